What follows belongs to an exercise in optimizing a design on an open flow for small area and a short achievable clock period; a production flow would make more cautious choices.
Where RTL was checked, it was by simulation tests only, not by an equivalence proof against the original.
Runs are listed by start time; runs that overlapped did not see each other's results, and the first one shown may already differ from the original design.
Not every run is shown, and edits may drop behaviour that the tests do not exercise.
Function not checked in run 2: the RTL went through the layout flow alone.
No activity file was given, so power comes from the tool's default toggle rates.

`design.v`:
```
module alu_regfile (
    input  logic        clk,
    input  logic        reset,
    input  logic [4:0]  readReg1,
    input  logic [4:0]  readReg2,
    input  logic [4:0]  writeReg,
    input  logic [31:0] writeData,
    input  logic        regWrite,
    output logic [31:0] readData1,
    output logic [31:0] readData2,
    input  logic [31:0] aluA,
    input  logic [31:0] aluB,
    input  logic [2:0]  aluOp,
    input  logic [4:0]  shamt,
    output logic [31:0] aluOut,
    output logic        zeroFlag
);
    localparam int unsigned DATA_W   = 32;
    localparam int unsigned REG_AW   = 5;
    localparam int unsigned NUM_REGS = 1 << REG_AW;
    logic [DATA_W-1:0] regs [NUM_REGS];
    always_ff @(posedge clk) begin
        if (reset) begin
            for (int i = 0; i < NUM_REGS; i++) begin
                regs[i] <= '0;
            end
        end else if (regWrite && (writeReg != '0)) begin
            regs[writeReg] <= writeData;
        end
    end
    always_comb begin
        readData1 = (readReg1 == '0) ? '0 : regs[readReg1];
        readData2 = (readReg2 == '0) ? '0 : regs[readReg2];
    end
    always_comb begin
        aluOut = '0;
        case (aluOp)
            3'd0:    aluOut = aluA + aluB;
            3'd1:    aluOut = aluA - aluB;
            3'd2:    aluOut = aluA & aluB;
            3'd3:    aluOut = aluA | aluB;
            3'd4:    aluOut = aluB << shamt;
            3'd5:    aluOut = aluB >> shamt;
            3'd6:    aluOut = ~(aluA | aluB);
            3'd7:    aluOut = DATA_W'(($signed(aluA) < $signed(aluB)) ? 1 : 0);
            default: aluOut = '0;
        endcase
    end
    assign zeroFlag = (aluOut == '0);
endmodule
```
`run.sh`:
```
#!/bin/bash
# synth_recipe.tcl (not shown) runs the flow's synth.tcl, then flattens the netlist and writes it again
# the make line also repeats each setting of config.mk as NAME=value (left out here)
make -C /OpenROAD-flow-scripts/flow DESIGN_CONFIG=/design/flow/config.mk WORK_HOME=/design/flow/orfs CLKGATE_MAP_FILE= SYNTH_SCRIPT=/design/flow/synth_recipe.tcl finish
```
`config.mk`:
```
export PLATFORM = sky130hd
export DESIGN_NAME = alu_regfile
export DESIGN_NICKNAME = alu_regfile
export VERILOG_FILES = /design/flow/design.v
export SDC_FILE = /design/flow/constraint.sdc
export NUM_CORES = 4
export LEC_CHECK = 0
export CAP_MARGIN = 20
export CORE_MARGIN = 2
export CORE_UTILIZATION = 40
export SLEW_MARGIN = 20
```
`constraint.sdc`:
```
create_clock -name core_clock -period 7.5 [get_ports {clk}]
set_input_delay 1.5000 -clock core_clock [delete_from_list [all_inputs] [get_ports {clk}]]
set_output_delay 1.5000 -clock core_clock [all_outputs]
set_load 0.01 [all_outputs]
```
==> impl_metrics.yaml, run 1 <==
outcome:
  outcome: "finished clean"
final_layout:
  top_register: "regs"
  drive_above_1_share_pct: 29.9
  fin_util_pct: 47.0
  final_cell_mix: "edfxtp_1, and2_1, mux4_2"
  largest_reg_flops: 1024
  largestRegisters: "regs: 1024 flops"
  final_common_cell: "edfxtp_1"
  stdcell_count: 7115
  nNetsFinal: 5171
  area_growth_pct: 16.8
power:
  p_per_area_nw_per_um2: 199
  total_leakage_power_nw: 26.4
  irDropWorstVdd_v: 0.000183
  power_mw: 14.8
die:
  core_region_area_um2: 158000
  die_h_um: 403
  fp.dieW_um: 403
  dieArea_um2: 162000
  rows: 146
  start_util_pct: 40.2
  boundaryPins: 219
sta:
  fmax_mhz: 137
  timing_hold_violations_final: 0
  min_period_ns: 7.30
  setup_viol: 0
  slew_violations: 0
  worst_slew_pin_slew_ns: 1.18
  fin_crit_sh_pct: 97.4
  rsz0062_at_grt: "false"
  layout_setup_ws_ns: 0.198
  hold_slack_ns: 1.30
  slew_headroom_pct: 21.0
logic_synthesis:
  synth_edf_count: 1024
  ys_seq_elements: 1024
  ys.warnings.count: 1
  synthCells: 4553
  synth_mux_area_share_pct: 27.3
  synth-main-ff-cell: "edfxtp_1"
  seq_area_frac_synth_pct: 48.3
  synth-simple-area-share_pct: 13.8
  synthArstFlopShare_pct: 0
  synthXorXnorAreaFrac_pct: 0.234
  synth_comb_area_leader: "multiplexers"
  synth_cell_types: 91
  synth_compound_area_share_pct: 4.86
  yosys.area_share.adder_pct: 1.95
  synth_area_um2: 63700
  syn_avg_cell_area_um2: 14.0
clocking:
  ctsHoldBuffers: 0
  h-tree-depth: 3
  clockBufferDepth: 3
  path_clk_slew_ns: 0.06
  cts_tree: "done"
  cts_made_buffers: 106
  root_buffer: "clkbuf_16"
  cts.sinks: 1024
setup_path:
  crit_end: "zeroFlag"
  crit_path_frequent_cell: "buf_4"
  path_depth: 18
  slowest_delay_ns: 0.63
  path_cells: "clkdlybuf4s50_1 -> buf_4 -> inv_1 -> ha_1 -> nand2_1 -> nor3_1 -> buf_4 -> nand4_1 -> a211oi_4 -> buf_4 -> o21bai_1 -> and3_1 -> o21ai_1 -> o21ai_0 -> or3_1 -> nor4_2 -> buf_4 -> dlygate4sd2_1"
  cp.arrival_ns: 5.80
  crit_fanout: 6
  end_kind: "primary output"
  critPathRequiredTime_ns: 6.00
  path_delay_family: "buffers and inverters"
  crit_slowest_cell: "clkdlybuf4s50_1"
  setup.worst_path.class: "input pin to primary output"
  crit_start: "aluB[20]"
  worstSetupStartpointType: "input pin"
  critPathBufInv: 7
placed_design:
  place_congestion: 1.01
  dp_hpwl_mm: 155
  place_inst: 6912
  portBuffers: 218
  place_ws_ns: -0.476
global_routing:
  grt_start_max_net_pins: 108
  grt_pass1_wl_mm: 335
  global_route.overflow_total: 0
  track_usage_pct: 29.0
  grt_antenna_before_repair: 26
  grt_pass1_vias: 44300
route:
  dr.pass1.iters: 7
  wirelength_mm: 239
  drt_iter0_markers: 6960
  ant_nets: 0
  wire_per_inst_um: 33.6
  viasPerCell: 6.30
  route.detailed.drc: 0
  num_vias: 44800
hold_path:
  hp-start: "reset"
  hold_class: "input pin to flip-flop"
job:
  drv_cap: 0
-- cells by family after synthesis --
family	after synthesis
and+or+nand+nor	1527
adders and majority gates	98
other	1
DFF	1024
muxes	864
xor gates and xnor gates	17
buffers and inverters	572
AOI/OAI and AO/OA	450
-- metrics by stage --
stage / setup TNS [ns] / instance area, um2
finish: 0 / 74400
floorplan: 0 / 63800
CTS: 0 / 74300
detailed placement: -0.476 / 70900
global route: 0 / 74400
global placement: -0.462 / 70900
-- Yosys cell counts, types with 55 or more instances --
library cell	n	share of area [%]
edfxtp_1	1024	48
and2_1	1001	9.8
mux4_2	688	24
clkbuf_1	358	2.1
nor2_1	202	1.2
mux2i_1	146	2.3
nand2_1	109	0.64
inv_1	99	0.58
ha_1	96	1.9
a21oi_1	94	0.74
o21ai_0	80	0.63
buf_1	68	0.40
o211ai_1	55	0.65
-- worst min-delay path by stage --
stage,endpoint,slack (ns),cells past startpoint
2_1_floorplan,regs[1][31],1.70,1
3_3_place_gp,regs[0][6],2.02,1
3_5_place_dp,regs[0][6],2.03,1
4_1_cts,regs[0][6],1.25,1
5_1_grt,regs[0][6],1.28,1
6_report,regs[0][6],1.30,1
-- layer usage --
metal	track usage [%]	up-vias	part of all wire, %
met5	0	-	0.027
met4	8.80	8	3.3
met3	5.88	377	11
met2	44.9	2846	46
met1	41.3	23200	40
li1	-	18400	-
-- cell type report --
type                            count  area, um2
Fill cell                       13800      83800
Multi-Input combinational cell   2988      31200
Sequential cell                  1024      30700
Timing Repair Buffer              730       6190
Clock buffer                      126       2750
Tap cell                         2072       2590
Clock inverter                     69        460
Inverter                          101        379
Antenna cell                        5       12.5
-- power by group --
part | internal (mW) | switching [mW] | total, mW
sequential | 6.61 | 0.148 | 6.76
clock | 2.71 | 2.33 | 5.05
combinational | 1.38 | 1.64 | 3.02
-- timing repair --
item,CTS,global route
gates resized for setup,49,2
setup endpoints to repair,2,1
pin swaps,12,2
setup buffers,2,0
==> run 2, diff against run 1 <==
==> design.v (replaced) <==
module alu_regfile (
    input  logic        clk,
    input  logic        reset,
    input  logic [4:0]  readReg1,
    input  logic [4:0]  readReg2,
    input  logic [4:0]  writeReg,
    input  logic [31:0] writeData,
    input  logic        regWrite,
    output logic [31:0] readData1,
    output logic [31:0] readData2,
    input  logic [31:0] aluA,
    input  logic [31:0] aluB,
    input  logic [2:0]  aluOp,
    input  logic [4:0]  shamt,
    output logic [31:0] aluOut,
    output logic        zeroFlag
);
    logic [31:0] regs [1:31];
    logic [31:0] wdata;
    logic [31:1] wen;
    assign wdata = reset ? 32'd0 : writeData;
    always_comb begin
        for (int i = 1; i < 32; i++)
            wen[i] = reset | (regWrite & (writeReg == 5'(i)));
    end
    always_ff @(posedge clk) begin
        for (int i = 1; i < 32; i++)
            if (wen[i]) regs[i] <= wdata;
    end
    logic [31:0][31:1] col;
    always_comb begin
        for (int b = 0; b < 32; b++)
            for (int i = 1; i < 32; i++)
                col[b][i] = regs[i][b];
    end
    rd_port u_rd1 (.addr(readReg1), .col(col), .data(readData1));
    rd_port u_rd2 (.addr(readReg2), .col(col), .data(readData2));
    alu u_alu (
        .a(aluA), .b(aluB), .op(aluOp), .sh(shamt),
        .y(aluOut), .zero(zeroFlag)
    );
endmodule
module rd_port (
    input  logic [4:0]  addr,
    input  logic [31:0][31:1] col,
    output logic [31:0] data
);
    logic [31:1] sel;
    rd_dec u_dec (.addr(addr), .sel(sel));
    for (genvar b = 0; b < 32; b++) begin : g_bit
        rd_bit u_bit (.d(col[b]), .sel(sel), .q(data[b]));
    end
endmodule
module rd_dec (
    input  logic [4:0]  addr,
    output logic [31:1] sel
);
    always_comb
        for (int i = 1; i < 32; i++)
            sel[i] = (addr == 5'(i));
endmodule
module rd_bit (
    input  logic [31:1] d,
    input  logic [31:1] sel,
    output logic        q
);
    logic [15:0] n1;    
    logic [3:0]  p2;
    logic [1:0]  n3;
    for (genvar k = 0; k < 15; k++) begin : g_l1
        c_aoi22 u (.a1(d[2*k+1]), .a2(sel[2*k+1]), .b1(d[2*k+2]), .b2(sel[2*k+2]), .y(n1[k]));
    end
    c_nand2 u_l1x (.a(d[31]), .b(sel[31]), .y(n1[15]));
    for (genvar k = 0; k < 4; k++) begin : g_l2
        c_nand4 u (.a(n1[4*k]), .b(n1[4*k+1]), .c(n1[4*k+2]), .d(n1[4*k+3]), .y(p2[k]));
    end
    c_nor2  u_l3a (.a(p2[0]), .b(p2[1]), .y(n3[0]));
    c_nor2  u_l3b (.a(p2[2]), .b(p2[3]), .y(n3[1]));
    c_nand2 u_l4  (.a(n3[0]), .b(n3[1]), .y(q));
endmodule
module alu (
    input  logic [31:0] a,
    input  logic [31:0] b,
    input  logic [2:0]  op,
    input  logic [4:0]  sh,
    output logic [31:0] y,
    output logic        zero
);
    logic s_add, s_sub, s_and, s_or, s_shl, s_shr, s_nor, s_slt;
    assign s_add = (op == 3'd0);
    assign s_sub = (op == 3'd1);
    assign s_and = (op == 3'd2);
    assign s_or  = (op == 3'd3);
    assign s_shl = (op == 3'd4);
    assign s_shr = (op == 3'd5);
    assign s_nor = (op == 3'd6);
    assign s_slt = (op == 3'd7);
    logic [31:0] gn, tn, gsn, tsn, p;
    for (genvar i = 0; i < 32; i++) begin : g_bit
        c_nand2  u_gn  (.a(a[i]), .b(b[i]), .y(gn[i]));       
        c_nor2   u_tn  (.a(a[i]), .b(b[i]), .y(tn[i]));       
        c_nand2b u_gsn (.an(b[i]), .b(a[i]), .y(gsn[i]));     
        c_nor2b  u_tsn (.a(a[i]), .bn(b[i]), .y(tsn[i]));     
        c_xor2   u_p   (.a(a[i]), .b(b[i]), .y(p[i]));        
    end
    logic [31:1] ca, cs;
    logic [31:0] gs0;
    assign gs0 = {gsn[31:1], tsn[0]};    
    ks_carry u_ca (.gn(gn),  .tn(tn),  .c(ca));
    ks_carry u_cs (.gn(gs0), .tn(tsn), .c(cs));
    logic [31:0] bn, shl, shr;
    for (genvar i = 0; i < 32; i++) begin : g_bn
        c_inv u (.a(b[i]), .y(bn[i]));
    end
    shift_l u_shl (.xn(bn), .sh(sh), .y(shl));
    shift_r u_shr (.xn(bn), .sh(sh), .y(shr));
    logic lt, g31, t31;
    c_nor2b  u_lt_g (.a(a[31]), .bn(b[31]), .y(g31));     
    c_nand2b u_lt_t (.an(b[31]), .b(a[31]), .y(t31));     
    c_aoi21  u_lt   (.a1(t31), .a2(cs[31]), .b1(g31), .y(lt));
    for (genvar i = 0; i < 32; i++) begin : g_out
        logic ua, va, us, vs, yan, ysn, xn, ln;
        alu_pre u_pre (.s_add(s_add), .s_sub(s_sub), .s_and(s_and), .s_or(s_or),
                       .s_nor(s_nor), .s_slt(s_slt), .gn(gn[i]), .tn(tn[i]), .p(p[i]),
                       .ua(ua), .va(va), .us(us), .vs(vs), .ln(ln));
        c_aoi22 u_x (.a1(s_shl), .a2(shl[i]), .b1(s_shr), .b2(shr[i]), .y(xn));
        if (i == 0) begin : g_b0
            logic lsn;
            c_inv   u_ya (.a(ua), .y(yan));
            c_inv   u_ys (.a(us), .y(ysn));
            c_nand2 u_lts (.a(s_slt), .b(lt), .y(lsn));
            c_nand5 u_o (.a(yan), .b(ysn), .c(xn), .d(ln), .e(lsn), .y(y[i]));
        end else begin : g_bn
            c_mux2i u_ya (.a0(ua), .a1(va), .s(ca[i]), .y(yan));
            c_mux2i u_ys (.a0(vs), .a1(us), .s(cs[i]), .y(ysn));
            c_nand4 u_o (.a(yan), .b(ysn), .c(xn), .d(ln), .y(y[i]));
        end
    end
    logic [31:0] xadd;
    logic z_add, z_sub, z_and, z_or, z_nor, z_shl, z_shr;
    logic [7:0] zt;
    logic [1:0] zq;
    assign xadd[0] = p[0];
    for (genvar i = 1; i < 32; i++) begin : g_zadd
        c_xnor2 u (.a(p[i]), .b(tn[i-1]), .y(xadd[i]));
    end
    nor32  u_z_add (.x(xadd), .z(z_add));
    nor32  u_z_sub (.x(p),    .z(z_sub));
    and32  u_z_and (.x(gn),   .z(z_and));
    and32  u_z_or  (.x(tn),   .z(z_or));
    nor32  u_z_nor (.x(tn),   .z(z_nor));
    logic [31:0] therm, therm_r;
    therm32 u_therm (.sh(sh), .t(therm));
    for (genvar i = 0; i < 32; i++) begin : g_msk
        assign therm_r[i] = therm[31-i];
    end
    nor_and32 u_z_shl (.a(b), .b(therm_r), .z(z_shl));
    nor_and32 u_z_shr (.a(b), .b(therm),   .z(z_shr));
    c_nand2  u_zt0 (.a(s_add), .b(z_add), .y(zt[0]));
    c_nand2  u_zt1 (.a(s_sub), .b(z_sub), .y(zt[1]));
    c_nand2  u_zt2 (.a(s_and), .b(z_and), .y(zt[2]));
    c_nand2  u_zt3 (.a(s_or),  .b(z_or),  .y(zt[3]));
    c_nand2  u_zt4 (.a(s_shl), .b(z_shl), .y(zt[4]));
    c_nand2  u_zt5 (.a(s_shr), .b(z_shr), .y(zt[5]));
    c_nand2  u_zt6 (.a(s_nor), .b(z_nor), .y(zt[6]));
    c_nand2b u_zt7 (.an(lt), .b(s_slt), .y(zt[7]));        
    c_nand4  u_zq0 (.a(zt[0]), .b(zt[1]), .c(zt[2]), .d(zt[3]), .y(zq[0]));
    c_nand4  u_zq1 (.a(zt[4]), .b(zt[5]), .c(zt[6]), .d(zt[7]), .y(zq[1]));
    c_or2    u_z   (.a(zq[0]), .b(zq[1]), .y(zero));
endmodule
module alu_pre (
    input  logic s_add, s_sub, s_and, s_or, s_nor, s_slt,
    input  logic gn, tn, p,
    output logic ua, va, us, vs, ln
);
    assign ua = s_add & p;
    assign va = s_add & ~p;
    assign us = s_sub & p;
    assign vs = s_sub & ~p;
    assign ln = ~((s_and & ~gn) | (s_or & ~tn) | (s_nor & tn));
endmodule
module ks_carry (
    input  logic [31:0] gn,
    input  logic [31:0] tn,
    output logic [31:1] c
);
    logic [31:0] g [6];
    logic [31:0] t [6];
    assign g[0] = gn;
    assign t[0] = tn;
    for (genvar k = 1; k <= 5; k++) begin : g_lvl
        localparam int D = 1 << (k - 1);
        for (genvar i = 0; i < 32; i++) begin : g_node
            if (i < D) begin : g_done
                c_inv u_g (.a(g[k-1][i]), .y(g[k][i]));
                assign t[k][i] = 1'b0;
            end else begin : g_comb
                if (k % 2 == 1) begin : g_pos
                    c_oai21 u_g (.a1(t[k-1][i]), .a2(g[k-1][i-D]), .b1(g[k-1][i]), .y(g[k][i]));
                    if (i >= 2 * D) begin : g_t
                        c_nor2 u_t (.a(t[k-1][i]), .b(t[k-1][i-D]), .y(t[k][i]));
                    end else begin : g_tx
                        assign t[k][i] = 1'b0;
                    end
                end else begin : g_neg
                    c_aoi21 u_g (.a1(t[k-1][i]), .a2(g[k-1][i-D]), .b1(g[k-1][i]), .y(g[k][i]));
                    if (i >= 2 * D) begin : g_t
                        c_nand2 u_t (.a(t[k-1][i]), .b(t[k-1][i-D]), .y(t[k][i]));
                    end else begin : g_tx
                        assign t[k][i] = 1'b0;
                    end
                end
            end
        end
    end
    assign c = g[5][30:0];
endmodule
module shift_l (
    input  logic [31:0] xn,
    input  logic [4:0]  sh,
    output logic [31:0] y
);
    logic [31:0] v [6];
    assign v[0] = xn;
    for (genvar k = 0; k < 5; k++) begin : g_lvl
        localparam int D = 1 << k;
        for (genvar i = 0; i < 32; i++) begin : g_b
            if (i >= D) begin : g_m
                c_mux2i u (.a0(v[k][i]), .a1(v[k][i-D]), .s(sh[k]), .y(v[k+1][i]));
            end else if (k % 2 == 0) begin : g_f1
                c_nor2 u (.a(v[k][i]), .b(sh[k]), .y(v[k+1][i]));
            end else begin : g_f0
                c_nand2b u (.an(sh[k]), .b(v[k][i]), .y(v[k+1][i]));
            end
        end
    end
    assign y = v[5];
endmodule
module shift_r (
    input  logic [31:0] xn,
    input  logic [4:0]  sh,
    output logic [31:0] y
);
    logic [31:0] v [6];
    assign v[0] = xn;
    for (genvar k = 0; k < 5; k++) begin : g_lvl
        localparam int D = 1 << k;
        for (genvar i = 0; i < 32; i++) begin : g_b
            if (i + D < 32) begin : g_m
                c_mux2i u (.a0(v[k][i]), .a1(v[k][i+D]), .s(sh[k]), .y(v[k+1][i]));
            end else if (k % 2 == 0) begin : g_f1
                c_nor2 u (.a(v[k][i]), .b(sh[k]), .y(v[k+1][i]));
            end else begin : g_f0
                c_nand2b u (.an(sh[k]), .b(v[k][i]), .y(v[k+1][i]));
            end
        end
    end
    assign y = v[5];
endmodule
module nor32 (
    input  logic [31:0] x,
    output logic        z
);
    assign z = ~|x;
endmodule
module therm32 (
    input  logic [4:0]  sh,
    output logic [31:0] t
);
    always_comb
        for (int j = 0; j < 32; j++)
            t[j] = (5'(j) >= sh);
endmodule
module nor_and32 (
    input  logic [31:0] a,
    input  logic [31:0] b,
    output logic        z
);
    assign z = ~|(a & b);
endmodule
module and32 (
    input  logic [31:0] x,
    output logic        z
);
    assign z = &x;
endmodule
module c_inv    (input logic a, output logic y);                     assign y = ~a;              endmodule
module c_nand2  (input logic a, b, output logic y);                  assign y = ~(a & b);        endmodule
module c_nor2   (input logic a, b, output logic y);                  assign y = ~(a | b);        endmodule
module c_nand2b (input logic an, b, output logic y);                 assign y = ~(~an & b);      endmodule
module c_nor2b  (input logic a, bn, output logic y);                 assign y = ~(a | ~bn);      endmodule
module c_xor2   (input logic a, b, output logic y);                  assign y = a ^ b;           endmodule
module c_xnor2  (input logic a, b, output logic y);                  assign y = ~(a ^ b);        endmodule
module c_or2    (input logic a, b, output logic y);                  assign y = a | b;           endmodule
module c_nand3  (input logic a, b, c, output logic y);               assign y = ~(a & b & c);    endmodule
module c_nor3   (input logic a, b, c, output logic y);               assign y = ~(a | b | c);    endmodule
module c_nand4  (input logic a, b, c, d, output logic y);            assign y = ~(a & b & c & d); endmodule
module c_nand5  (input logic a, b, c, d, e, output logic y);         assign y = ~(a & b & c & d & e); endmodule
module c_aoi21  (input logic a1, a2, b1, output logic y);            assign y = ~((a1 & a2) | b1); endmodule
module c_oai21  (input logic a1, a2, b1, output logic y);            assign y = ~((a1 | a2) & b1); endmodule
module c_aoi22  (input logic a1, a2, b1, b2, output logic y);        assign y = ~((a1 & a2) | (b1 & b2)); endmodule
module c_mux2i  (input logic a0, a1, s, output logic y);             assign y = ~(s ? a1 : a0);  endmodule
==> flow/run.sh (new file) <==
#!/bin/bash
# Standard ORFS layout built from the standard synthesis, with two
# changes to how the layout is made:
#  - after synthesis every combinational cell is set to its smallest drive
#    strength (flow/downsize.py); the resizer then upsizes what timing needs;
#  - the resizer may swap cells across footprints, ports get plain buffers
#    and the clock tree uses clkbuf_8.
# Each tool's full output goes to a log of its own in this folder; ORFS also
# keeps each step's log under orfs/logs/.
set -o pipefail
ARGS=(MATCH_CELL_FOOTPRINT=0
      BUFFER_PORTS_ARGS="-buffer_cell sky130_fd_sc_hd__buf_2"
      CTS_BUF_LIST="sky130_fd_sc_hd__clkbuf_8")
RES=orfs/results/$FLOW_PLATFORM/alu_regfile/base
bash standard.sh "${ARGS[@]}" synth > synth.log 2>&1 || exit 1
python3 flow/downsize.py "$FLOW_HOME/platforms/sky130hd/lib/sky130_fd_sc_hd__tt_025C_1v80.lib" \
    "$RES/1_2_yosys.v" > downsize.log 2>&1 || exit 1
rm -f "$RES/1_synth.odb" "$RES/1_synth.sdc"
bash standard.sh "${ARGS[@]}" finish > flow.log 2>&1
==> flow/downsize.py (new file) <==
#!/usr/bin/env python3
"""Swap every combinational cell of a synthesized netlist for the smallest
drive strength of the same cell (same function and pins), so that the
resizer starts from minimum size and upsizes only where timing needs it.
Flip-flops, latches and tie cells are left as they are.
usage: downsize.py liberty netlist.v"""
import re, sys

lib, net = sys.argv[1], sys.argv[2]
area = {}
for m in re.finditer(r'cell\s*\(\s*"?(sky130_fd_sc_hd__\w+)"?\s*\)\s*\{.*?area\s*:\s*([\d.]+)',
                     open(lib).read(), re.S):
    area[m.group(1)] = float(m.group(2))

keep = re.compile(r'__(e?df|sdf|sedf|dl|conb|tap|fill|decap|diode)')
def base(c):
    m = re.match(r'(sky130_fd_sc_hd__\w+?)_(\d+)$', c)
    return m.group(1) if m else None

best = {}
for c in area:
    b = base(c)
    if b is None or keep.search(c):
        continue
    # smallest area; on a tie the stronger drive
    drive = lambda x: int(x.rsplit('_', 1)[1])
    if b not in best or (area[c], -drive(c)) < (area[best[b]], -drive(best[b])):
        best[b] = c

txt = open(net).read()
count = {}
def sub(m):
    c = m.group(1)
    b = base(c)
    if b in best and best[b] != c and not keep.search(c):
        count[c] = count.get(c, 0) + 1
        return m.group(0).replace(c, best[b], 1)
    return m.group(0)
txt = re.sub(r'^(\s*)(sky130_fd_sc_hd__\w+)(?=\s)', lambda m: m.group(1) + sub(re.match(r'(.*)', m.group(2))), txt, flags=re.M)
open(net, 'w').write(txt)
for c, n in sorted(count.items()):
    b = base(c)
    print(f'{n:6d} {c} -> {best[b]}')
==> standard.sh (new file) <==
#!/bin/bash
# synth_recipe.tcl (not shown) runs the flow's synth.tcl, then flattens the netlist and writes it again
# the make line also repeats each setting of config.mk as NAME=value (left out here)
make -C /OpenROAD-flow-scripts/flow DESIGN_CONFIG=/design/flow/config.mk WORK_HOME=/design/flow/orfs CLKGATE_MAP_FILE= SYNTH_SCRIPT=/design/flow/synth_recipe.tcl "${@:-finish}"
--- a/config.mk
+++ b/config.mk
@@ -7,5 +7,9 @@
 export LEC_CHECK = 0
 export CAP_MARGIN = 20
 export CORE_MARGIN = 2
-export CORE_UTILIZATION = 40
+export CORE_UTILIZATION = 45
+export SETUP_SLACK_MARGIN = 2.2
 export SLEW_MARGIN = 20
+export SYNTH_HIERARCHICAL = 1
+export SYNTH_MINIMUM_KEEP_SIZE = 0
+export TNS_END_PERCENT = 0
removed: run.sh
==> impl_metrics.yaml, run 2 <==
die:
  rows: 122
  die_h_um: 339
  start_util_pct: 45.5
  dieArea_um2: 115000
  boundaryPins: 219
  core_region_area_um2: 111000
  fp.dieW_um: 339
final_layout:
  ff_latch_area_um2: 29800
  fillerInstances: 9669
  final_cell_mix: "a22oi_1, edfxtp_1, nand4_1, mux2i_1, nor2_1"
  multi_input_area_um2: 21200
  area_growth_pct: 18.5
  final_common_cell: "a22oi_1"
  nNetsFinal: 4927
  largest_reg_flops: 992
  largestRegisters: "regs: 992 flops"
  top_register: "regs"
  drive_above_1_share_pct: 20.3
global_routing:
  track_usage_pct: 37.6
  grt_pass1_wl_mm: 309
  global_route.overflow_total: 0
  grt_start_max_net_pins: 84
  grt_pass1_vias: 42400
  grt_antenna_before_repair: 9
route:
  ant_nets: 0
  drt_iter0_markers: 7434
  wirelength_mm: 223
  wire_per_inst_um: 34.9
  route.detailed.drc: 0
  dr.pass1.iters: 9
  viasPerCell: 6.94
  num_vias: 44500
sta:
  slew_headroom_pct: 21.5
  layout_setup_ws_ns: 2.03
  worst_slew_pin_slew_ns: 1.17
  fmax_mhz: 183
  fin_crit_sh_pct: 73.0
  timing_hold_violations_final: 0
  rsz0062_at_grt: "true"
  min_period_ns: 5.47
  slew_violations: 0
  setup_viol: 0
  finalSetupTns_ns: 0
logic_synthesis:
  ys.warnings.count: 19
  synthCells: 4206
  syn_avg_cell_area_um2: 12.0
  synth_area_um2: 50400
job:
  drv_cap: 0
power:
  switching_power_mw: 3.80
  power_frac_comb_pct: 15.1
  total_leakage_power_nw: 21.1
  clock_power_share_pct: 32.0
  p_seq_share_pct: 52.9
  switching_share_pct: 29.3
  p_per_area_nw_per_um2: 218
  irDropWorstVdd_v: 0.000166
  intPower_mw: 9.20
hold_path:
  hold_class: "input pin to flip-flop"
  hp-start: "writeData[28]"
  hold_depth: 2
outcome:
  outcome: "finished clean"
clocking:
  cts_tree: "done"
  cts.sinks: 992
  h-tree-depth: 4
  root_buffer: "clkbuf_8"
  path_clk_slew_ns: 0.06
  cts_made_buffers: 155
  clockBufferDepth: 3
setup_path:
  end_kind: "primary output"
  critPathRequiredTime_ns: 6.00
  crit_fanout: 14
  setup.worst_path.class: "input pin to primary output"
  worstSetupStartpointType: "input pin"
  cp.arrival_ns: 3.97
  crit_start: "readReg2[4]"
placed_design:
  place_ws_ns: 1.67
  portBuffers: 218
  dp_hpwl_mm: 144
  place_congestion: 1.05
## run 2: worst max-delay path, cell delays in order
cell	delay (ns)
buf_2	0.12
nand2b_2	0.55
nor2_4	0.64
buf_4	0.37
a22oi_1	0.12
nand4_1	0.14
nor2_1	0.06
nand2_1	0.22
buf_2	0.23
## run 2: final timing paths
kind,to
worst max-delay path,readData2[9]
worst min-delay path,regs[11][28]
## run 2: per-layer routing
metal	GRT usage (%)	vias up	share of wire (%)
li1	-	18400	-
met3	9.05	779	12
met4	25.8	6	7.6
met2	57.3	3544	44
met1	47.5	21800	36
met5	0	-	0.013
## run 2: area by class of cell
| class | count | area share (%) |
|---|---|---|
| Timing Repair Buffer | 452 | 5.97 |
| Inverter | 136 | 0.855 |
| Clock inverter | 110 | 0.937 |
| Clock buffer | 157 | 3.62 |
| Tap cell | 1488 | 3.12 |
| Sequential cell | 992 | 49.9 |
| Antenna cell | 8 | 0.0335 |
| Multi-Input combinational cell | 3068 | 35.6 |
## run 2: what timing repair did
action	4_1_cts	5_1_grt
pin swaps	36	21
setup endpoints to repair	97	95
hold buffers	0	0
gates cloned	11	0
setup buffers	58	31
gates resized for setup	37	64
## run 2: power groups by stage
| stage | clock network, mW | logic, mW | registers (mW) |
|---|---|---|---|
| CTS | 4.18 | 1.88 | 6.87 |
| global route | 4.42 | 2.04 | 6.92 |
| floorplan | 0 | 0.950 | 6.93 |
| global placement | 0 | 1.84 | 6.96 |
| detailed placement | 0 | 1.85 | 6.98 |
| finish | 4.16 | 1.97 | 6.87 |
## run 2: metrics by stage
step	power, mW	utilization [%]	std cells	area (um2)	hold slack, ns
6_report	13.0	53.9	6411	59700	1.18
4_1_cts	12.9	53.2	6372	59000	1.13
3_3_place_gp	8.79	49.7	6021	55100	2.15
2_1_floorplan	7.87	-	4206	50400	2.04
5_1_grt	13.4	53.9	6406	59700	1.16
3_5_place_dp	8.82	50.1	6036	55500	2.01
==> run 3, diff against run 2 <==
--- a/design.v
+++ b/design.v
@@ -15,23 +15,22 @@
     output logic [31:0] aluOut,
     output logic        zeroFlag
 );
-    logic [31:0] regs [1:31];
-    logic [31:0] wdata;
-    logic [31:1] wen;
-    assign wdata = reset ? 32'd0 : writeData;
-    always_comb begin
-        for (int i = 1; i < 32; i++)
-            wen[i] = reset | (regWrite & (writeReg == 5'(i)));
-    end
+    logic [31:0] regs_n [1:31];
+    logic [31:0] wdata_n;
+    assign wdata_n = reset ? 32'hFFFF_FFFF : ~writeData;
     always_ff @(posedge clk) begin
-        for (int i = 1; i < 32; i++)
-            if (wen[i]) regs[i] <= wdata;
+        if (reset) begin
+            for (int i = 1; i < 32; i++)
+                regs_n[i] <= wdata_n;
+        end else if (regWrite && (writeReg != 5'd0)) begin
+            regs_n[writeReg] <= wdata_n;
+        end
     end
     logic [31:0][31:1] col;
     always_comb begin
         for (int b = 0; b < 32; b++)
             for (int i = 1; i < 32; i++)
-                col[b][i] = regs[i][b];
+                col[b][i] = regs_n[i][b];
     end
     rd_port u_rd1 (.addr(readReg1), .col(col), .data(readData1));
     rd_port u_rd2 (.addr(readReg2), .col(col), .data(readData2));
@@ -45,38 +44,36 @@
     input  logic [31:0][31:1] col,
     output logic [31:0] data
 );
-    logic [31:1] sel;
+    logic [31:0] sel;
     rd_dec u_dec (.addr(addr), .sel(sel));
     for (genvar b = 0; b < 32; b++) begin : g_bit
-        rd_bit u_bit (.d(col[b]), .sel(sel), .q(data[b]));
+        rd_bit u_bit (.dn(col[b]), .sel(sel), .q(data[b]));
     end
 endmodule
 module rd_dec (
     input  logic [4:0]  addr,
-    output logic [31:1] sel
+    output logic [31:0] sel
 );
     always_comb
-        for (int i = 1; i < 32; i++)
+        for (int i = 0; i < 32; i++)
             sel[i] = (addr == 5'(i));
 endmodule
 module rd_bit (
-    input  logic [31:1] d,
-    input  logic [31:1] sel,
+    input  logic [31:1] dn,
+    input  logic [31:0] sel,
     output logic        q
 );
-    logic [15:0] n1;    
-    logic [3:0]  p2;
-    logic [1:0]  n3;
-    for (genvar k = 0; k < 15; k++) begin : g_l1
-        c_aoi22 u (.a1(d[2*k+1]), .a2(sel[2*k+1]), .b1(d[2*k+2]), .b2(sel[2*k+2]), .y(n1[k]));
-    end
-    c_nand2 u_l1x (.a(d[31]), .b(sel[31]), .y(n1[15]));
-    for (genvar k = 0; k < 4; k++) begin : g_l2
-        c_nand4 u (.a(n1[4*k]), .b(n1[4*k+1]), .c(n1[4*k+2]), .d(n1[4*k+3]), .y(p2[k]));
-    end
-    c_nor2  u_l3a (.a(p2[0]), .b(p2[1]), .y(n3[0]));
-    c_nor2  u_l3b (.a(p2[2]), .b(p2[3]), .y(n3[1]));
-    c_nand2 u_l4  (.a(n3[0]), .b(n3[1]), .y(q));
+    logic [10:0] n1;    
+    logic [2:0]  p2;
+    for (genvar k = 0; k < 10; k++) begin : g_l1
+        c_a222oi u (.a1(dn[3*k+1]), .a2(sel[3*k+1]), .b1(dn[3*k+2]), .b2(sel[3*k+2]),
+                    .c1(dn[3*k+3]), .c2(sel[3*k+3]), .y(n1[k]));
+    end
+    c_aoi21 u_l1x (.a1(dn[31]), .a2(sel[31]), .b1(sel[0]), .y(n1[10]));
+    c_nand4 u_l2a (.a(n1[0]), .b(n1[1]), .c(n1[2]), .d(n1[3]), .y(p2[0]));
+    c_nand4 u_l2b (.a(n1[4]), .b(n1[5]), .c(n1[6]), .d(n1[7]), .y(p2[1]));
+    c_nand3 u_l2c (.a(n1[8]), .b(n1[9]), .c(n1[10]), .y(p2[2]));
+    c_nor3  u_l3  (.a(p2[0]), .b(p2[1]), .c(p2[2]), .y(q));
 endmodule
 module alu (
     input  logic [31:0] a,
@@ -108,12 +105,13 @@
     assign gs0 = {gsn[31:1], tsn[0]};    
     ks_carry u_ca (.gn(gn),  .tn(tn),  .c(ca));
     ks_carry u_cs (.gn(gs0), .tn(tsn), .c(cs));
-    logic [31:0] bn, shl, shr;
-    for (genvar i = 0; i < 32; i++) begin : g_bn
-        c_inv u (.a(b[i]), .y(bn[i]));
-    end
-    shift_l u_shl (.xn(bn), .sh(sh), .y(shl));
-    shift_r u_shr (.xn(bn), .sh(sh), .y(shr));
+    logic [31:0] xn, shr_raw, shl, shr;
+    for (genvar i = 0; i < 32; i++) begin : g_rev
+        c_mux2i u (.a0(b[31-i]), .a1(b[i]), .s(op[0]), .y(xn[i]));
+        assign shr[i] = shr_raw[i];
+        assign shl[i] = shr_raw[31-i];
+    end
+    shift_r u_shr (.xn(xn), .sh(sh), .y(shr_raw));
     logic lt, g31, t31;
     c_nor2b  u_lt_g (.a(a[31]), .bn(b[31]), .y(g31));     
     c_nand2b u_lt_t (.an(b[31]), .b(a[31]), .y(t31));     
@@ -138,8 +136,9 @@
     end
     logic [31:0] xadd;
     logic z_add, z_sub, z_and, z_or, z_nor, z_shl, z_shr;
-    logic [7:0] zt;
-    logic [1:0] zq;
+    logic [3:0] zt;
+    logic       s_slt_n;
+    assign s_slt_n = (op != 3'd7);
     assign xadd[0] = p[0];
     for (genvar i = 1; i < 32; i++) begin : g_zadd
         c_xnor2 u (.a(p[i]), .b(tn[i-1]), .y(xadd[i]));
@@ -156,17 +155,11 @@
     end
     nor_and32 u_z_shl (.a(b), .b(therm_r), .z(z_shl));
     nor_and32 u_z_shr (.a(b), .b(therm),   .z(z_shr));
-    c_nand2  u_zt0 (.a(s_add), .b(z_add), .y(zt[0]));
-    c_nand2  u_zt1 (.a(s_sub), .b(z_sub), .y(zt[1]));
-    c_nand2  u_zt2 (.a(s_and), .b(z_and), .y(zt[2]));
-    c_nand2  u_zt3 (.a(s_or),  .b(z_or),  .y(zt[3]));
-    c_nand2  u_zt4 (.a(s_shl), .b(z_shl), .y(zt[4]));
-    c_nand2  u_zt5 (.a(s_shr), .b(z_shr), .y(zt[5]));
-    c_nand2  u_zt6 (.a(s_nor), .b(z_nor), .y(zt[6]));
-    c_nand2b u_zt7 (.an(lt), .b(s_slt), .y(zt[7]));        
-    c_nand4  u_zq0 (.a(zt[0]), .b(zt[1]), .c(zt[2]), .d(zt[3]), .y(zq[0]));
-    c_nand4  u_zq1 (.a(zt[4]), .b(zt[5]), .c(zt[6]), .d(zt[7]), .y(zq[1]));
-    c_or2    u_z   (.a(zq[0]), .b(zq[1]), .y(zero));
+    c_aoi22   u_zt0 (.a1(s_add), .a2(z_add), .b1(s_sub), .b2(z_sub), .y(zt[0]));
+    c_aoi22   u_zt1 (.a1(s_and), .a2(z_and), .b1(s_or),  .b2(z_or),  .y(zt[1]));
+    c_aoi22   u_zt2 (.a1(s_shl), .a2(z_shl), .b1(s_shr), .b2(z_shr), .y(zt[2]));
+    c_a2bb2oi u_zt3 (.a1n(lt), .a2n(s_slt_n), .b1(s_nor), .b2(z_nor), .y(zt[3]));
+    c_nand4   u_z   (.a(zt[0]), .b(zt[1]), .c(zt[2]), .d(zt[3]), .y(zero));
 endmodule
 module alu_pre (
     input  logic s_add, s_sub, s_and, s_or, s_nor, s_slt,
@@ -215,27 +208,6 @@
     end
     assign c = g[5][30:0];
 endmodule
-module shift_l (
-    input  logic [31:0] xn,
-    input  logic [4:0]  sh,
-    output logic [31:0] y
-);
-    logic [31:0] v [6];
-    assign v[0] = xn;
-    for (genvar k = 0; k < 5; k++) begin : g_lvl
-        localparam int D = 1 << k;
-        for (genvar i = 0; i < 32; i++) begin : g_b
-            if (i >= D) begin : g_m
-                c_mux2i u (.a0(v[k][i]), .a1(v[k][i-D]), .s(sh[k]), .y(v[k+1][i]));
-            end else if (k % 2 == 0) begin : g_f1
-                c_nor2 u (.a(v[k][i]), .b(sh[k]), .y(v[k+1][i]));
-            end else begin : g_f0
-                c_nand2b u (.an(sh[k]), .b(v[k][i]), .y(v[k+1][i]));
-            end
-        end
-    end
-    assign y = v[5];
-endmodule
 module shift_r (
     input  logic [31:0] xn,
     input  logic [4:0]  sh,
@@ -299,4 +271,8 @@
 module c_aoi21  (input logic a1, a2, b1, output logic y);            assign y = ~((a1 & a2) | b1); endmodule
 module c_oai21  (input logic a1, a2, b1, output logic y);            assign y = ~((a1 | a2) & b1); endmodule
 module c_aoi22  (input logic a1, a2, b1, b2, output logic y);        assign y = ~((a1 & a2) | (b1 & b2)); endmodule
+module c_a222oi (input logic a1, a2, b1, b2, c1, c2, output logic y);
+    assign y = ~((a1 & a2) | (b1 & b2) | (c1 & c2));
+endmodule
+module c_a2bb2oi (input logic a1n, a2n, b1, b2, output logic y);   assign y = ~((~a1n & ~a2n) | (b1 & b2)); endmodule
 module c_mux2i  (input logic a0, a1, s, output logic y);             assign y = ~(s ? a1 : a0);  endmodule
--- a/config.mk
+++ b/config.mk
@@ -8,7 +8,10 @@
 export CAP_MARGIN = 20
 export CORE_MARGIN = 2
 export CORE_UTILIZATION = 45
-export SETUP_SLACK_MARGIN = 2.2
+export CTS_CLUSTER_DIAMETER = 45
+export CTS_CLUSTER_SIZE = 14
+export PLACE_DENSITY = 0.7
+export SETUP_SLACK_MARGIN = 2.5
 export SLEW_MARGIN = 20
 export SYNTH_HIERARCHICAL = 1
 export SYNTH_MINIMUM_KEEP_SIZE = 0
==> impl_metrics.yaml, run 3 <==
power:
  power_mw: 12.6
  irDropWorstVdd_v: 0.000201
  p_per_area_nw_per_um2: 218
  total_leakage_power_nw: 20.0
global_routing:
  grt.busiest_layer: "met2"
  grt_antenna_before_repair: 15
  global_route.overflow_total: 0
  grt_pass1_wl_mm: 297
  use_met1_pct: 47.7
  track_usage_pct: 38.6
  grt_start_max_net_pins: 69
  use_met2_pct: 54.3
  grt_pass1_vias: 40800
  grtUsageMet3_pct: 18.7
route:
  route.detailed.drc: 0
  viasPerCell: 7.93
  wirelength_mm: 222
  ant_nets: 0
  wire_per_inst_um: 39.6
  num_vias: 44400
  drt_iter0_markers: 12300
  dr.pass1.iters: 22
logic_synthesis:
  ys.warnings.count: 16
  syn_avg_cell_area_um2: 13.5
  synthCells: 3529
  synth_area_um2: 47600
outcome:
  outcome: "finished clean"
die:
  fp.dieW_um: 329
  core_region_area_um2: 105000
  start_util_pct: 45.3
  boundaryPins: 219
  rows: 119
  dieArea_um2: 108000
  die_h_um: 329
sta:
  hold_slack_ns: 1.23
  rsz0062_at_grt: "true"
  worst_slew_pin_slew_ns: 1.20
  slew_headroom_pct: 19.9
  setup_viol: 0
  fin_crit_sh_pct: 73.0
  finalSetupTns_ns: 0
  min_period_ns: 5.47
  fmax_mhz: 183
  slew_violations: 0
  timing_hold_violations_final: 0
clocking:
  cts.sinks: 992
  cts_tree: "done"
  clockBufferDepth: 3
  h-tree-depth: 3
  root_buffer: "clkbuf_8"
  cts_made_buffers: 100
  path_clk_slew_ns: 0.09
  ctsHoldBuffers: 0
placed_design:
  place_congestion: 1.04
  dp_hpwl_mm: 126
  portBuffers: 218
setup_path:
  cp.arrival_ns: 3.97
  setup.worst_path.class: "input pin to primary output"
  crit_start: "readReg1[0]"
  path_cells: "clkbuf_4 -> or3_4 -> nor2_4 -> buf_12 -> buf_4 -> a222oi_1 -> nand4_1 -> nor3_4 -> buf_2"
  end_kind: "primary output"
  critPathRequiredTime_ns: 6.00
  worstSetupStartpointType: "input pin"
  slowest_delay_ns: 0.52
  crit_slowest_cell: "a222oi_1"
  crit_fanout: 9
final_layout:
  top_register: "regs_n"
  multi_input_area_um2: 19700
  ff_latch_area_um2: 29800
  final_common_cell: "edfxtp_1"
  drive_above_1_share_pct: 26.8
  nNetsFinal: 4252
  area_growth_pct: 21.1
  fin_util_pct: 54.8
  largestRegisters: "regs_n: 992 flops"
  final_cell_mix: "edfxtp_1, a222oi_1, buf_4"
  fillerInstances: 8545
  largest_reg_flops: 992
job:
  drv_cap: 0
hold_path:
  hold_class: "input pin to flip-flop"
  hold_depth: 2
  hp-start: "writeData[16]"
run 3: cell types whose count changed in the layout (fill, tap and decap cells not counted), sizes merged, moves of 63 or more:
cell / previous run / this run
nand3: 4 / 71
nand2: 260 / 122
inv: 187 / 119
a22oi: 1024 / 67
nand4: 320 / 191
mux2i: 320 / 223
a222oi: 0 / 640
a21oi: 111 / 174
nor3: 2 / 67
nor2: 389 / 251
run 3: path summary, 6_finish.rpt:
path                         end  slack, ns
setup / recovery    readData1[7]       2.03
hold / removal    regs_n[30][16]       1.23
run 3: layout make-up:
class                      count  share of cell area [%]
sequential                   992                    51.7
multi-input combinational   2435                    34.1
timing repair buffer         500                    6.93
tap                         1391                    3.02
clock buffer                 102                    2.44
clock inverter                67                    1.08
inverter                     101                   0.658
antenna                       10                  0.0434
run 3: through the flow:
| stage | area [um2] | worst slack [ns] | cells |
|---|---|---|---|
| 6_report | 57600 | 2.03 | 5598 |
| 5_1_grt | 57600 | 2.13 | 5589 |
| 4_1_cts | 56200 | 2.37 | 5534 |
| 3_5_place_dp | 51800 | 1.46 | 5212 |
| 3_3_place_gp | 51800 | 1.46 | 5212 |
| 2_1_floorplan | 47600 | 2.53 | 3529 |
run 3: layer usage:
metal,part of all wire [%],wire length (um)
met1,32,70700
met4,8.8,19400
met3,19,42800
met5,0.17,378
met2,40,88200
run 3: what timing repair did:
item	CTS	global route
resized for setup	242	200
setup buffers	127	45
hold endpoints to repair	0	0
endpoints found under the setup margin	97	97
pin swaps	92	59
gates cloned	26	8
run 3: worst max-delay path, delay by kind of cell:
family | cells | cell delay [ns]
buf+inv | 4 | 0.78
compound gates | 1 | 0.52
simple gates | 4 | 1.14
run 3: where the power goes:
part | internal (mW) | switching (mW) | total, mW
logic | 0.623 | 1.47 | 2.10
registers | 6.63 | 0.253 | 6.88
clock network | 1.56 | 2.03 | 3.59
total | 8.81 | 3.76 | 12.6
==> run 4, diff against run 3 <==
--- a/design.v
+++ b/design.v
@@ -15,22 +15,22 @@
     output logic [31:0] aluOut,
     output logic        zeroFlag
 );
-    logic [31:0] regs_n [1:31];
-    logic [31:0] wdata_n;
-    assign wdata_n = reset ? 32'hFFFF_FFFF : ~writeData;
+    logic [31:0] regs [1:31];
+    logic [31:0] wdata;
+    assign wdata = reset ? 32'd0 : writeData;
     always_ff @(posedge clk) begin
         if (reset) begin
             for (int i = 1; i < 32; i++)
-                regs_n[i] <= wdata_n;
+                regs[i] <= wdata;
         end else if (regWrite && (writeReg != 5'd0)) begin
-            regs_n[writeReg] <= wdata_n;
+            regs[writeReg] <= wdata;
         end
     end
     logic [31:0][31:1] col;
     always_comb begin
         for (int b = 0; b < 32; b++)
             for (int i = 1; i < 32; i++)
-                col[b][i] = regs_n[i][b];
+                col[b][i] = regs[i][b];
     end
     rd_port u_rd1 (.addr(readReg1), .col(col), .data(readData1));
     rd_port u_rd2 (.addr(readReg2), .col(col), .data(readData2));
@@ -44,36 +44,38 @@
     input  logic [31:0][31:1] col,
     output logic [31:0] data
 );
-    logic [31:0] sel;
+    logic [31:1] sel;
     rd_dec u_dec (.addr(addr), .sel(sel));
     for (genvar b = 0; b < 32; b++) begin : g_bit
-        rd_bit u_bit (.dn(col[b]), .sel(sel), .q(data[b]));
+        rd_bit u_bit (.d(col[b]), .sel(sel), .q(data[b]));
     end
 endmodule
 module rd_dec (
     input  logic [4:0]  addr,
-    output logic [31:0] sel
+    output logic [31:1] sel
 );
     always_comb
-        for (int i = 0; i < 32; i++)
+        for (int i = 1; i < 32; i++)
             sel[i] = (addr == 5'(i));
 endmodule
 module rd_bit (
-    input  logic [31:1] dn,
-    input  logic [31:0] sel,
+    input  logic [31:1] d,
+    input  logic [31:1] sel,
     output logic        q
 );
-    logic [10:0] n1;    
-    logic [2:0]  p2;
-    for (genvar k = 0; k < 10; k++) begin : g_l1
-        c_a222oi u (.a1(dn[3*k+1]), .a2(sel[3*k+1]), .b1(dn[3*k+2]), .b2(sel[3*k+2]),
-                    .c1(dn[3*k+3]), .c2(sel[3*k+3]), .y(n1[k]));
-    end
-    c_aoi21 u_l1x (.a1(dn[31]), .a2(sel[31]), .b1(sel[0]), .y(n1[10]));
-    c_nand4 u_l2a (.a(n1[0]), .b(n1[1]), .c(n1[2]), .d(n1[3]), .y(p2[0]));
-    c_nand4 u_l2b (.a(n1[4]), .b(n1[5]), .c(n1[6]), .d(n1[7]), .y(p2[1]));
-    c_nand3 u_l2c (.a(n1[8]), .b(n1[9]), .c(n1[10]), .y(p2[2]));
-    c_nor3  u_l3  (.a(p2[0]), .b(p2[1]), .c(p2[2]), .y(q));
+    logic [15:0] n1;    
+    logic [3:0]  p2;
+    logic [1:0]  n3;
+    for (genvar k = 0; k < 15; k++) begin : g_l1
+        c_aoi22 u (.a1(d[2*k+1]), .a2(sel[2*k+1]), .b1(d[2*k+2]), .b2(sel[2*k+2]), .y(n1[k]));
+    end
+    c_nand2 u_l1x (.a(d[31]), .b(sel[31]), .y(n1[15]));
+    for (genvar k = 0; k < 4; k++) begin : g_l2
+        c_nand4 u (.a(n1[4*k]), .b(n1[4*k+1]), .c(n1[4*k+2]), .d(n1[4*k+3]), .y(p2[k]));
+    end
+    c_nor2  u_l3a (.a(p2[0]), .b(p2[1]), .y(n3[0]));
+    c_nor2  u_l3b (.a(p2[2]), .b(p2[3]), .y(n3[1]));
+    c_nand2 u_l4  (.a(n3[0]), .b(n3[1]), .y(q));
 endmodule
 module alu (
     input  logic [31:0] a,
@@ -136,9 +138,8 @@
     end
     logic [31:0] xadd;
     logic z_add, z_sub, z_and, z_or, z_nor, z_shl, z_shr;
-    logic [3:0] zt;
-    logic       s_slt_n;
-    assign s_slt_n = (op != 3'd7);
+    logic [7:0] zt;
+    logic [1:0] zq;
     assign xadd[0] = p[0];
     for (genvar i = 1; i < 32; i++) begin : g_zadd
         c_xnor2 u (.a(p[i]), .b(tn[i-1]), .y(xadd[i]));
@@ -155,11 +156,17 @@
     end
     nor_and32 u_z_shl (.a(b), .b(therm_r), .z(z_shl));
     nor_and32 u_z_shr (.a(b), .b(therm),   .z(z_shr));
-    c_aoi22   u_zt0 (.a1(s_add), .a2(z_add), .b1(s_sub), .b2(z_sub), .y(zt[0]));
-    c_aoi22   u_zt1 (.a1(s_and), .a2(z_and), .b1(s_or),  .b2(z_or),  .y(zt[1]));
-    c_aoi22   u_zt2 (.a1(s_shl), .a2(z_shl), .b1(s_shr), .b2(z_shr), .y(zt[2]));
-    c_a2bb2oi u_zt3 (.a1n(lt), .a2n(s_slt_n), .b1(s_nor), .b2(z_nor), .y(zt[3]));
-    c_nand4   u_z   (.a(zt[0]), .b(zt[1]), .c(zt[2]), .d(zt[3]), .y(zero));
+    c_nand2  u_zt0 (.a(s_add), .b(z_add), .y(zt[0]));
+    c_nand2  u_zt1 (.a(s_sub), .b(z_sub), .y(zt[1]));
+    c_nand2  u_zt2 (.a(s_and), .b(z_and), .y(zt[2]));
+    c_nand2  u_zt3 (.a(s_or),  .b(z_or),  .y(zt[3]));
+    c_nand2  u_zt4 (.a(s_shl), .b(z_shl), .y(zt[4]));
+    c_nand2  u_zt5 (.a(s_shr), .b(z_shr), .y(zt[5]));
+    c_nand2  u_zt6 (.a(s_nor), .b(z_nor), .y(zt[6]));
+    c_nand2b u_zt7 (.an(lt), .b(s_slt), .y(zt[7]));        
+    c_nand4  u_zq0 (.a(zt[0]), .b(zt[1]), .c(zt[2]), .d(zt[3]), .y(zq[0]));
+    c_nand4  u_zq1 (.a(zt[4]), .b(zt[5]), .c(zt[6]), .d(zt[7]), .y(zq[1]));
+    c_or2    u_z   (.a(zq[0]), .b(zq[1]), .y(zero));
 endmodule
 module alu_pre (
     input  logic s_add, s_sub, s_and, s_or, s_nor, s_slt,
@@ -271,8 +278,4 @@
 module c_aoi21  (input logic a1, a2, b1, output logic y);            assign y = ~((a1 & a2) | b1); endmodule
 module c_oai21  (input logic a1, a2, b1, output logic y);            assign y = ~((a1 | a2) & b1); endmodule
 module c_aoi22  (input logic a1, a2, b1, b2, output logic y);        assign y = ~((a1 & a2) | (b1 & b2)); endmodule
-module c_a222oi (input logic a1, a2, b1, b2, c1, c2, output logic y);
-    assign y = ~((a1 & a2) | (b1 & b2) | (c1 & c2));
-endmodule
-module c_a2bb2oi (input logic a1n, a2n, b1, b2, output logic y);   assign y = ~((~a1n & ~a2n) | (b1 & b2)); endmodule
 module c_mux2i  (input logic a0, a1, s, output logic y);             assign y = ~(s ? a1 : a0);  endmodule
--- a/config.mk
+++ b/config.mk
@@ -8,10 +8,8 @@
 export CAP_MARGIN = 20
 export CORE_MARGIN = 2
 export CORE_UTILIZATION = 45
-export CTS_CLUSTER_DIAMETER = 45
-export CTS_CLUSTER_SIZE = 14
 export PLACE_DENSITY = 0.7
-export SETUP_SLACK_MARGIN = 2.5
+export SETUP_SLACK_MARGIN = 2.4
 export SLEW_MARGIN = 20
 export SYNTH_HIERARCHICAL = 1
 export SYNTH_MINIMUM_KEEP_SIZE = 0
==> impl_metrics.yaml, run 4 <==
outcome:
  outcome: "finished clean"
setup_path:
  setup.worst_path.class: "input pin to primary output"
  cp.arrival_ns: 3.87
  end_kind: "primary output"
  critPathRequiredTime_ns: 6.00
  worstSetupStartpointType: "input pin"
  crit_fanout: 13
final_layout:
  area_growth_pct: 20.6
  largestRegisters: "regs: 992 flops"
  stdcell_count: 6224
  fillerInstances: 8974
  nNetsFinal: 4808
  largest_reg_flops: 992
  final_cell_mix: "a22oi_1, edfxtp_1, nand4_1"
  top_register: "regs"
  drive_above_1_share_pct: 22.8
  final_common_cell: "a22oi_1"
  fin_area_um2: 59300
  fin_util_pct: 54.6
die:
  rows: 121
  boundaryPins: 219
  dieArea_um2: 112000
  core_region_area_um2: 109000
  fp.dieW_um: 335
  die_h_um: 335
  start_util_pct: 45.3
hold_path:
  hp-start: "writeData[19]"
  hold_depth: 2
  whs_endpoint: "regs[30][19]"
  hold_class: "input pin to flip-flop"
route:
  wirelength_mm: 208
  viasPerCell: 7.16
  wire_per_inst_um: 33.4
  route.detailed.drc: 0
  drt_iter0_markers: 7937
  num_vias: 44500
  dr.pass1.iters: 12
  ant_nets: 0
logic_synthesis:
  ys.warnings.count: 16
  synthCells: 4044
  synth_area_um2: 49200
  syn_avg_cell_area_um2: 12.2
sta:
  finalSetupTns_ns: 0
  slew_violations: 0
  timing_hold_violations_final: 0
  fmax_mhz: 186
  rsz0062_at_grt: "true"
  min_period_ns: 5.37
  setup_viol: 0
  worst_slew_pin_slew_ns: 1.16
  fin_crit_sh_pct: 71.7
  slew_headroom_pct: 22.7
clocking:
  clockBufferDepth: 3
  h-tree-depth: 4
  path_clk_slew_ns: 0.07
  cts_made_buffers: 155
  cts.sinks: 992
  root_buffer: "clkbuf_8"
  cts_tree: "done"
power:
  total_leakage_power_nw: 20.7
  p_per_area_nw_per_um2: 220
  irDropWorstVdd_v: 0.000214
placed_design:
  dp_hpwl_mm: 120
  place_inst: 5757
  place_congestion: 1.01
  placed_area_um2: 53600
  portBuffers: 218
global_routing:
  global_route.overflow_total: 0
  grt_pass1_wl_mm: 287
  grt_antenna_before_repair: 13
  grt_start_max_net_pins: 69
  grt_pass1_vias: 41800
  track_usage_pct: 35.5
job:
  drv_cap: 0
run 4: worst max-delay path, cell delays in order:
cell      delay, ns
buf_2          0.27
nand2b_4       0.36
buf_4          0.18
nor2_4         0.04
buf_4          0.24
a22oi_1        0.20
nand4_1        0.16
nor2_1         0.52
nand2_1        0.18
buf_2          0.20
run 4: what timing repair did:
action	4_1_cts	5_1_grt
hold buffers	0	0
pin swaps	64	12
gates cloned	35	1
gates resized for setup	120	146
setup buffers	128	21
endpoints found under the setup margin	97	97
run 4: through the flow:
stage	worst slack [ns]	hold slack, ns	power (mW)
finish	2.13	1.19	13.0
global route	2.24	1.19	13.4
CTS	2.26	1.15	12.9
detailed placement	1.55	2.01	8.70
global placement	1.55	2.00	8.65
floorplan	2.47	2.04	7.82
run 4: per-layer routing:
metal	global-route usage, %	vias to the layer above	part of all wire [%]
met2	53.9	4083	43
met3	12.0	955	15
met1	44.2	21500	34
met4	21.1	10	7.1
met5	0	-	0.039
li1	-	18000	-
run 4: cell type report:
cell class                      instances  area, um2  share of cell area (%)
Timing Repair Buffer                  477       3700                    6.25
Tap cell                             1414       1770                    2.98
Multi-Input combinational cell       2959      20900                    35.2
Antenna cell                           10       25.0                  0.0422
Clock inverter                        112        578                   0.975
Sequential cell                       992      29800                    50.2
Inverter                              101        379                   0.639
Clock buffer                          159       2190                    3.69
run 4: how the worst max path moves through the flow:
stage	endpoint	depth (start not counted)	slack [ns]	start
finish	readData1[14]	10	2.13	readReg1[3]
global route	aluOut[20]	10	2.24	aluB[15]
CTS	aluOut[8]	10	2.26	aluOp[0]
detailed placement	aluOut[2]	10	1.55	aluOp[0]
global placement	aluOut[15]	10	1.55	aluOp[0]
floorplan	readData1[0]	6	2.47	readReg1[2]
run 4: power by group:
part | switching (mW) | internal, mW
Clock | 2.13 | 2.07
Sequential | 0.234 | 6.64
Combinational | 1.40 | 0.559
==> run 5, diff against run 4 <==
--- a/design.v
+++ b/design.v
@@ -15,22 +15,22 @@
     output logic [31:0] aluOut,
     output logic        zeroFlag
 );
-    logic [31:0] regs [1:31];
-    logic [31:0] wdata;
-    assign wdata = reset ? 32'd0 : writeData;
+    logic [31:0] regs_n [1:31];
+    logic [31:0] wdata_n;
+    assign wdata_n = reset ? 32'hFFFF_FFFF : ~writeData;
     always_ff @(posedge clk) begin
         if (reset) begin
             for (int i = 1; i < 32; i++)
-                regs[i] <= wdata;
+                regs_n[i] <= wdata_n;
         end else if (regWrite && (writeReg != 5'd0)) begin
-            regs[writeReg] <= wdata;
+            regs_n[writeReg] <= wdata_n;
         end
     end
     logic [31:0][31:1] col;
     always_comb begin
         for (int b = 0; b < 32; b++)
             for (int i = 1; i < 32; i++)
-                col[b][i] = regs[i][b];
+                col[b][i] = regs_n[i][b];
     end
     rd_port u_rd1 (.addr(readReg1), .col(col), .data(readData1));
     rd_port u_rd2 (.addr(readReg2), .col(col), .data(readData2));
@@ -44,38 +44,36 @@
     input  logic [31:0][31:1] col,
     output logic [31:0] data
 );
-    logic [31:1] sel;
+    logic [31:0] sel;
     rd_dec u_dec (.addr(addr), .sel(sel));
     for (genvar b = 0; b < 32; b++) begin : g_bit
-        rd_bit u_bit (.d(col[b]), .sel(sel), .q(data[b]));
+        rd_bit u_bit (.dn(col[b]), .sel(sel), .q(data[b]));
     end
 endmodule
 module rd_dec (
     input  logic [4:0]  addr,
-    output logic [31:1] sel
+    output logic [31:0] sel
 );
     always_comb
-        for (int i = 1; i < 32; i++)
+        for (int i = 0; i < 32; i++)
             sel[i] = (addr == 5'(i));
 endmodule
 module rd_bit (
-    input  logic [31:1] d,
-    input  logic [31:1] sel,
+    input  logic [31:1] dn,
+    input  logic [31:0] sel,
     output logic        q
 );
-    logic [15:0] n1;    
-    logic [3:0]  p2;
-    logic [1:0]  n3;
-    for (genvar k = 0; k < 15; k++) begin : g_l1
-        c_aoi22 u (.a1(d[2*k+1]), .a2(sel[2*k+1]), .b1(d[2*k+2]), .b2(sel[2*k+2]), .y(n1[k]));
-    end
-    c_nand2 u_l1x (.a(d[31]), .b(sel[31]), .y(n1[15]));
-    for (genvar k = 0; k < 4; k++) begin : g_l2
-        c_nand4 u (.a(n1[4*k]), .b(n1[4*k+1]), .c(n1[4*k+2]), .d(n1[4*k+3]), .y(p2[k]));
-    end
-    c_nor2  u_l3a (.a(p2[0]), .b(p2[1]), .y(n3[0]));
-    c_nor2  u_l3b (.a(p2[2]), .b(p2[3]), .y(n3[1]));
-    c_nand2 u_l4  (.a(n3[0]), .b(n3[1]), .y(q));
+    logic [10:0] n1;    
+    logic [2:0]  p2;
+    for (genvar k = 0; k < 10; k++) begin : g_l1
+        c_a222oi u (.a1(dn[3*k+1]), .a2(sel[3*k+1]), .b1(dn[3*k+2]), .b2(sel[3*k+2]),
+                    .c1(dn[3*k+3]), .c2(sel[3*k+3]), .y(n1[k]));
+    end
+    c_aoi21 u_l1x (.a1(dn[31]), .a2(sel[31]), .b1(sel[0]), .y(n1[10]));
+    c_nand4 u_l2a (.a(n1[0]), .b(n1[1]), .c(n1[2]), .d(n1[3]), .y(p2[0]));
+    c_nand4 u_l2b (.a(n1[4]), .b(n1[5]), .c(n1[6]), .d(n1[7]), .y(p2[1]));
+    c_nand3 u_l2c (.a(n1[8]), .b(n1[9]), .c(n1[10]), .y(p2[2]));
+    c_nor3  u_l3  (.a(p2[0]), .b(p2[1]), .c(p2[2]), .y(q));
 endmodule
 module alu (
     input  logic [31:0] a,
@@ -138,8 +136,9 @@
     end
     logic [31:0] xadd;
     logic z_add, z_sub, z_and, z_or, z_nor, z_shl, z_shr;
-    logic [7:0] zt;
-    logic [1:0] zq;
+    logic [3:0] zt;
+    logic       s_slt_n;
+    assign s_slt_n = (op != 3'd7);
     assign xadd[0] = p[0];
     for (genvar i = 1; i < 32; i++) begin : g_zadd
         c_xnor2 u (.a(p[i]), .b(tn[i-1]), .y(xadd[i]));
@@ -156,17 +155,11 @@
     end
     nor_and32 u_z_shl (.a(b), .b(therm_r), .z(z_shl));
     nor_and32 u_z_shr (.a(b), .b(therm),   .z(z_shr));
-    c_nand2  u_zt0 (.a(s_add), .b(z_add), .y(zt[0]));
-    c_nand2  u_zt1 (.a(s_sub), .b(z_sub), .y(zt[1]));
-    c_nand2  u_zt2 (.a(s_and), .b(z_and), .y(zt[2]));
-    c_nand2  u_zt3 (.a(s_or),  .b(z_or),  .y(zt[3]));
-    c_nand2  u_zt4 (.a(s_shl), .b(z_shl), .y(zt[4]));
-    c_nand2  u_zt5 (.a(s_shr), .b(z_shr), .y(zt[5]));
-    c_nand2  u_zt6 (.a(s_nor), .b(z_nor), .y(zt[6]));
-    c_nand2b u_zt7 (.an(lt), .b(s_slt), .y(zt[7]));        
-    c_nand4  u_zq0 (.a(zt[0]), .b(zt[1]), .c(zt[2]), .d(zt[3]), .y(zq[0]));
-    c_nand4  u_zq1 (.a(zt[4]), .b(zt[5]), .c(zt[6]), .d(zt[7]), .y(zq[1]));
-    c_or2    u_z   (.a(zq[0]), .b(zq[1]), .y(zero));
+    c_aoi22   u_zt0 (.a1(s_add), .a2(z_add), .b1(s_sub), .b2(z_sub), .y(zt[0]));
+    c_aoi22   u_zt1 (.a1(s_and), .a2(z_and), .b1(s_or),  .b2(z_or),  .y(zt[1]));
+    c_aoi22   u_zt2 (.a1(s_shl), .a2(z_shl), .b1(s_shr), .b2(z_shr), .y(zt[2]));
+    c_a2bb2oi u_zt3 (.a1n(lt), .a2n(s_slt_n), .b1(s_nor), .b2(z_nor), .y(zt[3]));
+    c_nand4   u_z   (.a(zt[0]), .b(zt[1]), .c(zt[2]), .d(zt[3]), .y(zero));
 endmodule
 module alu_pre (
     input  logic s_add, s_sub, s_and, s_or, s_nor, s_slt,
@@ -270,7 +263,6 @@
 module c_nor2b  (input logic a, bn, output logic y);                 assign y = ~(a | ~bn);      endmodule
 module c_xor2   (input logic a, b, output logic y);                  assign y = a ^ b;           endmodule
 module c_xnor2  (input logic a, b, output logic y);                  assign y = ~(a ^ b);        endmodule
-module c_or2    (input logic a, b, output logic y);                  assign y = a | b;           endmodule
 module c_nand3  (input logic a, b, c, output logic y);               assign y = ~(a & b & c);    endmodule
 module c_nor3   (input logic a, b, c, output logic y);               assign y = ~(a | b | c);    endmodule
 module c_nand4  (input logic a, b, c, d, output logic y);            assign y = ~(a & b & c & d); endmodule
@@ -278,4 +270,8 @@
 module c_aoi21  (input logic a1, a2, b1, output logic y);            assign y = ~((a1 & a2) | b1); endmodule
 module c_oai21  (input logic a1, a2, b1, output logic y);            assign y = ~((a1 | a2) & b1); endmodule
 module c_aoi22  (input logic a1, a2, b1, b2, output logic y);        assign y = ~((a1 & a2) | (b1 & b2)); endmodule
+module c_a222oi (input logic a1, a2, b1, b2, c1, c2, output logic y);
+    assign y = ~((a1 & a2) | (b1 & b2) | (c1 & c2));
+endmodule
+module c_a2bb2oi (input logic a1n, a2n, b1, b2, output logic y);   assign y = ~((~a1n & ~a2n) | (b1 & b2)); endmodule
 module c_mux2i  (input logic a0, a1, s, output logic y);             assign y = ~(s ? a1 : a0);  endmodule
--- a/config.mk
+++ b/config.mk
@@ -6,10 +6,13 @@
 export NUM_CORES = 4
 export LEC_CHECK = 0
 export CAP_MARGIN = 20
+export CELL_PAD_IN_SITES_DETAIL_PLACEMENT = 1
 export CORE_MARGIN = 2
 export CORE_UTILIZATION = 45
-export PLACE_DENSITY = 0.7
-export SETUP_SLACK_MARGIN = 2.4
+export CTS_CLUSTER_DIAMETER = 45
+export CTS_CLUSTER_SIZE = 14
+export PLACE_DENSITY = 0.65
+export SETUP_SLACK_MARGIN = 2.5
 export SLEW_MARGIN = 20
 export SYNTH_HIERARCHICAL = 1
 export SYNTH_MINIMUM_KEEP_SIZE = 0
==> impl_metrics.yaml, run 5 <==
final_layout:
  final_cell_mix: "edfxtp_1, a222oi_1, buf_4"
  drive_above_1_share_pct: 25.5
  fin_area_um2: 57500
  area_growth_pct: 20.8
  largestRegisters: "regs_n: 992 flops"
  largest_reg_flops: 992
  fin_util_pct: 54.7
  final_common_cell: "edfxtp_1"
  stdcell_count: 5621
  nNetsFinal: 4245
  top_register: "regs_n"
  fillerInstances: 10600
placed_design:
  placed_area_um2: 51900
  dp_hpwl_mm: 143
  portBuffers: 218
  place_congestion: 1.02
  place_inst: 5223
sta:
  rsz0062_at_grt: "true"
  fin_crit_sh_pct: 77.5
  fmax_mhz: 172
  slew_headroom_pct: -6.30
  min_period_ns: 5.81
  slew_violations: 13
  finalSetupTns_ns: 0
  setup_viol: 0
  timing_hold_violations_final: 0
  worst_slew_pin_slew_ns: 1.59
clocking:
  cts_tree: "done"
  root_buffer: "clkbuf_8"
  cts.sinks: 992
  cts_made_buffers: 110
  h-tree-depth: 3
  path_clk_slew_ns: 0.09
  clockBufferDepth: 3
global_routing:
  grt_pass1_wl_mm: 332
  global_route.overflow_total: 0
  track_usage_pct: 43.2
  grt_antenna_before_repair: 27
  grt_start_max_net_pins: 65
  grt_pass1_vias: 44700
logic_synthesis:
  synthCells: 3529
  ys.warnings.count: 16
  synth_area_um2: 47600
  syn_avg_cell_area_um2: 13.5
route:
  drt_iter0_markers: 12100
  dr.pass1.iters: 21
  num_vias: 46000
  ant_nets: 0
  wire_per_inst_um: 43.4
  route.detailed.drc: 0
  viasPerCell: 8.19
  wirelength_mm: 244
die:
  dieArea_um2: 108000
  die_h_um: 329
  rows: 119
  boundaryPins: 219
  fp.dieW_um: 329
  start_util_pct: 45.3
  core_region_area_um2: 105000
power:
  switching_share_pct: 30.4
  p_seq_share_pct: 51.9
  intPower_mw: 9.31
  total_leakage_power_nw: 20.2
  irDropWorstVdd_v: 0.000202
  clock_power_share_pct: 32.4
  power_mw: 13.4
  power_frac_comb_pct: 15.7
  p_per_area_nw_per_um2: 233
  switching_power_mw: 4.07
setup_path:
  path_delay_family: "simple AND/OR/NAND/NOR gates"
  setup.worst_path.class: "input pin to primary output"
  worstSetupStartpointType: "input pin"
  end_kind: "primary output"
  critPathRequiredTime_ns: 6.00
  crit_slowest_cell: "nor2_2"
  path_cells: "buf_2 -> nand3b_1 -> buf_12 -> nor2_2 -> a222oi_1 -> nand4_1 -> nor3_2 -> buf_2"
  cp.arrival_ns: 4.31
  slowest_delay_ns: 1.18
  path_depth: 8
  critPathBufInv: 3
  crit_fanout: 12
  crit_path_frequent_cell: "buf_2"
outcome:
  violatedChecks: "capacitance limit, slew limit"
  outcome: "failed layout checks"
hold_path:
  whs_endpoint: "regs_n[29][8]"
  hp-start: "writeReg[4]"
  hold_depth: 3
  hold_class: "input pin to flip-flop"
job:
  drv_cap: 1
-- run 5: changes by cell type in the layout (fill, tap and decap cells not counted), sizes merged, moves of 65 or more --
cell    previous run  this run
a222oi             0       640
nand3              6        71
nand4            320       191
a22oi           1024        67
nor2             388       250
nand2            257       122
-- run 5: area by class of cell --
type                    count  area [um2]  area share (%)
flip-flops and latches    992       29800            51.8
diodes                     18        45.0          0.0784
clock buffers             111        1530            2.66
repair buffers            482        3690            6.41
well taps                1391        1740            3.03
clock inverters            90        1050            1.83
inverters                 101         379           0.660
multi-input cells        2436       19300            33.5
-- run 5: worst max-delay path by stage --
stage	startpoint	endpoint	slack [ns]
after floorplan	readReg1[3]	readData1[0]	2.53
after global placement	readReg1[2]	readData1[12]	1.38
after detailed placement	readReg1[2]	readData1[12]	1.29
after CTS	aluOp[0]	aluOut[27]	2.27
after global routing	readReg1[0]	readData1[7]	1.97
final	readReg1[3]	readData1[4]	1.69
-- run 5: tightest hold or removal path, cell delays in order --
cell      delay (ns)
buf_2           0.15
nand3_1         0.34
o21bai_4        0.09
-- run 5: metrics by stage --
stage                     worst slack [ns]  hold slack [ns]
after global placement                1.38             2.14
after global routing                  1.97             1.49
final                                 1.69             1.48
after detailed placement              1.29             2.15
after CTS                             2.27             1.43
after floorplan                       2.53             2.01
-- run 5: what timing repair did --
action                     4_1_cts  5_1_grt
setup endpoints to repair       97       97
hold endpoints to repair         0        0
pin swaps                       77       32
resized for setup              214       53
setup buffers                  121       29
gates cloned                    28        1
hold buffers                     0        0
-- run 5: power groups by stage --
| stage | logic (mW) | registers [mW] | clock network [mW] |
|---|---|---|---|
| 2_1_floorplan | 0.892 | 6.91 | 0 |
| 3_3_place_gp | 1.72 | 6.97 | 0 |
| 3_5_place_dp | 1.76 | 7.02 | 0 |
| 4_1_cts | 1.92 | 6.90 | 4.24 |
| 5_1_grt | 2.12 | 6.97 | 4.48 |
| 6_report | 2.10 | 6.94 | 4.34 |
-- run 5: per-layer routing --
layer,track usage [%],wire length [um]
met4,27.5,19900
met2,62.0,101000
met1,53.4,79300
met3,18.7,43500
met5,0.217,498
==> run 6, diff against run 5 <==
--- a/design.v
+++ b/design.v
@@ -15,22 +15,22 @@
     output logic [31:0] aluOut,
     output logic        zeroFlag
 );
-    logic [31:0] regs_n [1:31];
-    logic [31:0] wdata_n;
-    assign wdata_n = reset ? 32'hFFFF_FFFF : ~writeData;
+    logic [31:0] regs [1:31];
+    logic [31:0] wdata;
+    assign wdata = reset ? 32'd0 : writeData;
     always_ff @(posedge clk) begin
         if (reset) begin
             for (int i = 1; i < 32; i++)
-                regs_n[i] <= wdata_n;
+                regs[i] <= wdata;
         end else if (regWrite && (writeReg != 5'd0)) begin
-            regs_n[writeReg] <= wdata_n;
+            regs[writeReg] <= wdata;
         end
     end
     logic [31:0][31:1] col;
     always_comb begin
         for (int b = 0; b < 32; b++)
             for (int i = 1; i < 32; i++)
-                col[b][i] = regs_n[i][b];
+                col[b][i] = regs[i][b];
     end
     rd_port u_rd1 (.addr(readReg1), .col(col), .data(readData1));
     rd_port u_rd2 (.addr(readReg2), .col(col), .data(readData2));
@@ -44,36 +44,38 @@
     input  logic [31:0][31:1] col,
     output logic [31:0] data
 );
-    logic [31:0] sel;
+    logic [31:1] sel;
     rd_dec u_dec (.addr(addr), .sel(sel));
     for (genvar b = 0; b < 32; b++) begin : g_bit
-        rd_bit u_bit (.dn(col[b]), .sel(sel), .q(data[b]));
+        rd_bit u_bit (.d(col[b]), .sel(sel), .q(data[b]));
     end
 endmodule
 module rd_dec (
     input  logic [4:0]  addr,
-    output logic [31:0] sel
+    output logic [31:1] sel
 );
     always_comb
-        for (int i = 0; i < 32; i++)
+        for (int i = 1; i < 32; i++)
             sel[i] = (addr == 5'(i));
 endmodule
 module rd_bit (
-    input  logic [31:1] dn,
-    input  logic [31:0] sel,
+    input  logic [31:1] d,
+    input  logic [31:1] sel,
     output logic        q
 );
-    logic [10:0] n1;    
-    logic [2:0]  p2;
-    for (genvar k = 0; k < 10; k++) begin : g_l1
-        c_a222oi u (.a1(dn[3*k+1]), .a2(sel[3*k+1]), .b1(dn[3*k+2]), .b2(sel[3*k+2]),
-                    .c1(dn[3*k+3]), .c2(sel[3*k+3]), .y(n1[k]));
-    end
-    c_aoi21 u_l1x (.a1(dn[31]), .a2(sel[31]), .b1(sel[0]), .y(n1[10]));
-    c_nand4 u_l2a (.a(n1[0]), .b(n1[1]), .c(n1[2]), .d(n1[3]), .y(p2[0]));
-    c_nand4 u_l2b (.a(n1[4]), .b(n1[5]), .c(n1[6]), .d(n1[7]), .y(p2[1]));
-    c_nand3 u_l2c (.a(n1[8]), .b(n1[9]), .c(n1[10]), .y(p2[2]));
-    c_nor3  u_l3  (.a(p2[0]), .b(p2[1]), .c(p2[2]), .y(q));
+    logic [15:0] n1;    
+    logic [3:0]  p2;
+    logic [1:0]  n3;
+    for (genvar k = 0; k < 15; k++) begin : g_l1
+        c_aoi22 u (.a1(d[2*k+1]), .a2(sel[2*k+1]), .b1(d[2*k+2]), .b2(sel[2*k+2]), .y(n1[k]));
+    end
+    c_nand2 u_l1x (.a(d[31]), .b(sel[31]), .y(n1[15]));
+    for (genvar k = 0; k < 4; k++) begin : g_l2
+        c_nand4 u (.a(n1[4*k]), .b(n1[4*k+1]), .c(n1[4*k+2]), .d(n1[4*k+3]), .y(p2[k]));
+    end
+    c_nor2  u_l3a (.a(p2[0]), .b(p2[1]), .y(n3[0]));
+    c_nor2  u_l3b (.a(p2[2]), .b(p2[3]), .y(n3[1]));
+    c_nand2 u_l4  (.a(n3[0]), .b(n3[1]), .y(q));
 endmodule
 module alu (
     input  logic [31:0] a,
@@ -270,8 +272,5 @@
 module c_aoi21  (input logic a1, a2, b1, output logic y);            assign y = ~((a1 & a2) | b1); endmodule
 module c_oai21  (input logic a1, a2, b1, output logic y);            assign y = ~((a1 | a2) & b1); endmodule
 module c_aoi22  (input logic a1, a2, b1, b2, output logic y);        assign y = ~((a1 & a2) | (b1 & b2)); endmodule
-module c_a222oi (input logic a1, a2, b1, b2, c1, c2, output logic y);
-    assign y = ~((a1 & a2) | (b1 & b2) | (c1 & c2));
-endmodule
 module c_a2bb2oi (input logic a1n, a2n, b1, b2, output logic y);   assign y = ~((~a1n & ~a2n) | (b1 & b2)); endmodule
 module c_mux2i  (input logic a0, a1, s, output logic y);             assign y = ~(s ? a1 : a0);  endmodule
--- a/config.mk
+++ b/config.mk
@@ -6,12 +6,11 @@
 export NUM_CORES = 4
 export LEC_CHECK = 0
 export CAP_MARGIN = 20
-export CELL_PAD_IN_SITES_DETAIL_PLACEMENT = 1
 export CORE_MARGIN = 2
 export CORE_UTILIZATION = 45
 export CTS_CLUSTER_DIAMETER = 45
 export CTS_CLUSTER_SIZE = 14
-export PLACE_DENSITY = 0.65
+export PLACE_DENSITY = 0.7
 export SETUP_SLACK_MARGIN = 2.5
 export SLEW_MARGIN = 20
 export SYNTH_HIERARCHICAL = 1
==> impl_metrics.yaml, run 6 <==
die:
  boundaryPins: 219
  fp.dieW_um: 335
  die_h_um: 335
  dieArea_um2: 112000
  start_util_pct: 45.2
  rows: 121
  core_region_area_um2: 109000
clocking:
  ctsHoldBuffers: 0
  cts_made_buffers: 108
  clockBufferDepth: 3
  path_clk_slew_ns: 0.08
  cts.sinks: 992
  cts_tree: "done"
  h-tree-depth: 3
  root_buffer: "clkbuf_8"
hold_path:
  whs_endpoint: "regs[5][16]"
  hp-start: "writeData[16]"
  hold_depth: 2
  hold_class: "input pin to flip-flop"
route:
  drt_iter0_markers: 8049
  viasPerCell: 7.21
  wire_per_inst_um: 34.0
  route.detailed.drc: 0
  dr.pass1.iters: 14
  ant_nets: 0
  num_vias: 44600
  wirelength_mm: 211
setup_path:
  setup.worst_path.class: "input pin to primary output"
  end_kind: "primary output"
  cp.arrival_ns: 4.03
  crit_fanout: 18
  worstSetupStartpointType: "input pin"
  critPathRequiredTime_ns: 6.00
outcome:
  outcome: "finished clean"
global_routing:
  global_route.overflow_total: 0
  track_usage_pct: 34.0
  grt_pass1_wl_mm: 276
  grt_pass1_vias: 40200
  grt_antenna_before_repair: 12
  grt_start_max_net_pins: 69
sta:
  fin_crit_sh_pct: 73.8
  timing_hold_violations_final: 0
  fmax_mhz: 181
  worst_slew_pin_slew_ns: 1.30
  setup_viol: 0
  finalSetupTns_ns: 0
  rsz0062_at_grt: "true"
  slew_headroom_pct: 13.2
  slew_violations: 0
  min_period_ns: 5.53
job:
  drv_cap: 0
logic_synthesis:
  syn_avg_cell_area_um2: 12.2
  ys.warnings.count: 16
  synthCells: 4039
  synth_area_um2: 49200
final_layout:
  largestRegisters: "regs: 992 flops"
  final_cell_mix: "a22oi_1, edfxtp_1, nand4_1"
  final_common_cell: "a22oi_1"
  nNetsFinal: 4806
  area_growth_pct: 22.1
  top_register: "regs"
  fin_util_pct: 55.2
  largest_reg_flops: 992
  drive_above_1_share_pct: 25.2
placed_design:
  portBuffers: 218
  dp_hpwl_mm: 121
  place_congestion: 1.04
power:
  total_leakage_power_nw: 20.6
  p_per_area_nw_per_um2: 213
  irDropWorstVdd_v: 0.000272
-- run 6: critical path, cell delays in order --
cell and delay (ns):
buf_2 0.16, or3b_4 0.54, nor2_4 0.10, buf_12 0.17, buf_6 0.20, a22oi_1 0.19
nand4_1 0.14, nor2_1 0.34, nand2_1 0.38, buf_2 0.27
-- run 6: layout make-up --
cell class                      count  area (um2)
Multi-Input combinational cell   2951       21300
Antenna cell                        8        20.0
Tap cell                         1414        1770
Fill cell                        8941       48700
Clock inverter                     87         818
Clock buffer                      110        1510
Inverter                          101         379
Sequential cell                   992       29800
Timing Repair Buffer              530        4390
-- run 6: routing by layer --
metal / up-vias / wire length (um) / track usage [%]
met3: 921 / 31800 / 9.58
met1: 21500 / 71600 / 43.2
li1: 18000 / - / -
met4: 6 / 15600 / 20.6
met5: - / 72 / 0
met2: 4314 / 91500 / 51.8
-- run 6: repair_timing --
action                                  4_1_cts  5_1_grt
gates resized for setup                      20      360
setup buffers                                20      183
endpoints found under the setup margin       97       97
cloned                                       15       20
pin swaps                                    24       74
hold endpoints to repair                      0        0
-- run 6: worst max-delay path by stage --
stage,start,end,slack (ns),depth (start not counted)
final,readReg2[1],readData2[31],1.97,10
after global routing,readReg2[2],readData2[21],2.14,9
after CTS,readReg1[3],readData1[10],1.93,8
after detailed placement,aluOp[0],aluOut[17],1.63,10
after global placement,aluOp[0],aluOut[17],1.52,10
after floorplan,readReg1[2],readData1[0],2.47,6
-- run 6: report_power, final --
| group | switching, mW | internal (mW) |
|---|---|---|
| clock | 2.08 | 1.81 |
| combinational | 1.46 | 0.606 |
| sequential | 0.238 | 6.63 |
| total | 3.77 | 9.04 |
-- run 6: metrics by stage --
step	power, mW	cell area (um2)	hold WS, ns	setup WS [ns]	instances
CTS	12.4	56300	1.23	1.93	5975
floorplan	7.82	49200	2.04	2.47	4039
finish	12.8	60000	1.25	1.97	6193
global placement	8.66	53400	2.16	1.52	5740
detailed placement	8.70	53500	2.04	1.63	5743
global route	13.1	60000	1.25	2.14	6188
==> run 7, diff against run 6 <==
==> design.v: back to that of run 5 <==
--- a/config.mk
+++ b/config.mk
@@ -10,8 +10,8 @@
 export CORE_UTILIZATION = 45
 export CTS_CLUSTER_DIAMETER = 45
 export CTS_CLUSTER_SIZE = 14
-export PLACE_DENSITY = 0.7
-export SETUP_SLACK_MARGIN = 2.5
+export PLACE_DENSITY = 0.65
+export SETUP_SLACK_MARGIN = 2.7
 export SLEW_MARGIN = 20
 export SYNTH_HIERARCHICAL = 1
 export SYNTH_MINIMUM_KEEP_SIZE = 0
==> impl_metrics.yaml, run 7 <==
final_layout:
  fin_area_um2: 57600
  drive_above_1_share_pct: 26.0
  final_cell_mix: "edfxtp_1, a222oi_1, buf_4"
  largestRegisters: "regs_n: 992 flops"
  final_common_cell: "edfxtp_1"
  fillerInstances: 8722
  largest_reg_flops: 992
  top_register: "regs_n"
  ff_latch_area_um2: 29800
  nNetsFinal: 4246
  area_growth_pct: 21.1
  stdcell_count: 5609
  multi_input_area_um2: 19400
sta:
  slew_headroom_pct: 18.9
  finalSetupTns_ns: 0
  timing_hold_violations_final: 0
  slew_violations: 0
  setup_viol: 0
  fin_crit_sh_pct: 73.0
  min_period_ns: 5.47
  worst_slew_pin_slew_ns: 1.22
  hold_slack_ns: 1.24
  fmax_mhz: 183
  layout_setup_ws_ns: 2.03
  rsz0062_at_grt: "true"
placed_design:
  place_ws_ns: 1.39
  place_inst: 5223
  place_congestion: 1.02
  placed_area_um2: 51900
  dp_hpwl_mm: 132
  portBuffers: 218
power:
  p_per_area_nw_per_um2: 228
  switching_share_pct: 29.3
  switching_power_mw: 3.85
  intPower_mw: 9.31
  clock_power_share_pct: 32.2
  total_leakage_power_nw: 20.2
  irDropWorstVdd_v: 0.000223
  p_seq_share_pct: 52.3
  power_frac_comb_pct: 15.5
setup_path:
  worstSetupStartpointType: "input pin"
  end_kind: "primary output"
  setup.worst_path.class: "input pin to primary output"
  crit_fanout: 19
  cp.arrival_ns: 3.97
  critPathRequiredTime_ns: 6.00
route:
  dr.pass1.iters: 17
  wirelength_mm: 222
  ant_nets: 0
  viasPerCell: 7.81
  route.detailed.drc: 0
  num_vias: 43800
  wire_per_inst_um: 39.6
  drt_iter0_markers: 11700
clocking:
  path_clk_slew_ns: 0.08
  root_buffer: "clkbuf_8"
  cts_tree: "done"
  cts.sinks: 992
  clockBufferDepth: 3
  cts_made_buffers: 108
  h-tree-depth: 3
die:
  fp.dieW_um: 329
  die_h_um: 329
  dieArea_um2: 108000
  start_util_pct: 45.3
  core_region_area_um2: 105000
  rows: 119
  boundaryPins: 219
hold_path:
  hp-start: "writeData[16]"
  whs_endpoint: "regs_n[17][16]"
  hold_class: "input pin to flip-flop"
  hold_depth: 2
global_routing:
  grtUsageMet3_pct: 17.4
  track_usage_pct: 39.4
  global_route.overflow_total: 0
  grt_start_max_net_pins: 65
  use_met1_pct: 50.9
  grt_pass1_vias: 40500
  grt_pass1_wl_mm: 301
  grt_antenna_before_repair: 14
  grt.busiest_layer: "met2"
  use_met2_pct: 55.8
outcome:
  outcome: "finished clean"
job:
  drv_cap: 0
logic_synthesis:
  syn_avg_cell_area_um2: 13.5
  ys.warnings.count: 16
  synthCells: 3529
  synth_area_um2: 47600
==> run 7: power groups by stage <==
stage	Sequential, mW	Clock (mW)	Combinational [mW]
2_1_floorplan	6.91	0	0.892
5_1_grt	6.92	4.42	2.08
6_report	6.88	4.24	2.04
4_1_cts	6.86	4.21	1.92
3_3_place_gp	6.97	0	1.72
3_5_place_dp	6.99	0	1.73
==> run 7: how the worst max path moves through the flow <==
stage,from,end,depth (start not counted)
5_1_grt,aluOp[0],aluOut[12],12
4_1_cts,aluOp[0],aluOut[28],11
6_report,readReg1[1],readData1[9],9
2_1_floorplan,readReg1[3],readData1[0],5
3_3_place_gp,readReg1[2],readData1[12],8
3_5_place_dp,readReg1[2],readData1[12],8
==> run 7: cell type report <==
type	count	share of cell area, %
timing repair buffer	485	6.54
clock buffer	108	2.58
antenna	6	0.0261
inverter	101	0.658
clock inverter	90	1.89
sequential	992	51.7
tap	1391	3.02
multi-input combinational	2436	33.6
==> run 7: per-layer routing <==
metal  vias to the layer above  part of all wire [%]
met4                        24                   6.5
met1                     21200                    34
li1                      16900                     -
met5                         -                  0.18
met3                       995                    18
met2                      4718                    41
==> run 7: worst max-delay path: stages <==
cell and delay, ns:
buf_2 0.18, nand3b_1 0.15, buf_4 0.19, nor2_4 0.15, buf_6 0.22, a222oi_1 0.95, nand4_1 0.27, nor3_2 0.18
buf_2 0.16
==> run 7: what timing repair did <==
item,4_1_cts,5_1_grt
hold buffers,0,0
pin swaps,91,20
setup buffers,142,6
endpoints found under the setup margin,97,97
gates cloned,32,1
gates resized for setup,261,32
==> run 7: metrics by stage <==
step | power, mW | utilization [%]
final | 13.2 | 54.8
after floorplan | 7.80 | -
after global routing | 13.4 | 54.8
after detailed placement | 8.72 | 49.4
after global placement | 8.69 | 49.4
after CTS | 13.0 | 54.5

-- separate check: timing with driven ports --
How much do the figures lean on ideal ports? The routed layouts below were timed once more, with nothing changed but the port constraints.
Step 1 assumes that a clkbuf_16 drives the clock port and a buf_2 every other input.
Step 2, shift: input delay + t, output delay - t, t = (earliest + latest rising clock arrival at the registers) / 2. This alone moves slack from input paths to output paths.
Slacks: no drivers / after step 1 / after step 2; pairs: no drivers / after step 1.
run | t (ns) | setup slack, ns | worst hold slack (ns)
run 1 | 0.785 | 0.198 / 0.175 / 0.175 | 1.301 / 1.253 / 2.038
run 2 | 0.897 | 2.025 / 1.926 / 1.926 | 1.178 / 1.128 / 2.026
run 3 | 0.814 | 2.026 / 1.913 / 1.913 | 1.227 / 1.183 / 1.997
run 4 | 0.873 | 2.125 / 2.032 / 2.032 | 1.190 / 1.154 / 2.026
run 5 | 0.855 | 1.691 / 1.588 / 1.588 | 1.485 / 1.440 / 2.173
run 6 | 0.825 | 1.968 / 1.936 / 1.936 | 1.245 / 1.198 / 2.023
run 7 | 0.829 | 2.027 / 1.886 / 1.886 | 1.243 / 1.256 / 2.085
For run 7, which loses most, drivers alone change the setup slack by -0.141 ns; drivers and shift together by -0.141 ns.
